Context: an optimization exercise on an open-source flow, tuned for small area. The choices shown serve that exercise and are no tape-out recipe. RTL that was checked went through simulation tests only; none was proved equivalent to the original. Order is by start time. A run may have started before the one above it ended, and the first run may already hold edits. Not every run is shown, and edits may drop behaviour that the tests do not exercise. Function not checked in run 3: the RTL went through the layout flow alone. No activity file was given, so power comes from the tool's default toggle rates.

**flow/run.sh**
```bash
#!/bin/bash
# synth_recipe.tcl (not shown) runs the flow's synth.tcl, then flattens the netlist and writes it again
# the make line also repeats each setting of config.mk as NAME=value (left out here)
make -C /OpenROAD-flow-scripts/flow DESIGN_CONFIG=/design/flow/config.mk WORK_HOME=/design/flow/orfs CLKGATE_MAP_FILE= SYNTH_SCRIPT=/design/flow/synth_recipe.tcl finish
```
**flow/config.mk**
```make
export PLATFORM = sky130hd
export DESIGN_NAME = bar_overlay
export DESIGN_NICKNAME = bar_overlay
export VERILOG_FILES = /design/flow/design.v
export SDC_FILE = /design/flow/constraint.sdc
export NUM_CORES = 4
export LEC_CHECK = 0
export CAP_MARGIN = 20
export CORE_MARGIN = 2
export CORE_UTILIZATION = 40
export SLEW_MARGIN = 20
```
**flow/constraint.sdc**
```tcl
create_clock -name core_clock -period 10.0 [get_ports {clk}]
set_input_delay 2.0000 -clock core_clock [delete_from_list [all_inputs] [get_ports {clk}]]
set_output_delay 2.0000 -clock core_clock [all_outputs]
set_load 0.01 [all_outputs]
```
**flow/design.v**
```verilog
module bar_animator
#(
  parameter int VALUE_W      = 7,
  parameter int MAX_UNITS    = 100,
  parameter int PX_PER_UNIT  = 3,
  parameter int FLASH_FRAMES = 16,
  parameter int STEP_UNITS   = 1
) (
  input  logic             clk60MHz,
  input  logic             rst,
  input  logic             i_tick,
  input  logic [VALUE_W:0] i_value,
  input  logic [1:0]       i_mode,
  output logic [11:0]      o_len,
  output logic             o_neg,
  output logic             o_flash
);
  localparam logic [1:0] CENTRED = 2'd2;
  localparam int DW   = VALUE_W + 2;
  localparam int FC_W = ($clog2(FLASH_FRAMES + 1) < 2) ? 2 : $clog2(FLASH_FRAMES + 1);
  localparam logic signed [DW:0]   STEP_W = (DW+1)'(STEP_UNITS);
  localparam logic signed [DW-1:0] STEP_D = DW'(STEP_UNITS);
  logic [VALUE_W-1:0]   w_mag, w_tgt_mag, r_prev_mag;
  logic signed [DW-1:0] w_tgt_pos, w_tgt, w_next, r_disp;
  logic signed [DW:0]   w_diff;
  logic [DW-1:0]        w_abs;
  logic [FC_W-1:0]      r_flash;
  logic [11:0]          r_len;
  logic                 r_tick_d;
  assign w_mag     = i_value[VALUE_W-1:0];
  assign w_tgt_mag = (w_mag > VALUE_W'(MAX_UNITS)) ? VALUE_W'(MAX_UNITS) : w_mag;
  assign w_tgt_pos = $signed({2'b00, w_tgt_mag});
  assign w_tgt     = (i_mode == CENTRED && i_value[VALUE_W]) ? -w_tgt_pos : w_tgt_pos;
  assign w_diff    = {w_tgt[DW-1], w_tgt} - {r_disp[DW-1], r_disp};
  assign w_abs     = r_disp[DW-1] ? -r_disp : r_disp;
  always_comb begin
    w_next = w_tgt;
    if (w_diff > STEP_W)       w_next = r_disp + STEP_D;
    else if (w_diff < -STEP_W) w_next = r_disp - STEP_D;
  end
  always_ff @(posedge clk60MHz) begin
    if (rst) begin
      r_disp     <= '0;
      r_prev_mag <= '0;
      r_flash    <= '0;
      r_len      <= '0;
      r_tick_d   <= 1'b0;
    end else begin
      r_tick_d <= i_tick;
      if (i_tick) begin
        r_disp     <= w_next;
        r_prev_mag <= w_tgt_mag;
        if (w_tgt_mag < r_prev_mag) r_flash <= FC_W'(FLASH_FRAMES);
        else if (r_flash != '0)     r_flash <= r_flash - FC_W'(1);
      end
      if (r_tick_d) r_len <= 12'(w_abs) * 12'(PX_PER_UNIT);
    end
  end
  assign o_len   = r_len;
  assign o_neg   = r_disp[DW-1];
  assign o_flash = (r_flash != '0) && r_flash[1];
endmodule
module draw_bar_overlay
#(
  parameter int NUM_BARS     = 3,
  parameter int VALUE_W      = 7,
  parameter int MAX_UNITS    = 100,
  parameter int PX_PER_UNIT  = 3,
  parameter int BAR_H        = 20,
  parameter int BORDER_W     = 5,
  parameter int FLASH_FRAMES = 16,
  parameter int STEP_UNITS   = 1
) (
  input  logic                            clk60MHz,
  input  logic                            rst,
  input  logic [NUM_BARS-1:0][VALUE_W:0]  bar_value,
  input  logic [NUM_BARS-1:0][1:0]        bar_mode,
  input  logic [NUM_BARS-1:0][10:0]       bar_xpos,
  input  logic [NUM_BARS-1:0][10:0]       bar_ypos,
  input  logic [NUM_BARS-1:0][11:0]       bar_colour,
  input  logic [NUM_BARS-1:0][11:0]       bar_colour_neg,
  input  logic [10:0]                     in_vcount,
  input  logic                            in_vsync,
  input  logic                            in_vblnk,
  input  logic [10:0]                     in_hcount,
  input  logic                            in_hsync,
  input  logic                            in_hblnk,
  input  logic [11:0]                     in_rgb,
  output logic [10:0]                     out_vcount,
  output logic                            out_vsync,
  output logic                            out_vblnk,
  output logic [10:0]                     out_hcount,
  output logic                            out_hsync,
  output logic                            out_hblnk,
  output logic [11:0]                     out_rgb
);
  localparam logic [1:0]  GROW_RIGHT     = 2'd0;
  localparam logic [1:0]  GROW_LEFT      = 2'd1;
  localparam logic [1:0]  CENTRED        = 2'd2;
  localparam logic [1:0]  BAR_OFF        = 2'd3;
  localparam logic [11:0] BAR_FLASH_RGB  = 12'hFFF;
  localparam logic [11:0] BAR_BORDER_RGB = 12'h000;
  localparam logic signed [12:0] FW  = 13'(MAX_UNITS * PX_PER_UNIT);
  localparam logic signed [12:0] BW  = 13'(BORDER_W);
  localparam logic signed [12:0] BH1 = 13'(BAR_H - 1);
  localparam logic signed [12:0] ONE = 13'sd1;
  logic                      r_vblnk;
  logic                      w_tick;
  logic [NUM_BARS-1:0][11:0] w_len;
  logic [NUM_BARS-1:0]       w_neg, w_flash;
  logic signed [12:0]                    w_x, w_y;
  logic [12:0]               w_px;
  logic [11:0]               w_rgb;
  assign w_tick = in_vblnk & ~r_vblnk;
  assign w_x    = $signed({2'b00, in_hcount});
  assign w_y    = $signed({2'b00, in_vcount});
  for (genvar g = 0; g < NUM_BARS; g++) begin : g_bar
    bar_animator #(
      .VALUE_W(VALUE_W), .MAX_UNITS(MAX_UNITS), .PX_PER_UNIT(PX_PER_UNIT),
      .FLASH_FRAMES(FLASH_FRAMES), .STEP_UNITS(STEP_UNITS)
    ) u_anim (
      .clk60MHz(clk60MHz), .rst(rst), .i_tick(w_tick),
      .i_value(bar_value[g]), .i_mode(bar_mode[g]),
      .o_len(w_len[g]), .o_neg(w_neg[g]), .o_flash(w_flash[g])
    );
  end
  function automatic logic [12:0] bar_px(
    input logic signed [12:0] x, input logic signed [12:0] y, input logic signed [12:0] xp, input logic signed [12:0] yp,
    input logic [1:0] mode, input logic [11:0] len, input logic neg,
    input logic flash, input logic [11:0] col, input logic [11:0] col_neg);
    logic signed [12:0] fxl, fxh, lo, hi, l;
    logic in_frame, in_ring, in_fill;
    logic [11:0] c;
    l   = $signed({1'b0, len});
    fxl = xp;
    fxh = xp;
    lo  = xp;
    hi  = xp - ONE;
    case (mode)
      GROW_RIGHT: begin fxh = xp + FW - ONE; hi = xp + l - ONE; end
      GROW_LEFT:  begin fxl = xp - FW + ONE; lo = xp - l + ONE; hi = xp; end
      CENTRED: begin
        fxl = xp - FW;
        fxh = xp + FW;
        if (neg) begin lo = xp - l; hi = xp - ONE; end
        else     begin lo = xp + ONE; hi = xp + l; end
      end
      default: ;
    endcase
    in_frame = x >= fxl && x <= fxh && y >= yp && y <= yp + BH1;
    in_ring  = !in_frame && x >= fxl - BW && x <= fxh + BW &&
               y >= yp - BW && y <= yp + BH1 + BW;
    in_fill  = len != '0 && x >= lo && x <= hi && y >= yp && y <= yp + BH1;
    c = flash ? BAR_FLASH_RGB : ((mode == CENTRED && neg) ? col_neg : col);
    if (mode == BAR_OFF) bar_px = 13'd0;
    else if (in_ring)    bar_px = {1'b1, BAR_BORDER_RGB};
    else if (in_fill)    bar_px = {1'b1, c};
    else                 bar_px = 13'd0;
  endfunction
  always_comb begin
    w_rgb = in_rgb;
    w_px  = '0;
    for (int i = NUM_BARS - 1; i >= 0; i--) begin
      w_px = bar_px(w_x, w_y, $signed({2'b00, bar_xpos[i]}), $signed({2'b00, bar_ypos[i]}),
                    bar_mode[i], w_len[i], w_neg[i], w_flash[i],
                    bar_colour[i], bar_colour_neg[i]);
      if (w_px[12]) w_rgb = w_px[11:0];
    end
  end
  always_ff @(posedge clk60MHz) begin
    if (rst) begin
      r_vblnk    <= 1'b0;
      out_vcount <= '0;
      out_vsync  <= 1'b0;
      out_vblnk  <= 1'b0;
      out_hcount <= '0;
      out_hsync  <= 1'b0;
      out_hblnk  <= 1'b0;
      out_rgb    <= '0;
    end else begin
      r_vblnk    <= in_vblnk;
      out_vcount <= in_vcount;
      out_vsync  <= in_vsync;
      out_vblnk  <= in_vblnk;
      out_hcount <= in_hcount;
      out_hsync  <= in_hsync;
      out_hblnk  <= in_hblnk;
      out_rgb    <= w_rgb;
    end
  end
endmodule
module bar_overlay #(
  parameter int NUM_BARS = 4
) (
  input  logic                  clk,
  input  logic                  rst,
  input  logic [NUM_BARS*8-1:0]  bar_value,
  input  logic [NUM_BARS*2-1:0]  bar_mode,
  input  logic [NUM_BARS*11-1:0] bar_xpos,
  input  logic [NUM_BARS*11-1:0] bar_ypos,
  input  logic [NUM_BARS*12-1:0] bar_colour,
  input  logic [NUM_BARS*12-1:0] bar_colour_neg,
  input  logic [10:0]           in_vcount,
  input  logic                  in_vsync,
  input  logic                  in_vblnk,
  input  logic [10:0]           in_hcount,
  input  logic                  in_hsync,
  input  logic                  in_hblnk,
  input  logic [11:0]           in_rgb,
  output logic [10:0]           out_vcount,
  output logic                  out_vsync,
  output logic                  out_vblnk,
  output logic [10:0]           out_hcount,
  output logic                  out_hsync,
  output logic                  out_hblnk,
  output logic [11:0]           out_rgb
);
  draw_bar_overlay #(.NUM_BARS(NUM_BARS)) u_ovl (
    .clk60MHz(clk), .rst(rst),
    .bar_value(bar_value), .bar_mode(bar_mode),
    .bar_xpos(bar_xpos), .bar_ypos(bar_ypos),
    .bar_colour(bar_colour), .bar_colour_neg(bar_colour_neg),
    .in_vcount(in_vcount), .in_vsync(in_vsync), .in_vblnk(in_vblnk),
    .in_hcount(in_hcount), .in_hsync(in_hsync), .in_hblnk(in_hblnk),
    .in_rgb(in_rgb),
    .out_vcount(out_vcount), .out_vsync(out_vsync), .out_vblnk(out_vblnk),
    .out_hcount(out_hcount), .out_hsync(out_hsync), .out_hblnk(out_hblnk),
    .out_rgb(out_rgb)
  );
endmodule
```
==> results.py, run 1 <==
metrics = {
    "pwr": {
        "p_per_area_nw_per_um2": 112,
        "seqPwrFrac_pct": 16.1,
        "p_int_mw": 2.66,
        "finalPower_mw": 5.37,
        "ir_drop_mv": 0.144,
        "p_sw_share_pct": 50.5,
        "clkPwrFrac_pct": 14.2,
        "combPwrFrac_pct": 69.7,
        "switchingPower_mw": 2.71,
        "leakage_nw": 19.4,
    },
    "synthesis": {
        "ys_warn_count": 2,
        "async_flop_share_pct": 0,
        "yosysTopAreaCell": "ha_1",
        "synthDistinctLibCells": 114,
        "synth_top_area_share_pct": 20.7,
        "synth_area_leaders": "ha_1, dfxtp_1, xnor2_1",
        "synth-seq-area-share_pct": 7.80,
        "yosysMostFrequentCell": "ha_1",
        "syn_nets": 6970,
        "synth_area_per_cell_um2": 7.16,
        "synth_ff_type": "dfxtp_1",
        "synth_seq_cells": 167,
        "synth.cell_area_um2": 42800,
        "yosys-top-cells-count": "ha_1, nand2_1, nor2_1, a21oi_1, inv_1",
        "synth_edf_count": 0,
        "syn-instance-count": 5982,
    },
    "floorplanning": {
        "die-area_um2": 110000,
        "chipHeight_um": 331,
        "rows": 120,
        "ios": 302,
        "start_util_pct": 40.2,
        "die_w_um": 331,
        "core_um2": 107000,
    },
    "run_status": {
        "status": "complete, no violations",
    },
    "global_routing": {
        "grt_antenna_before_repair": 14,
        "grt_pass1_wl_mm": 248,
        "grt_use_total_pct": 28.1,
        "grt_pass1_vias": 42500,
        "grt_max_degree": 81,
        "grt_remaining_overflow": 0,
    },
    "routing": {
        "vias": 46100,
        "drt_iter0_markers": 4184,
        "drtPass1Iterations": 6,
        "antenna_left": 0,
        "wirelength_mm": 162,
        "wire_per_inst_um": 21.5,
        "drc_errors": 0,
        "vias_per_cell": 6.15,
    },
    "setup_path": {
        "critical_path_class": "primary input to flop",
        "r2r-start": "u_ovl.g_bar[0].u_anim.r_len[0]",
        "crit_start": "bar_xpos[2]",
        "critical_path.endpoint": "u_ovl.out_rgb[10]",
        "path_max_fanout": 26,
        "worstPathArrival_ns": 8.53,
        "critPathRequiredTime_ns": 10.40,
        "critPathLaunchType": "primary input",
        "end_kind": "flop",
        "worstReg2RegEnd": "u_ovl.out_rgb[10]",
        "reg2reg_setup_slack_ns": 3.66,
        "rr_worst_depth": 21,
    },
    "timing": {
        "slew_viol_final": 0,
        "hold_violations": 0,
        "fin_worst_hold_slack_ns": 0.457,
        "fin_ws_ns": 1.87,
        "min_period_ns": 8.13,
        "setup_viol_count_final": 0,
        "rsz0062_at_grt": "false",
        "max_freq_mhz": 123,
        "fin_skew_ns": 0.0147,
        "finalSetupTns_ns": 0,
        "period_share_pct": 81.3,
        "relSlewSlack_pct": 12.9,
        "worst_pin_slew_ns": 1.30,
    },
    "cts": {
        "cts.htree.levels": 4,
        "post_cts_buffers": 0,
        "clock_path_buffers": 2,
        "cts_tree": "done",
        "cts_hold_buf": 0,
        "cts_resized": 0,
        "clk_pin_slew_ns": 0.08,
        "cts_root_buf": "clkbuf_16",
        "clock_sinks": 167,
        "cts_buffers": 17,
        "clock_latency_ns": 0.50,
    },
    "cells_and_area": {
        "syn2layout_area_growth_pct": 11.4,
        "drive_gt1_share_pct": 4.22,
        "fin_nets": 7068,
    },
    "placement": {
        "io_buffers": 301,
        "finalWeightedCongestion": 0.948,
        "dp_hpwl_mm": 124,
        "place_ws_ns": 1.44,
    },
    "flow_run": {
        "max_cap_violations": 0,
    },
    "min_path": {
        "hold_path.class": "flop to flop",
    },
}
[state kept, by name, indices dropped and copies added, names as in the netlist]
register and count:
u_ovl.out_vsync 1, u_ovl.out_vblnk 1, u_ovl.g_bar.u_anim.r_prev_mag 28, u_ovl.out_hblnk 1, u_ovl.out_hsync 1, u_ovl.out_rgb 12
u_ovl.g_bar.u_anim.r_tick_d 1, u_ovl.out_vcount 11, u_ovl.out_hcount 11, u_ovl.g_bar.u_anim.r_disp 36, u_ovl.g_bar.u_anim.r_len 44, u_ovl.g_bar.u_anim.r_flash 20
[worst max-delay path, stage by stage]
cell,delay (ns)
clkdlybuf4s50_1,0.46
buf_4,0.29
clkinv_1,0.31
ha_1,0.53
and4bb_2,0.34
a22oi_1,0.10
o21ai_0,0.25
o21ai_0,0.28
nand3b_1,0.30
or4b_2,0.68
xnor2_1,0.15
ha_1,0.31
o21a_1,0.12
o32ai_1,0.07
a31oi_1,0.19
nand2_1,0.07
mux2_2,0.29
o211ai_1,0.14
o221ai_1,0.35
a211oi_1,0.33
nand3_1,0.49
o221ai_1,0.44
[logic make-up (layout without fill, tap and decap cells)]
| family | count (synthesis) | after routing | share of synthesized area [%] |
|---|---|---|---|
| and+or+nand+nor | 1985 | 1985 | 23.6 |
| other | 0 | 8 | 0 |
| adders and majority gates | 725 | 725 | 21.5 |
| AOI/OAI and AO/OA | 1810 | 1810 | 28.9 |
| DFF | 167 | 167 | 7.80 |
| buffers and inverters | 741 | 852 | 6.68 |
| muxes | 89 | 89 | 2.11 |
| xor gates and xnor gates | 465 | 465 | 9.51 |
[cell usage in the layout, fill, tap and decap left out, types with 79 or more instances in the layout]
cell / Yosys / routed
o21ai_0: 344 / 343
a21oi_1: 410 / 410
inv_1: 399 / 398
a211oi_1: 94 / 93
dfxtp_1: 167 / 166
nand2_1: 481 / 481
nor2_1: 438 / 436
nor3_1: 163 / 163
a21o_1: 105 / 105
clkdlybuf4s50_1: 0 / 290
ha_1: 708 / 708
xor2_1: 114 / 114
o21a_1: 79 / 79
nand2b_1: 96 / 95
nor2b_1: 126 / 125
xnor2_1: 351 / 351
buf_4: 7 / 102
nand3_1: 192 / 192
[stage by stage]
step                util (%)  area, um^2  cells
finish                  44.8       47700   7504
CTS                     44.7       47700   7496
detailed placement      44.1       47100   7464
global placement        44.1       47000   7463
global route            44.8       47700   7502
floorplan                  -       42800   5982
[worst min-delay path by stage]
stage | from | to | slack, ns | cells past startpoint
2_1_floorplan | u_ovl.g_bar[0].u_anim.r_prev_mag[3] | u_ovl.g_bar[0].u_anim.r_prev_mag[3] | 0.44 | 2
3_3_place_gp | u_ovl.g_bar[1].u_anim.r_prev_mag[6] | u_ovl.g_bar[1].u_anim.r_prev_mag[6] | 0.44 | 2
3_5_place_dp | u_ovl.g_bar[0].u_anim.r_prev_mag[5] | u_ovl.g_bar[0].u_anim.r_prev_mag[5] | 0.45 | 2
4_1_cts | u_ovl.g_bar[0].u_anim.r_prev_mag[5] | u_ovl.g_bar[0].u_anim.r_prev_mag[5] | 0.46 | 2
5_1_grt | u_ovl.g_bar[1].u_anim.r_prev_mag[3] | u_ovl.g_bar[1].u_anim.r_prev_mag[3] | 0.48 | 2
6_report | u_ovl.g_bar[2].u_anim.r_prev_mag[6] | u_ovl.g_bar[2].u_anim.r_prev_mag[6] | 0.46 | 2
[power by group through the flow]
stage	clock (mW)	sequential, mW	combinational [mW]
final	0.760	0.866	3.74
after global routing	0.800	0.875	4.14
after CTS	0.778	0.860	3.68
after detailed placement	0	0.875	3.66
after global placement	0	0.874	3.62
after floorplan	0	0.821	2.68
[metal layers]
layer	global-route usage (%)	share of wire, %
met3	4.72	8.4
met2	42.6	42
met1	39.7	46
met4	10.3	3.6
met5	0	0.077
[final cells by class]
type	count	area, um^2
Timing Repair Buffer	404	3730
Clock inverter	14	211
Antenna cell	8	20.0
Fill cell	10900	58900
Sequential cell	167	3340
Tap cell	1403	1760
Clock buffer	18	429
Multi-Input combinational cell	5074	36700
Inverter	416	1560
==> run 2, diff against run 1 <==
==> flow/design.v (replaced) <==
module bar_animator (
  input  logic       clk,
  input  logic       rst,
  input  logic       i_tick,
  input  logic       i_tick_d,
  input  logic [7:0] i_value,
  input  logic [1:0] i_mode,
  output logic [6:0] o_mag,
  output logic       o_neg,
  output logic       o_flash
);
  logic [6:0] w_v, r_prev, r_mag;
  logic [4:0] r_flash;
  logic       r_neg, w_tneg, w_gt, w_ge, w_mz, w_same, w_inc, w_dec, r_inc, r_dec;
  assign w_v    = i_value[6:0];
  assign w_tneg = (i_mode == 2'd2) & i_value[7];
  assign w_ge   = w_v >= r_mag;
  assign w_gt   = (w_v > r_mag) & (r_mag != 7'd100);
  assign w_mz   = r_mag == 7'd0;
  assign w_same = w_tneg == r_neg;
  assign w_inc  = w_gt & (w_mz | w_same);
  assign w_dec  = ~w_mz & ~(w_same & w_ge);
  always_ff @(posedge clk) begin
    r_inc <= w_inc;
    r_dec <= w_dec;
  end
  always_ff @(posedge clk) begin
    if (rst) begin
      r_prev  <= '0;
      r_flash <= '0;
      r_neg   <= 1'b0;
      r_mag   <= '0;
    end else begin
      if (i_tick) begin
        r_prev <= w_v;
        if ((w_v < r_prev) && (w_v < 7'd100)) r_flash <= 5'd16;
        else if (r_flash != '0)               r_flash <= r_flash - 5'd1;
        if (w_mz)                        r_neg <= w_inc & w_tneg;
        else if (w_dec & (r_mag == 7'd1)) r_neg <= 1'b0;
      end
      if (i_tick_d) begin
        if (r_inc)      r_mag <= r_mag + 7'd1;
        else if (r_dec) r_mag <= r_mag - 7'd1;
      end
    end
  end
  assign o_mag   = r_mag;
  assign o_neg   = r_neg;
  assign o_flash = r_flash[1];
endmodule
module bar_pixel (
  input  logic [10:0] i_x,
  input  logic [10:0] i_y,
  input  logic [10:0] i_xp,
  input  logic [10:0] i_yp,
  input  logic [1:0]  i_mode,
  input  logic [6:0]  i_mag,
  input  logic        i_neg,
  output logic        o_hit,
  output logic        o_fill
);
  logic signed [11:0] s, e, dy;
  logic [8:0]  len;
  logic cen, flip, cin, fx, ox, fy, oy, fill_x, inner;
  assign cen  = i_mode[1];
  assign flip = cen ? i_neg : i_mode[0];
  assign cin  = ~(flip ^ cen);
  assign s    = $signed({1'b0, i_x}) + $signed({1'b1, ~i_xp}) + $signed({11'b0, cin});
  assign e    = s ^ {12{flip}};
  assign dy   = $signed({1'b0, i_y}) - $signed({1'b0, i_yp});
  assign len  = {2'b0, i_mag} + {1'b0, i_mag, 1'b0};
  assign fx = (e <= 299) && (cen ? (e >= -301) : (e >= 0));
  assign ox = (e <= 304) && (cen ? (e >= -306) : (e >= -5));
  assign fy = dy >= 0 && dy <= 19;
  assign oy = dy >= -5 && dy <= 24;
  assign fill_x = ~e[11] & (e[8:0] < len);
  assign inner  = fx & fy;
  assign o_hit  = (i_mode != 2'd3) & ox & oy & (~inner | fill_x);
  assign o_fill = inner;
endmodule
module bar_overlay #(
  parameter int NUM_BARS = 4
) (
  input  logic                  clk,
  input  logic                  rst,
  input  logic [NUM_BARS*8-1:0]  bar_value,
  input  logic [NUM_BARS*2-1:0]  bar_mode,
  input  logic [NUM_BARS*11-1:0] bar_xpos,
  input  logic [NUM_BARS*11-1:0] bar_ypos,
  input  logic [NUM_BARS*12-1:0] bar_colour,
  input  logic [NUM_BARS*12-1:0] bar_colour_neg,
  input  logic [10:0]           in_vcount,
  input  logic                  in_vsync,
  input  logic                  in_vblnk,
  input  logic [10:0]           in_hcount,
  input  logic                  in_hsync,
  input  logic                  in_hblnk,
  input  logic [11:0]           in_rgb,
  output logic [10:0]           out_vcount,
  output logic                  out_vsync,
  output logic                  out_vblnk,
  output logic [10:0]           out_hcount,
  output logic                  out_hsync,
  output logic                  out_hblnk,
  output logic [11:0]           out_rgb
);
  logic r_vblnk, r_tick_d, w_tick, w_none, w_pf;
  logic [NUM_BARS-1:0] w_hit, w_fill, w_neg, w_flash, w_sel, w_pc, w_pn;
  logic [NUM_BARS-1:0][6:0] w_mag;
  logic [11:0] w_rgb;
  assign w_tick = in_vblnk & ~r_vblnk;
  for (genvar g = 0; g < NUM_BARS; g++) begin : g_bar
    bar_animator u_anim (
      .clk(clk), .rst(rst), .i_tick(w_tick), .i_tick_d(r_tick_d),
      .i_value(bar_value[g*8 +: 8]), .i_mode(bar_mode[g*2 +: 2]),
      .o_mag(w_mag[g]), .o_neg(w_neg[g]), .o_flash(w_flash[g])
    );
    bar_pixel u_px (
      .i_x(in_hcount), .i_y(in_vcount),
      .i_xp(bar_xpos[g*11 +: 11]), .i_yp(bar_ypos[g*11 +: 11]),
      .i_mode(bar_mode[g*2 +: 2]), .i_mag(w_mag[g]), .i_neg(w_neg[g]),
      .o_hit(w_hit[g]), .o_fill(w_fill[g])
    );
  end
  always_comb begin
    for (int i = 0; i < NUM_BARS; i++) begin
      w_sel[i] = ~rst & w_hit[i];
      for (int j = 0; j < i; j++) w_sel[i] = w_sel[i] & ~w_hit[j];
      w_pc[i] = w_sel[i] & w_fill[i] & ~w_flash[i] & ~(bar_mode[i*2 +: 2] == 2'd2 && w_neg[i]);
      w_pn[i] = w_sel[i] & w_fill[i] & ~w_flash[i] &  (bar_mode[i*2 +: 2] == 2'd2 && w_neg[i]);
    end
    w_pf   = |(w_sel & w_fill & w_flash);
    w_none = ~rst & ~|w_hit;
    for (int b = 0; b < 12; b++) begin
      w_rgb[b] = w_pf | (w_none & in_rgb[b]);
      for (int i = 0; i < NUM_BARS; i++)
        w_rgb[b] = w_rgb[b] | (w_pc[i] & bar_colour[i*12 + b]) | (w_pn[i] & bar_colour_neg[i*12 + b]);
    end
  end
  always_ff @(posedge clk) begin
    out_rgb <= w_rgb;
    if (rst) begin
      r_vblnk    <= 1'b0;
      r_tick_d   <= 1'b0;
      out_vcount <= '0;
      out_vsync  <= 1'b0;
      out_vblnk  <= 1'b0;
      out_hcount <= '0;
      out_hsync  <= 1'b0;
      out_hblnk  <= 1'b0;
    end else begin
      r_vblnk    <= in_vblnk;
      r_tick_d   <= w_tick;
      out_vcount <= in_vcount;
      out_vsync  <= in_vsync;
      out_vblnk  <= in_vblnk;
      out_hcount <= in_hcount;
      out_hsync  <= in_hsync;
      out_hblnk  <= in_hblnk;
    end
  end
endmodule
==> run 2 against run 1 <==
Against the previous run:
- first-iteration DRC count fell by 77%
- design area fell by 57%
- clock-buffer cell count fell by 1
- setup slack improved by 0.72 ns
- register-to-register slack improved by 0.75 ns
- critical path depth did not move
- clock power fell by 7.9%
- worst hold slack got worse by 0.0032 ns
- critical path type unchanged
==> results.py, run 2 <==
metrics = {
    "synthesis": {
        "syn_nets": 2657,
        "syn-instance-count": 2126,
        "ys_warn_count": 2,
        "synth_area_leaders": "ha_1, dfxtp_1, xnor2_1",
        "synth_edf_count": 0,
        "synth_ff_type": "dfxtp_1",
        "async_flop_share_pct": 0,
        "synth_seq_cells": 127,
        "yosysTopAreaCell": "ha_1",
        "yosys-top-cells-count": "ha_1, inv_1, nand2_1, nor2_1, a21oi_1",
        "synth_area_per_cell_um2": 7.65,
        "synth_top_area_share_pct": 19.3,
        "yosysMostFrequentCell": "ha_1",
        "synth-seq-area-share_pct": 15.6,
        "synthDistinctLibCells": 76,
        "synth.cell_area_um2": 16300,
    },
    "cts": {
        "clk_pin_slew_ns": 0.07,
        "cts_root_buf": "clkbuf_16",
        "clock_path_buffers": 2,
        "cts_tree": "done",
        "cts_buffers": 17,
        "cts_hold_buf": 0,
        "clock_latency_ns": 0.45,
        "cts.htree.levels": 4,
        "post_cts_buffers": 0,
        "cts_resized": 0,
        "clock_sinks": 127,
    },
    "floorplanning": {
        "start_util_pct": 40.7,
        "die-area_um2": 42300,
        "ios": 302,
        "rows": 73,
        "die_w_um": 206,
        "core_um2": 39900,
        "chipHeight_um": 206,
    },
    "cells_and_area": {
        "final_util_pct": 51.1,
        "mostFrequentLayoutCell": "clkdlybuf4s50_1",
        "register_area_um2": 2540,
        "drive_gt1_share_pct": 3.46,
        "fillCellCount": 3867,
        "fin_nets": 2920,
        "final_cell_mix": "clkdlybuf4s50_1, ha_1, inv_1, nand2_1, nor2_1",
        "syn2layout_area_growth_pct": 25.6,
        "largestRegisters": "g_bar.u_anim.r_mag (28), g_bar.u_anim.r_prev (28), g_bar.u_anim.r_flash (20)",
        "multiInputGateArea_um2": 12700,
    },
    "run_status": {
        "status": "complete, no violations",
    },
    "routing": {
        "drt_iter0_markers": 949,
        "antenna_left": 0,
        "vias_per_cell": 5.53,
        "vias": 16200,
        "wl_met2_mm": 23.4,
        "wire_per_inst_um": 17.6,
        "wl_met1_mm": 23.8,
        "drc_errors": 0,
        "drtPass1Iterations": 5,
        "wirelength_mm": 51.7,
        "top_layer_used": "met5",
        "routed-wl-met3_mm": 2.98,
    },
    "timing": {
        "slew_viol_final": 0,
        "fin_worst_hold_slack_ns": 0.454,
        "hold_violations": 0,
        "fin_skew_ns": 0.0134,
        "rsz0062_at_grt": "false",
        "relSlewSlack_pct": 31.5,
        "period_share_pct": 74.2,
        "worst_pin_slew_ns": 1.03,
        "max_freq_mhz": 135,
        "setup_viol_count_final": 0,
        "finalSetupTns_ns": 0,
        "min_period_ns": 7.42,
    },
    "setup_path": {
        "critPathLaunchType": "primary input",
        "path_max_fanout": 11,
        "crit_path_top_delay_cell": "nor4b_2",
        "worstPathArrival_ns": 7.81,
        "reg2reg_setup_slack_ns": 4.41,
        "max_stage_delay_ns": 0.86,
        "end_kind": "flop",
        "critPathRequiredTime_ns": 10.39,
        "critical_path_class": "primary input to flop",
        "worstPathCellList": "clkdlybuf4s50_1, inv_1, mux2i_1, fa_1, inv_1, fa_1, nor2b_1, o2111a_1, nor3_1, xnor2_1, ha_1, a21o_1, a21oi_1, nand2_1, o21ai_0, a211o_1, o2111ai_1, or3_1, nor4_1, nor4b_2, a222oi_1, nand3_1",
    },
    "global_routing": {
        "grt_pass1_vias": 15700,
        "grt_remaining_overflow": 0,
        "grt_max_degree": 74,
        "grt_antenna_before_repair": 2,
        "grt_pass1_wl_mm": 82.5,
        "grt_use_total_pct": 24.6,
    },
    "flow_run": {
        "max_cap_violations": 0,
    },
    "placement": {
        "finalWeightedCongestion": 0.912,
        "io_buffers": 301,
        "dp_hpwl_mm": 42.9,
    },
    "pwr": {
        "leakage_nw": 8.77,
        "ir_drop_mv": 0.135,
        "p_per_area_nw_per_um2": 118,
    },
    "min_path": {
        "hold_path.class": "flop to flop",
    },
}
==> run 2: through the flow <==
stage	cells	worst slack (ns)	cell area [um^2]	power [mW]
3_5_place_dp	2895	2.18	19800	1.71
4_1_cts	2927	2.63	20400	2.43
5_1_grt	2927	2.14	20400	2.59
3_3_place_gp	2895	2.32	19800	1.69
6_report	2928	2.58	20400	2.41
2_1_floorplan	2126	3.85	16300	1.37
==> run 2: worst paths after layout <==
kind | startpoint | to | cells past startpoint
setup / recovery | bar_mode[7] | out_rgb[1] | 22
hold reg to reg | g_bar[3].u_anim.r_prev[1] | g_bar[3].u_anim.r_prev[1] | 2
setup reg to reg | g_bar[3].u_anim.r_neg | out_rgb[1] | 21
hold / removal | g_bar[3].u_anim.r_prev[1] | g_bar[3].u_anim.r_prev[1] | 2
==> run 2: area by class of cell <==
type / count / share of cell area (%)
repair buffers: 310 / 15.1
multi-input cells: 1717 / 62.2
well taps: 525 / 3.22
inverters: 216 / 3.97
flip-flops and latches: 127 / 12.5
clock buffers: 17 / 2.08
diodes: 1 / 0.0123
clock inverters: 15 / 1.01
==> run 2: cell families (layout without fill, tap and decap cells) <==
group	Yosys count	after routing	share of synthesized area (%)
simple gates	664	664	20.2
xor+xnor	150	150	8.38
flops	127	127	15.6
fa+ha+maj	267	267	21.3
buf+inv	282	558	6.56
other cells	0	1	0
mux	56	56	3.59
compound gates	580	580	24.3
==> run 2: power by group <==
group | switching, mW | internal (mW) | leakage, nW | total [mW]
clock | 0.280 | 0.420 | 0.301 | 0.700
sequential | 0.0472 | 0.555 | 1.05 | 0.602
combinational | 0.605 | 0.508 | 7.42 | 1.11
total | 0.932 | 1.48 | 8.77 | 2.41
==> run 2: critical path, delay by kind of cell <==
| kind | cells | cell delay (ns) |
|---|---|---|
| adder cells (fa/ha/maj) | 3 | 1.06 |
| multiplexers | 1 | 0.31 |
| AO/OA/AOI/OAI | 7 | 1.34 |
| XOR/XNOR | 1 | 0.40 |
| AND/OR/NAND/NOR | 7 | 1.88 |
| buffers and inverters | 3 | 0.78 |
==> run 2: metal layers <==
metal	GRT usage (%)	vias to the layer above
met2	40.3	472
li1	-	8224
met1	32.0	7430
met4	8.50	2
met5	0	-
met3	4.85	68
==> run 3, diff against run 2 <==
--- a/flow/design.v
+++ b/flow/design.v
@@ -4,4 +4,5 @@
   input  logic       i_tick,
   input  logic       i_tick_d,
+  input  logic       i_prev_ok,
   input  logic [7:0] i_value,
   input  logic [1:0] i_mode,
@@ -24,8 +25,8 @@
     r_inc <= w_inc;
     r_dec <= w_dec;
+    if (i_tick) r_prev <= w_v;
   end
   always_ff @(posedge clk) begin
     if (rst) begin
-      r_prev  <= '0;
       r_flash <= '0;
       r_neg   <= 1'b0;
@@ -33,6 +34,5 @@
     end else begin
       if (i_tick) begin
-        r_prev <= w_v;
-        if ((w_v < r_prev) && (w_v < 7'd100)) r_flash <= 5'd16;
+        if (i_prev_ok && (w_v < r_prev) && (w_v < 7'd100)) r_flash <= 5'd16;
         else if (r_flash != '0)               r_flash <= r_flash - 5'd1;
         if (w_mz)                        r_neg <= w_inc & w_tneg;
@@ -105,5 +105,5 @@
   output logic [11:0]           out_rgb
 );
-  logic r_vblnk, r_tick_d, w_tick, w_none, w_pf;
+  logic r_vblnk, r_tick_d, r_prev_ok, w_tick, w_none, w_pf;
   logic [NUM_BARS-1:0] w_hit, w_fill, w_neg, w_flash, w_sel, w_pc, w_pn;
   logic [NUM_BARS-1:0][6:0] w_mag;
@@ -112,5 +112,5 @@
   for (genvar g = 0; g < NUM_BARS; g++) begin : g_bar
     bar_animator u_anim (
-      .clk(clk), .rst(rst), .i_tick(w_tick), .i_tick_d(r_tick_d),
+      .clk(clk), .rst(rst), .i_tick(w_tick), .i_tick_d(r_tick_d), .i_prev_ok(r_prev_ok),
       .i_value(bar_value[g*8 +: 8]), .i_mode(bar_mode[g*2 +: 2]),
       .o_mag(w_mag[g]), .o_neg(w_neg[g]), .o_flash(w_flash[g])
@@ -143,4 +143,5 @@
       r_vblnk    <= 1'b0;
       r_tick_d   <= 1'b0;
+      r_prev_ok  <= 1'b0;
       out_vcount <= '0;
       out_vsync  <= 1'b0;
@@ -152,4 +153,5 @@
       r_vblnk    <= in_vblnk;
       r_tick_d   <= w_tick;
+      if (w_tick) r_prev_ok <= 1'b1;
       out_vcount <= in_vcount;
       out_vsync  <= in_vsync;
==> flow/flow/run.sh (new file) <==
#!/bin/bash
# Own layout flow: the standard layout (standard.sh) from floorplan on,
# fed with an area-oriented synthesis of the same RTL (synth.tcl), tried
# with several ABC scripts in parallel; the smallest netlist whose
# registers match the standard synthesis's (names and cells) is laid out.
# Each tool's output goes to a log file of its own in this folder.
set -uo pipefail
W=$PWD
F=$W/flow
R=$W/orfs/results/$FLOW_PLATFORM/bar_overlay/base

regs() { grep -oE '^ *sky130_fd_sc_hd__(df|dl|sdf|edf)[a-z0-9_]* +[^ ]+' "$1" | awk '{print $1, $2}' | sort; }

# 1. the standard synthesis: the registers to keep
bash standard.sh synth > $W/std_synth.log 2>&1 || { echo "standard synthesis failed"; exit 1; }
cp $R/1_2_yosys.v $W/std_1_2_yosys.v
regs $W/std_1_2_yosys.v > $W/std_regs.txt
std_area=$(awk '/Chip area/{print $NF}' $W/orfs/reports/$FLOW_PLATFORM/bar_overlay/base/synth_stat.txt)
echo "standard synthesis: area $std_area, $(wc -l < $W/std_regs.txt) registers"

# 2. area-oriented synthesis, one ABC script per job
for s in 1 2 3 4; do
  ( export MY_ABC=$F/abc_$s.script
    make -C $FLOW_HOME DESIGN_CONFIG=$W/config.mk WORK_HOME=$W/syn_$s CLKGATE_MAP_FILE= \
      SYNTH_SCRIPT=$F/synth.tcl synth > $W/syn_$s.log 2>&1 ) &
done
wait

best=""; best_area=$std_area
for s in 1 2 3 4; do
  n=$W/syn_$s/results/$FLOW_PLATFORM/bar_overlay/base/1_2_yosys.v
  st=$W/syn_$s/reports/$FLOW_PLATFORM/bar_overlay/base/synth_stat.txt
  [[ -f $n && -f $st ]] || { echo "script $s: no netlist"; continue; }
  a=$(awk '/Chip area/{print $NF}' $st)
  if regs $n | cmp -s - $W/std_regs.txt; then
    echo "script $s: area $a, registers match"
    if awk -v a=$a -v b=$best_area 'BEGIN{exit !(a < b)}'; then best=$s; best_area=$a; fi
  else
    echo "script $s: area $a, registers differ"
  fi
done

# 3. lay out the chosen netlist with the standard flow
if [[ -n $best ]]; then
  echo "using script $best (area $best_area)"
  cp $W/syn_$best/results/$FLOW_PLATFORM/bar_overlay/base/1_2_yosys.v $R/1_2_yosys.v
  rm -f $R/1_synth.odb $R/1_synth.sdc
else
  echo "using the standard synthesis"
fi
bash standard.sh > $W/std_layout.log 2>&1 || { echo "layout failed"; tail -20 $W/std_layout.log; exit 1; }
echo "layout done"
==> flow/flow/abc_1.script (new file) <==
strash
dc2
dch
amap
==> flow/flow/abc_2.script (new file) <==
strash
&get -n
&deepsyn -T 60
&put
dch
amap
==> flow/flow/abc_3.script (new file) <==
strash
dc2
resub -K 8
dc2
dch
amap
==> flow/flow/abc_4.script (new file) <==
strash
&get -n
&deepsyn -T 90 -S 7
&put
dc2
dch
amap
==> flow/flow/synth.tcl (new file) <==
# ORFS synthesis as synth_recipe.tcl runs it (synth -nofsm -noshare, then
# flatten and the same renames), with an area-oriented mapping:
#  - adders and comparators keep Yosys's default carry logic (no
#    Kogge-Stone extra map) and are not extracted into half/full adder cells,
#  - ABC maps the logic with the script in MY_ABC, with no delay target.
# Registers are untouched by any of this, so they come out with the names
# and cells the standard synthesis gives them (run.sh checks that).
proc synth {args} {
  set i [lsearch $args -extra-map]
  if {$i >= 0} { set args [lreplace $args $i [expr {$i+1}]] }
  yosys synth -nofsm -noshare {*}$args
}
proc extract_fa {args} { puts "extract_fa skipped" }
proc abc {args} {
  set i [lsearch $args -script]
  set args [lreplace $args $i [expr {$i+1}] -script $::env(MY_ABC)]
  set i [lsearch $args -D]
  if {$i >= 0} { set args [lreplace $args $i [expr {$i+1}]] }
  yosys abc {*}$args
}
source $::env(SCRIPTS_DIR)/synth.tcl
# left out here: clear keep_hierarchy, flatten, clean up, hide names made inside functions, write 1_2_yosys.v
==> flow/standard.sh (new file) <==
#!/bin/bash
# synth_recipe.tcl (not shown) runs the flow's synth.tcl, then flattens the netlist and writes it again
# the make line also repeats each setting of config.mk as NAME=value (left out here)
make -C /OpenROAD-flow-scripts/flow DESIGN_CONFIG=/design/flow/config.mk WORK_HOME=/design/flow/orfs CLKGATE_MAP_FILE= SYNTH_SCRIPT=/design/flow/synth_recipe.tcl "${@:-finish}"
removed: flow/run.sh
==> run 3 against run 2 <==
Against the previous run:
- still clean
- flip-flop and latch count up 1
- design area down 29%
- fmax down 8.5%
- synthesized cell count down 22%
- sequential power down 2%
- critical path type unchanged
- largest cell class unchanged
- largest power group is now the clock network
- highest routed layer is now met4
==> results.py, run 3 <==
metrics = {
    "routing": {
        "wl_met1_mm": 17.7,
        "top_layer_used": "met4",
        "wl_met2_mm": 18.4,
        "drc_errors": 0,
        "drt_iter0_markers": 1068,
        "drtPass1Iterations": 6,
        "antenna_left": 0,
        "routed-wl-met3_mm": 2.77,
        "wire_per_inst_um": 17.0,
        "wirelength_mm": 39.8,
        "vias": 12900,
        "vias_per_cell": 5.51,
    },
    "cts": {
        "cts_tree": "done",
        "post_cts_buffers": 0,
        "clock_path_buffers": 2,
        "cts_root_buf": "clkbuf_16",
        "cts_buffers": 17,
        "cts.htree.levels": 4,
        "cts_hold_buf": 0,
        "cts_resized": 0,
        "clock_sinks": 128,
        "clk_pin_slew_ns": 0.06,
        "clock_latency_ns": 0.44,
    },
    "floorplanning": {
        "die-area_um2": 27300,
        "start_util_pct": 40.3,
        "chipHeight_um": 165,
        "rows": 59,
        "ios": 302,
        "die_w_um": 165,
        "core_um2": 25800,
    },
    "setup_path": {
        "crit_path_top_delay_cell": "clkdlybuf4s50_1",
        "end_kind": "flop",
        "r2r-start": "g_bar[1].u_anim.r_neg",
        "crit_start": "in_vcount[1]",
        "crit_top_cell": "a21oi_1",
        "critical_path_class": "primary input to flop",
        "critPathLaunchType": "primary input",
        "max_stage_delay_ns": 0.50,
        "critPathRequiredTime_ns": 10.32,
        "path_max_fanout": 12,
        "worstPathArrival_ns": 8.43,
    },
    "cells_and_area": {
        "mostFrequentLayoutCell": "nor2_1",
        "syn2layout_area_growth_pct": 39.8,
        "fin_nets": 2251,
        "final_cell_mix": "nor2_1, clkdlybuf4s50_1, clkinv_1, nand2_1, a21oi_1",
        "largestRegisters": "g_bar.u_anim.r_mag (28), g_bar.u_anim.r_prev (28), g_bar.u_anim.r_flash (20)",
        "multiInputGateArea_um2": 6860,
        "fillCellCount": 2541,
        "register_area_um2": 2840,
        "drive_gt1_share_pct": 2.15,
    },
    "global_routing": {
        "grt_pass1_wl_mm": 59.6,
        "grt_remaining_overflow": 0,
        "grt_pass1_vias": 11500,
        "grt_max_degree": 46,
        "grt_use_total_pct": 28.1,
        "grt_antenna_before_repair": 2,
    },
    "timing": {
        "relSlewSlack_pct": 25.5,
        "finalSetupTns_ns": 0,
        "fin_ws_ns": 1.89,
        "rsz0062_at_grt": "false",
        "max_freq_mhz": 123,
        "fin_skew_ns": 0.0163,
        "fin_worst_hold_slack_ns": 0.470,
        "slew_viol_final": 0,
        "worst_pin_slew_ns": 1.11,
        "hold_violations": 0,
        "setup_viol_count_final": 0,
        "period_share_pct": 81.1,
        "min_period_ns": 8.11,
    },
    "synthesis": {
        "syn_nets": 1922,
        "synth.cell_area_um2": 10400,
        "synth_area_per_cell_um2": 6.28,
        "ys_warn_count": 2,
        "syn-instance-count": 1658,
    },
    "pwr": {
        "p_per_area_nw_per_um2": 131,
        "leakage_nw": 5.24,
        "ir_drop_mv": 0.111,
    },
    "min_path": {
        "hold_path.class": "flop to flop",
        "worst_hold_startpoint": "g_bar[1].u_anim.r_flash[0]",
    },
    "flow_run": {
        "max_cap_violations": 0,
    },
    "placement": {
        "dp_hpwl_mm": 32.0,
        "io_buffers": 301,
        "finalWeightedCongestion": 0.955,
        "place_ws_ns": 1.44,
    },
    "run_status": {
        "status": "complete, no violations",
    },
}
==> run 3: through the flow <==
step	total power, mW	area [um^2]	std cells	util, %
2_1_floorplan	0.971	10400	1658	-
3_3_place_gp	1.22	13900	2303	53.9
3_5_place_dp	1.22	13900	2303	53.9
4_1_cts	1.92	14600	2335	56.3
5_1_grt	2.02	14600	2337	56.3
6_report	1.91	14600	2338	56.4
==> run 3: worst paths after layout <==
check	end	slack, ns	depth (start not counted)
worst min register to register	g_bar[1].u_anim.r_flash[0]	0.47	2
worst max-delay path	out_rgb[4]	1.89	37
worst max register to register	out_rgb[4]	4.06	30
worst min-delay path	g_bar[1].u_anim.r_flash[0]	0.47	2
==> run 3: routing by layer <==
layer,GRT usage [%],vias up
met3,4.87,56
li1,-,6612
met1,38.4,5782
met4,8.03,0
met2,45.6,423
met5,0,-
==> run 3: worst max-delay path, delay by kind of cell <==
| family | cells | cell delay (ns) |
|---|---|---|
| simple gates | 15 | 2.44 |
| buf+inv | 6 | 1.33 |
| compound gates | 16 | 2.65 |
==> run 3: power by group <==
part	switching [mW]	internal, mW	leakage (nW)
Sequential	0.0247	0.566	1.09
Clock	0.264	0.425	0.300
Combinational	0.359	0.273	3.85
Total	0.647	1.26	5.24
==> run 3: final cells by class <==
class                           count  share of cell area, %
Antenna cell                        3                 0.0516
Inverter                          193                   4.98
Timing Repair Buffer              310                   21.1
Clock inverter                     13                   1.29
Tap cell                          335                   2.88
Multi-Input combinational cell   1337                   47.1
Clock buffer                       19                   3.04
Sequential cell                   128                   19.5
==> run 4, diff against run 3 <==
--- a/flow/design.v
+++ b/flow/design.v
@@ -60,19 +60,21 @@
   output logic        o_fill
 );
-  logic signed [11:0] s, e, dy;
-  logic [8:0]  len;
-  logic cen, flip, cin, fx, ox, fy, oy, fill_x, inner;
+  logic [11:0] s, dy;
+  logic [8:0]  u, len;
+  logic cen, flip, cin, inr, eneg, fx, ox, fy, oy, fill_x, inner;
   assign cen  = i_mode[1];
   assign flip = cen ? i_neg : i_mode[0];
   assign cin  = ~(flip ^ cen);
-  assign s    = $signed({1'b0, i_x}) + $signed({1'b1, ~i_xp}) + $signed({11'b0, cin});
-  assign e    = s ^ {12{flip}};
-  assign dy   = $signed({1'b0, i_y}) - $signed({1'b0, i_yp});
+  assign s    = {1'b0, i_x} + {1'b1, ~i_xp} + {11'b0, cin};
+  assign dy   = {1'b0, i_y} - {1'b0, i_yp};
   assign len  = {2'b0, i_mag} + {1'b0, i_mag, 1'b0};
-  assign fx = (e <= 299) && (cen ? (e >= -301) : (e >= 0));
-  assign ox = (e <= 304) && (cen ? (e >= -306) : (e >= -5));
-  assign fy = dy >= 0 && dy <= 19;
-  assign oy = dy >= -5 && dy <= 24;
-  assign fill_x = ~e[11] & (e[8:0] < len);
+  assign inr  = (s[11:9] == 3'b000) | (s[11:9] == 3'b111);
+  assign eneg = s[9] ^ flip;
+  assign u    = s[8:0] ^ {9{flip}};
+  assign fx = inr & (eneg ? (cen & (u >= 9'd211)) : (u <= 9'd299));
+  assign ox = inr & (eneg ? (cen ? (u >= 9'd206) : (u >= 9'd507)) : (u <= 9'd304));
+  assign fy = (dy[11:5] == 7'd0) & (dy[4:0] <= 5'd19);
+  assign oy = ((dy[11:5] == 7'd0) & (dy[4:0] <= 5'd24)) | ((dy[11:3] == 9'h1FF) & (dy[2:0] >= 3'd3));
+  assign fill_x = ~eneg & (u < len);
   assign inner  = fx & fy;
   assign o_hit  = (i_mode != 2'd3) & ox & oy & (~inner | fill_x);
--- a/flow/flow/run.sh
+++ b/flow/flow/run.sh
@@ -49,4 +49,9 @@
   echo "using the standard synthesis"
 fi
-bash standard.sh > $W/std_layout.log 2>&1 || { echo "layout failed"; tail -20 $W/std_layout.log; exit 1; }
+# port buffers of the smallest buffer cell; clock tree of small buffers,
+# with no dummy loads
+bash standard.sh \
+  BUFFER_PORTS_ARGS="-buffer_cell sky130_fd_sc_hd__buf_1" \
+  CTS_ARGS="-sink_clustering_enable -repair_clock_nets -dont_use_dummy_load -root_buf sky130_fd_sc_hd__clkbuf_8 -buf_list sky130_fd_sc_hd__clkbuf_8" \
+  finish > $W/std_layout.log 2>&1 || { echo "layout failed"; tail -20 $W/std_layout.log; exit 1; }
 echo "layout done"
==> run 4 against run 3 <==
Against the previous run:
- still clean
- utilization fell by 8.1 points
- clock power decreased by 48%
- global-route usage decreased by 0.18 points
- design area down 16%
- non-clock buffer count fell by 3
- clock-buffer cell count is 2 lower
- synthesized cell count shrank 2.4%
- synthesized area decreased by 0.82%
- routed wire length is 1.9% lower
- setup slack got worse by 0.35 ns
- register-to-register slack worse by 0.87 ns
- critical path type unchanged
- largest power group is now sequential cells
==> results.py, run 4 <==
metrics = {
    "floorplanning": {
        "die_w_um": 165,
        "start_util_pct": 40.9,
        "die-area_um2": 27100,
        "core_um2": 25300,
        "chipHeight_um": 165,
        "rows": 58,
        "ios": 302,
    },
    "global_routing": {
        "grt_pass1_vias": 11400,
        "grt_use_total_pct": 27.9,
        "met3_usage_pct": 4.50,
        "use_met2_pct": 44.9,
        "grt_antenna_before_repair": 4,
        "top_usage_layer": "met2",
        "grt_max_degree": 69,
        "grt_pass1_wl_mm": 59.0,
        "grt_remaining_overflow": 0,
        "globalRouteMet1Util_pct": 37.8,
    },
    "pwr": {
        "p_int_mw": 0.892,
        "switchingPower_mw": 0.574,
        "ir_drop_mv": 0.0708,
        "seqPwrFrac_pct": 40.2,
        "clkPwrFrac_pct": 24.7,
        "p_per_area_nw_per_um2": 120,
        "leakage_nw": 4.13,
        "combPwrFrac_pct": 35.2,
        "p_sw_share_pct": 39.1,
    },
    "timing": {
        "finalSetupTns_ns": 0,
        "max_freq_mhz": 118,
        "setup_viol_count_final": 0,
        "hold_violations": 0,
        "worst_pin_slew_ns": 0.987,
        "relSlewSlack_pct": 33.9,
        "rsz0062_at_grt": "false",
        "min_period_ns": 8.46,
        "period_share_pct": 84.6,
        "fin_skew_ns": 0.0324,
        "fin_ws_ns": 1.54,
        "slew_viol_final": 0,
    },
    "routing": {
        "drtPass1Iterations": 7,
        "wire_per_inst_um": 17.1,
        "drt_iter0_markers": 1110,
        "wirelength_mm": 39.0,
        "vias": 12700,
        "drc_errors": 0,
        "vias_per_cell": 5.59,
        "antenna_left": 0,
    },
    "synthesis": {
        "ys_warn_count": 2,
        "synth.cell_area_um2": 10300,
        "synth_area_per_cell_um2": 6.38,
        "syn_nets": 1882,
        "syn-instance-count": 1618,
    },
    "cells_and_area": {
        "fin_cells": 2277,
        "final_cell_mix": "nor2_1, buf_1, clkinv_1, o21ai_0, a21oi_1",
        "largestRegisters": "g_bar.u_anim.r_mag (28), g_bar.u_anim.r_prev (28), g_bar.u_anim.r_flash (20)",
        "multiInputGateArea_um2": 6780,
        "finish.instance_area_um2": 12200,
        "register_area_um2": 2840,
        "fillCellCount": 2717,
        "drive_gt1_share_pct": 1.34,
        "fin_nets": 2208,
        "syn2layout_area_growth_pct": 17.9,
        "mostFrequentLayoutCell": "nor2_1",
    },
    "run_status": {
        "status": "complete, no violations",
    },
    "setup_path": {
        "critPathRequiredTime_ns": 10.30,
        "critPathLaunchType": "primary input",
        "crit_path_top_delay_cell": "nor4b_1",
        "max_stage_delay_ns": 0.74,
        "rr_worst_depth": 34,
        "crit_top_cell": "nor2_1",
        "end_kind": "flop",
        "path_max_fanout": 17,
        "critical_path_class": "primary input to flop",
        "worstPathArrival_ns": 8.76,
    },
    "cts": {
        "cts_buffers": 17,
        "post_cts_buffers": 0,
        "clock_sinks": 128,
        "cts_resized": 0,
        "cts.htree.levels": 4,
        "cts_root_buf": "clkbuf_8",
        "cts_tree": "done",
        "cts_hold_buf": 0,
        "clk_pin_slew_ns": 0.06,
        "clock_path_buffers": 2,
        "clock_latency_ns": 0.47,
    },
    "placement": {
        "dp.cells": 2255,
        "place_ws_ns": 1.22,
        "place_area_um2": 11900,
        "io_buffers": 301,
        "dp_hpwl_mm": 31.2,
        "finalWeightedCongestion": 0.945,
    },
    "min_path": {
        "hold_path.class": "flop to flop",
        "whs_path_depth": 2,
    },
    "flow_run": {
        "max_cap_violations": 0,
    },
}
-- run 4: cell type report --
class / count / area share [%]
tap: 330 / 3.39
antenna: 5 / 0.103
multi-input combinational: 1299 / 55.7
sequential: 128 / 23.3
timing repair buffer: 307 / 9.66
inverter: 191 / 5.89
clock buffer: 17 / 1.92
-- run 4: critical path, delay by kind of cell --
family                 cells  cell delay [ns]
AND/OR/NAND/NOR           14             2.35
AO/OA/AOI/OAI             16             2.89
buffers and inverters      5             1.50
-- run 4: power by group through the flow --
stage          clock network [mW]  registers, mW  logic (mW)
2_1_floorplan                   0          0.599       0.339
5_1_grt                     0.388          0.593       0.583
4_1_cts                     0.369          0.588       0.509
3_3_place_gp                    0          0.600       0.502
6_report                    0.361          0.589       0.515
3_5_place_dp                    0          0.600       0.506
-- run 4: metrics by stage --
| stage | hold slack [ns] | power [mW] | utilization, % |
|---|---|---|---|
| after floorplan | 0.440 | 0.938 | - |
| after global placement | 0.451 | 1.10 | 47.2 |
| after detailed placement | 0.455 | 1.11 | 47.2 |
| after CTS | 0.466 | 1.47 | 48.2 |
| after global routing | 0.494 | 1.56 | 48.2 |
| final | 0.468 | 1.47 | 48.2 |
-- run 4: path summary, 6_finish.rpt --
check                                   from                          to  slack (ns)
hold / removal    g_bar[2].u_anim.r_flash[0]  g_bar[2].u_anim.r_flash[0]        0.47
setup reg to reg       g_bar[0].u_anim.r_neg                  out_rgb[2]        3.19
setup / recovery                 bar_mode[1]                  out_rgb[2]        1.54
hold reg to reg   g_bar[2].u_anim.r_flash[0]  g_bar[2].u_anim.r_flash[0]        0.47
-- run 4: metal layers --
layer / vias up / wire [um]
li1: 6511 / -
met1: 5716 / 17500
met2: 441 / 17700
met3: 63 / 2680
met4: 0 / 1090
met5: - / 0
==> run 5, diff against run 4 <==
--- a/flow/design.v
+++ b/flow/design.v
@@ -27,4 +27,7 @@
     if (i_tick) r_prev <= w_v;
   end
+  logic w_vz, w_m1;
+  assign w_vz = w_v == 7'd0;
+  assign w_m1 = r_mag == 7'd1;
   always_ff @(posedge clk) begin
     if (rst) begin
@@ -35,7 +38,6 @@
       if (i_tick) begin
         if (i_prev_ok && (w_v < r_prev) && (w_v < 7'd100)) r_flash <= 5'd16;
-        else if (r_flash != '0)               r_flash <= r_flash - 5'd1;
-        if (w_mz)                        r_neg <= w_inc & w_tneg;
-        else if (w_dec & (r_mag == 7'd1)) r_neg <= 1'b0;
+        else if (r_flash != '0)                            r_flash <= r_flash - 5'd1;
+        if (w_mz | w_m1) r_neg <= w_tneg & ~w_vz & (w_mz | r_neg);
       end
       if (i_tick_d) begin
==> flow/flow/abc_1.script (replaced) <==
strash
dc2
resub -K 8
dc2
dch
amap
==> flow/flow/abc_2.script (replaced) <==
strash
&get -n
&deepsyn -T 60 -S 3
&put
dc2
&get -n
&deepsyn -T 60 -S 5
&put
dch
amap
==> flow/flow/abc_3.script (replaced) <==
strash
&get -n
&deepsyn -T 60
&put
dch
amap
==> flow/flow/abc_4.script (replaced) <==
strash
dc2
dch
amap
==> flow/flow/lcu_ripple.v (new file) <==
(* techmap_celltype = "$lcu" *)
module _80_lcu_ripple (P, G, CI, CO);
  parameter WIDTH = 2;
  (* force_downto *)
  input [WIDTH-1:0] P, G;
  input CI;
  (* force_downto *)
  output [WIDTH-1:0] CO;
  genvar i;
  assign CO[0] = G[0] | (P[0] & CI);
  generate for (i = 1; i < WIDTH; i = i + 1) begin : g
    assign CO[i] = G[i] | (P[i] & CO[i-1]);
  end endgenerate
endmodule
--- a/flow/flow/synth.tcl
+++ b/flow/flow/synth.tcl
@@ -1,12 +1,15 @@
 # ORFS synthesis as synth_recipe.tcl runs it (synth -nofsm -noshare, then
 # flatten and the same renames), with an area-oriented mapping:
-#  - adders and comparators keep Yosys's default carry logic (no
-#    Kogge-Stone extra map) and are not extracted into half/full adder cells,
+#  - adders and comparators get ripple carry logic (lcu_ripple.v in place of
+#    the Kogge-Stone extra map) and are not extracted into half/full adder
+#    cells,
 #  - ABC maps the logic with the script in MY_ABC, with no delay target.
 # Registers are untouched by any of this, so they come out with the names
 # and cells the standard synthesis gives them (run.sh checks that).
+set ::my_dir [file dirname [file normalize [info script]]]
 proc synth {args} {
   set i [lsearch $args -extra-map]
   if {$i >= 0} { set args [lreplace $args $i [expr {$i+1}]] }
+  lappend args -extra-map $::my_dir/lcu_ripple.v
   yosys synth -nofsm -noshare {*}$args
 }
==> run 5 against run 4 <==
Against the previous run:
- flip-flop and latch count unchanged
- power rose by 4.5%
- final cell count down 2.2%
- largest cell class unchanged
- clock power decreased by 2%
- die area down 1.2%
- fmax is 13% higher
- critical path type unchanged
- first-iteration DRC count shrank 8.7%
- highest routed layer is now met5
- via count down 2.3%
- clock skew shrank 0.0020 ns
- synthesized area down 1.2%
- sequential power rose by 5.6%
==> results.py, run 5 <==
metrics = {
    "cells_and_area": {
        "fin_nets": 2160,
        "mostFrequentLayoutCell": "buf_1",
        "largestRegisters": "g_bar.u_anim.r_mag (28), g_bar.u_anim.r_prev (28), g_bar.u_anim.r_flash (20)",
        "finish.instance_area_um2": 12100,
        "final_cell_mix": "buf_1, nor2_1, o21ai_0, clkinv_1, nand2_1",
        "drive_gt1_share_pct": 1.53,
        "syn2layout_area_growth_pct": 18.3,
    },
    "pwr": {
        "p_int_mw": 0.934,
        "p_per_area_nw_per_um2": 127,
        "p_sw_share_pct": 39.0,
        "combPwrFrac_pct": 36.4,
        "leakage_nw": 4.06,
        "clkPwrFrac_pct": 23.0,
        "seqPwrFrac_pct": 40.6,
        "switchingPower_mw": 0.598,
        "ir_drop_mv": 0.0633,
    },
    "placement": {
        "place_area_um2": 11800,
        "io_buffers": 301,
        "dp_hpwl_mm": 30.2,
        "finalWeightedCongestion": 0.923,
    },
    "timing": {
        "fin_skew_ns": 0.0304,
        "relSlewSlack_pct": 29.3,
        "worst_pin_slew_ns": 1.06,
        "setup_viol_count_final": 0,
        "min_period_ns": 7.48,
        "hold_violations": 0,
        "finalSetupTns_ns": 0,
        "rsz0062_at_grt": "false",
        "slew_viol_final": 0,
        "max_freq_mhz": 134,
        "period_share_pct": 74.8,
    },
    "setup_path": {
        "critical_path_class": "primary input to flop",
        "max_stage_delay_ns": 0.51,
        "crit_path_top_delay_cell": "and2_0",
        "path_max_fanout": 12,
        "crit_buf_inv": 2,
        "critPathRequiredTime_ns": 10.33,
        "end_kind": "flop",
        "crit_top_cell": "nand2_1",
        "worstPathArrival_ns": 7.81,
        "crit_family": "simple AND/OR/NAND/NOR gates",
        "critPathLaunchType": "primary input",
    },
    "synthesis": {
        "synth.cell_area_um2": 10200,
        "synth_area_per_cell_um2": 6.50,
        "ys_warn_count": 2,
        "syn_nets": 1833,
        "syn-instance-count": 1569,
    },
    "global_routing": {
        "grt_pass1_vias": 11200,
        "grt_remaining_overflow": 0,
        "grt_max_degree": 35,
        "grt_antenna_before_repair": 7,
        "grt_pass1_wl_mm": 57.7,
        "grt_use_total_pct": 27.6,
    },
    "flow_run": {
        "max_cap_violations": 0,
    },
    "cts": {
        "cts.htree.levels": 4,
        "cts_buffers": 17,
        "cts_root_buf": "clkbuf_8",
        "clock_sinks": 128,
        "clock_latency_ns": 0.47,
        "cts_tree": "done",
        "cts_resized": 0,
        "cts_hold_buf": 0,
        "clk_pin_slew_ns": 0.09,
        "clock_path_buffers": 2,
        "post_cts_buffers": 0,
    },
    "floorplanning": {
        "start_util_pct": 40.6,
        "core_um2": 25100,
        "chipHeight_um": 164,
        "ios": 302,
        "die_w_um": 164,
        "rows": 58,
        "die-area_um2": 26800,
    },
    "run_status": {
        "status": "complete, no violations",
    },
    "routing": {
        "wire_per_inst_um": 16.8,
        "antenna_left": 0,
        "vias_per_cell": 5.58,
        "drt_iter0_markers": 1013,
        "drtPass1Iterations": 7,
        "vias": 12400,
        "drc_errors": 0,
        "wirelength_mm": 37.5,
    },
    "min_path": {
        "hold_path.class": "flop to flop",
    },
}
==> run 5: per-layer routing <==
| metal | vias up | wire length (um) | track usage, % |
|---|---|---|---|
| met5 | - | 40 | 0 |
| met4 | 6 | 990 | 9.53 |
| met2 | 487 | 16700 | 43.8 |
| li1 | 6449 | - | - |
| met3 | 65 | 3440 | 7.55 |
| met1 | 5431 | 16300 | 36.1 |
==> run 5: through the flow <==
step,setup WS (ns),utilization (%),instances,total power [mW],hold WS (ns)
6_report,2.52,48.0,2228,1.53,0.484
5_1_grt,1.82,48.0,2226,1.65,0.521
4_1_cts,2.59,47.9,2223,1.53,0.488
3_5_place_dp,2.17,47.0,2206,1.18,0.475
3_3_place_gp,2.27,47.0,2206,1.18,0.473
2_1_floorplan,3.32,-,1569,1.01,0.443
==> run 5: worst paths after layout <==
kind                                                 start                    endpoint  slack (ns)  cells past startpoint
worst min register to register  g_bar[2].u_anim.r_flash[4]  g_bar[2].u_anim.r_flash[4]        0.48                      2
worst max register to register       g_bar[0].u_anim.r_neg                  out_rgb[0]        4.18                     35
worst min-delay path            g_bar[2].u_anim.r_flash[4]  g_bar[2].u_anim.r_flash[4]        0.48                      2
worst max-delay path                          in_hcount[0]                  out_rgb[0]        2.52                     36
==> run 5: worst reg2reg max path: cells and delay by family (launching register included) <==
| family | cells | cell delay (ns) |
|---|---|---|
| AO/OA/AOI/OAI | 15 | 2.59 |
| buffers and inverters | 1 | 0.08 |
| flip-flops | 1 | 0.41 |
| AND/OR/NAND/NOR | 19 | 2.62 |
==> run 5: power by group through the flow <==
stage | Combinational (mW) | Sequential (mW) | Clock (mW)
after floorplan | 0.387 | 0.624 | 0
after global placement | 0.545 | 0.632 | 0
after detailed placement | 0.551 | 0.631 | 0
after CTS | 0.553 | 0.621 | 0.360
after global routing | 0.643 | 0.628 | 0.380
final | 0.557 | 0.622 | 0.353
==> run 5: final cells by class <==
type                       instances  area (um^2)
inverter                         184          691
fill                            2675        13000
clock buffer                      17          234
antenna                            4         10.0
multi-input combinational       1257         6690
sequential                       128         2840
tap                              330          413
timing repair buffer             308         1180
==> run 6, diff against run 5 <==
--- a/flow/flow/run.sh
+++ b/flow/flow/run.sh
@@ -2,5 +2,5 @@
 # Own layout flow: the standard layout (standard.sh) from floorplan on,
 # fed with an area-oriented synthesis of the same RTL (synth.tcl), tried
-# with several ABC scripts in parallel; the smallest netlist whose
+# with several ABC scripts, four at a time; the smallest netlist whose
 # registers match the standard synthesis's (names and cells) is laid out.
 # Each tool's output goes to a log file of its own in this folder.
@@ -20,13 +20,17 @@
 
 # 2. area-oriented synthesis, one ABC script per job
-for s in 1 2 3 4; do
+SCRIPTS=$(ls $F/abc_*.script | sed 's/.*abc_\([0-9]*\)\.script/\1/' | sort -n)
+n=0
+for s in $SCRIPTS; do
   ( export MY_ABC=$F/abc_$s.script
     make -C $FLOW_HOME DESIGN_CONFIG=$W/config.mk WORK_HOME=$W/syn_$s CLKGATE_MAP_FILE= \
       SYNTH_SCRIPT=$F/synth.tcl synth > $W/syn_$s.log 2>&1 ) &
+  n=$((n+1))
+  if (( n % 4 == 0 )); then wait; fi
 done
 wait
 
 best=""; best_area=$std_area
-for s in 1 2 3 4; do
+for s in $SCRIPTS; do
   n=$W/syn_$s/results/$FLOW_PLATFORM/bar_overlay/base/1_2_yosys.v
   st=$W/syn_$s/reports/$FLOW_PLATFORM/bar_overlay/base/synth_stat.txt
==> flow/flow/abc_5.script (new file) <==
strash
&get -n
&deepsyn -T 60 -S 3
&put
dc2
&get -n
&deepsyn -T 60 -S 5
&put
dc2
resub -K 8
dch
amap
==> flow/flow/abc_6.script (new file) <==
strash
dc2
resub -K 8
dc2
&get -n
&deepsyn -T 90 -S 9
&put
dch
amap
==> flow/flow/abc_7.script (new file) <==
strash
&get -n
&deepsyn -T 40 -S 1
&put
dc2
&get -n
&deepsyn -T 40 -S 2
&put
dc2
&get -n
&deepsyn -T 40 -S 4
&put
dch
amap
==> flow/flow/abc_8.script (new file) <==
strash
&get -n
&deepsyn -T 120
&put
dch
amap
==> run 6 against run 5 <==
Against the previous run:
- still clean
- non-clock buffer count unchanged
- register-to-register slack about the same
- via count unchanged
- worst hold slack unchanged
- largest power group unchanged
- highest routed layer unchanged
==> results.py, run 6 <==
metrics = {
    "routing": {
        "vias": 12400,
        "drt_iter0_markers": 1013,
        "vias_per_cell": 5.58,
        "drc_errors": 0,
        "wirelength_mm": 37.5,
        "wire_per_inst_um": 16.8,
        "antenna_left": 0,
        "drtPass1Iterations": 7,
    },
    "cts": {
        "cts_tree": "done",
        "cts_buffers": 17,
        "cts.htree.levels": 4,
        "cts_resized": 0,
        "cts_root_buf": "clkbuf_8",
        "clock_sinks": 128,
        "post_cts_buffers": 0,
        "clock_latency_ns": 0.47,
        "cts_hold_buf": 0,
        "clk_pin_slew_ns": 0.09,
        "clock_path_buffers": 2,
    },
    "synthesis": {
        "syn_nets": 1833,
        "ys_warn_count": 2,
        "syn-instance-count": 1569,
        "synth.cell_area_um2": 10200,
        "synth_area_per_cell_um2": 6.50,
    },
    "cells_and_area": {
        "mostFrequentLayoutCell": "buf_1",
        "syn2layout_area_growth_pct": 18.3,
        "fillCellCount": 2675,
        "drive_gt1_share_pct": 1.53,
        "final_cell_mix": "buf_1, nor2_1, o21ai_0, clkinv_1, nand2_1",
        "fin_nets": 2160,
        "fin_cells": 2228,
        "largestRegisters": "g_bar.u_anim.r_mag (28), g_bar.u_anim.r_prev (28), g_bar.u_anim.r_flash (20)",
        "finish.instance_area_um2": 12100,
    },
    "setup_path": {
        "critPathLaunchType": "primary input",
        "critPathRequiredTime_ns": 10.33,
        "crit_path_top_delay_cell": "and2_0",
        "path_max_fanout": 12,
        "crit_top_cell": "nand2_1",
        "end_kind": "flop",
        "max_stage_delay_ns": 0.51,
        "critical_path_class": "primary input to flop",
        "worstPathArrival_ns": 7.81,
    },
    "floorplanning": {
        "core_um2": 25100,
        "rows": 58,
        "start_util_pct": 40.6,
        "die-area_um2": 26800,
        "ios": 302,
        "die_w_um": 164,
        "chipHeight_um": 164,
    },
    "pwr": {
        "finalPower_mw": 1.53,
        "switchingPower_mw": 0.598,
        "ir_drop_mv": 0.0633,
        "leakage_nw": 4.06,
        "p_sw_share_pct": 39.0,
        "clkPwrFrac_pct": 23.0,
        "p_per_area_nw_per_um2": 127,
        "seqPwrFrac_pct": 40.6,
        "p_int_mw": 0.934,
        "combPwrFrac_pct": 36.4,
    },
    "timing": {
        "relSlewSlack_pct": 29.3,
        "finalSetupTns_ns": 0,
        "max_freq_mhz": 134,
        "slew_viol_final": 0,
        "period_share_pct": 74.8,
        "hold_violations": 0,
        "fin_skew_ns": 0.0304,
        "rsz0062_at_grt": "false",
        "worst_pin_slew_ns": 1.06,
        "min_period_ns": 7.48,
        "setup_viol_count_final": 0,
    },
    "global_routing": {
        "top_usage_layer": "met2",
        "grt_antenna_before_repair": 7,
        "globalRouteMet1Util_pct": 36.1,
        "use_met2_pct": 43.8,
        "grt_max_degree": 35,
        "grt_use_total_pct": 27.6,
        "grt_remaining_overflow": 0,
        "grt_pass1_vias": 11200,
        "met3_usage_pct": 7.55,
        "grt_pass1_wl_mm": 57.7,
    },
    "placement": {
        "dp_hpwl_mm": 30.2,
        "place_area_um2": 11800,
        "finalWeightedCongestion": 0.923,
        "dp.cells": 2206,
        "io_buffers": 301,
    },
    "flow_run": {
        "max_cap_violations": 0,
    },
    "min_path": {
        "hold_path.class": "flop to flop",
    },
    "run_status": {
        "status": "complete, no violations",
    },
}
[run 6: area by class of cell]
| cell class | count | area, um^2 | share of cell area [%] |
|---|---|---|---|
| Clock buffer | 17 | 234 | 1.94 |
| Multi-Input combinational cell | 1257 | 6690 | 55.5 |
| Antenna cell | 4 | 10.0 | 0.0830 |
| Timing Repair Buffer | 308 | 1180 | 9.81 |
| Sequential cell | 128 | 2840 | 23.6 |
| Inverter | 184 | 691 | 5.72 |
| Tap cell | 330 | 413 | 3.42 |
[run 6: metrics by stage]
step	utilization (%)	hold slack, ns	setup WS (ns)
floorplan	-	0.443	3.32
global placement	47.0	0.473	2.27
detailed placement	47.0	0.475	2.17
CTS	47.9	0.488	2.59
global route	48.0	0.521	1.82
finish	48.0	0.484	2.52
[run 6: critical path: cells and delay by family]
kind / cells / cell delay [ns]
AO/OA/AOI/OAI: 15 / 2.58
AND/OR/NAND/NOR: 19 / 2.76
buffers and inverters: 2 / 0.47
[run 6: per-layer routing]
layer | wire length [um] | part of all wire, %
met1 | 16300 | 44
met2 | 16700 | 45
met3 | 3440 | 9.2
met4 | 990 | 2.6
met5 | 40 | 0.11
[run 6: power by group through the flow]
stage	combinational, mW	sequential, mW	clock, mW
after detailed placement	0.551	0.631	0
after global routing	0.643	0.628	0.380
after global placement	0.545	0.632	0
after CTS	0.553	0.621	0.360
after floorplan	0.387	0.624	0
final	0.557	0.622	0.353
[run 6: path summary, 6_finish.rpt]
| check | from | endpoint | slack (ns) | cells past startpoint |
|---|---|---|---|---|
| worst max-delay path | in_hcount[0] | out_rgb[0] | 2.52 | 36 |
| worst max register to register | g_bar[0].u_anim.r_neg | out_rgb[0] | 4.18 | 35 |
| worst min-delay path | g_bar[2].u_anim.r_flash[4] | g_bar[2].u_anim.r_flash[4] | 0.48 | 2 |
| worst min register to register | g_bar[2].u_anim.r_flash[4] | g_bar[2].u_anim.r_flash[4] | 0.48 | 2 |
==> run 7, diff against run 6 <==
--- a/flow/design.v
+++ b/flow/design.v
@@ -17,5 +17,5 @@
   assign w_tneg = (i_mode == 2'd2) & i_value[7];
   assign w_ge   = w_v >= r_mag;
-  assign w_gt   = (w_v > r_mag) & (r_mag != 7'd100);
+  assign w_gt   = (w_v > r_mag) & ~(r_mag[6] & r_mag[5] & r_mag[2]);
   assign w_mz   = r_mag == 7'd0;
   assign w_same = w_tneg == r_neg;
==> run 7 against run 6 <==
Against the previous run:
- design area shrank 0.78%
- critical path type unchanged
- register-to-register slack lost 0.66 ns
- setup slack lost 0.59 ns
- first-iteration DRC count decreased by 12%
- final cell count decreased by 0.31%
- critical path depth fell by 9
- clock skew rose by 0.0064 ns
- global-route usage increased by 1.8 points
- highest routed layer is now met4
==> results.py, run 7 <==
metrics = {
    "run_status": {
        "status": "complete, no violations",
    },
    "setup_path": {
        "critical_path_class": "primary input to flop",
        "end_kind": "flop",
        "r2r-start": "g_bar[2].u_anim.r_neg",
        "path_max_fanout": 12,
        "worstPathArrival_ns": 8.37,
        "crit_start": "bar_mode[5]",
        "critPathLaunchType": "primary input",
        "critPathRequiredTime_ns": 10.30,
    },
    "min_path": {
        "hold_path.class": "flop to flop",
        "worst_hold_startpoint": "g_bar[1].u_anim.r_flash[4]",
    },
    "routing": {
        "vias": 12600,
        "vias_per_cell": 5.65,
        "wire_per_inst_um": 17.8,
        "drtPass1Iterations": 6,
        "drt_iter0_markers": 896,
        "antenna_left": 0,
        "drc_errors": 0,
        "wirelength_mm": 39.6,
    },
    "cells_and_area": {
        "final_cell_mix": "nor2_1, buf_1, o21ai_0, clkinv_1, nand2_1",
        "syn2layout_area_growth_pct": 18.2,
        "mostFrequentLayoutCell": "nor2_1",
        "finish.instance_area_um2": 12000,
        "largestRegisters": "g_bar.u_anim.r_mag (28), g_bar.u_anim.r_prev (28), g_bar.u_anim.r_flash (20)",
        "fin_cells": 2221,
        "fin_nets": 2151,
        "fillCellCount": 2717,
        "drive_gt1_share_pct": 1.33,
    },
    "synthesis": {
        "ys_warn_count": 2,
        "synth_area_per_cell_um2": 6.48,
        "synth.cell_area_um2": 10100,
        "syn_nets": 1826,
        "syn-instance-count": 1562,
    },
    "timing": {
        "period_share_pct": 80.8,
        "worst_pin_slew_ns": 1.15,
        "hold_violations": 0,
        "setup_viol_count_final": 0,
        "finalSetupTns_ns": 0,
        "slew_viol_final": 0,
        "min_period_ns": 8.08,
        "max_freq_mhz": 124,
        "relSlewSlack_pct": 23.2,
        "rsz0062_at_grt": "false",
        "fin_skew_ns": 0.0369,
    },
    "cts": {
        "cts_buffers": 17,
        "cts_tree": "done",
        "post_cts_buffers": 0,
        "clock_latency_ns": 0.46,
        "cts.htree.levels": 4,
        "cts_root_buf": "clkbuf_8",
        "clock_sinks": 128,
        "cts_resized": 0,
        "clk_pin_slew_ns": 0.07,
        "clock_path_buffers": 2,
        "cts_hold_buf": 0,
    },
    "placement": {
        "dp_hpwl_mm": 31.5,
        "place_area_um2": 11700,
        "finalWeightedCongestion": 0.944,
        "io_buffers": 301,
        "dp.cells": 2198,
    },
    "pwr": {
        "finalPower_mw": 1.53,
        "ir_drop_mv": 0.0747,
        "leakage_nw": 3.99,
        "p_per_area_nw_per_um2": 128,
    },
    "floorplanning": {
        "die_w_um": 163,
        "ios": 302,
        "die-area_um2": 26600,
        "start_util_pct": 40.5,
        "core_um2": 25000,
        "chipHeight_um": 163,
        "rows": 58,
    },
    "global_routing": {
        "grt_use_total_pct": 29.4,
        "grt_max_degree": 55,
        "grt_antenna_before_repair": 6,
        "grt_pass1_vias": 11400,
        "grt_pass1_wl_mm": 60.6,
        "grt_remaining_overflow": 0,
    },
    "flow_run": {
        "max_cap_violations": 0,
    },
}
[run 7: worst max-delay path: stages]
cell and delay, ns:
buf_1 0.28, clkinv_1 0.23, nor2_1 0.27, clkinv_1 0.13
o21ai_0 0.39, clkinv_1 0.53, a21oi_1 0.46, a22o_1 0.18
o21ai_0 0.11, a221o_1 0.35, o221a_1 0.13, a221o_1 0.26
o21ai_0 0.09, nand2_1 0.08, o221a_1 0.12, a21oi_1 0.15
o21ai_0 0.12, nor2_1 0.11, nor2_1 0.04, nand3b_1 0.15
nor2b_1 0.16, or4b_1 0.53, nand4_1 0.14, or3_1 0.18
o221ai_1 0.44, a2111oi_0 0.56, o2111ai_1 0.19
[run 7: final timing paths]
check                                             endpoint  slack [ns]  cells past startpoint
worst min-delay path            g_bar[1].u_anim.r_flash[4]        0.48                      2
worst max-delay path                            out_rgb[6]        1.92                     27
worst max register to register                  out_rgb[6]        3.52                     26
worst min register to register  g_bar[1].u_anim.r_flash[4]        0.48                      2
[run 7: power by group]
part | switching (mW) | total (mW) | internal (mW) | leakage, nW
Combinational | 0.358 | 0.558 | 0.200 | 2.78
Clock | 0.204 | 0.354 | 0.150 | 0.122
Sequential | 0.0420 | 0.623 | 0.581 | 1.09
[run 7: metal layers]
metal / GRT usage [%] / up-vias / wire length [um]
met5: 0 / - / 0
met3: 5.76 / 61 / 3370
met2: 47.8 / 545 / 17700
li1: - / 6416 / -
met1: 38.2 / 5528 / 17300
met4: 11.9 / 0 / 1190
[run 7: metrics by stage]
step                      worst slack (ns)  hold slack, ns  util, %
after detailed placement              1.58           0.478     46.8
after CTS                             2.01           0.486     47.7
after floorplan                       3.05           0.443        -
after global routing                  1.20           0.537     47.8
final                                 1.92           0.483     47.8
after global placement                1.67           0.470     46.8
[run 7: layout make-up]
type / count / area, um^2 / share of cell area, %
well taps: 330 / 413 / 3.45
flip-flops and latches: 128 / 2840 / 23.7
repair buffers: 306 / 1170 / 9.76
multi-input cells: 1254 / 6620 / 55.3
diodes: 6 / 15.0 / 0.125
clock buffers: 17 / 234 / 1.95
inverters: 180 / 676 / 5.64

[afterwards: timing with drivers on the ports]
In the flow no input, the clock included, has a driving cell. The finished layouts below were timed again as built, in two steps.
Step 1 sets driving cells, clkbuf_16 on the clock port and buf_2 on the other inputs (assumed; they add their load-dependent delay and slew).
Step 2 adds t to the input delays and takes it off the output delays; t is the mean of the earliest and latest rising clock arrival at the registers after step 1. Input paths then give back, and output paths get back, about the clock's delay inside the block.
Slacks: ideal / step 1 / step 2; pairs: ideal / step 1.
run | t, ns | slack for setup (ns) | worst register clock-pin slew, ns
run 1 | 0.546 | 1.866 / 1.893 / 1.347 | 0.08 / 0.08
run 2 | 0.496 | 2.583 / 2.607 / 2.110 | 0.07 / 0.07
run 3 | 0.477 | 1.892 / 1.919 / 1.442 | 0.07 / 0.07
run 4 | 0.497 | 1.544 / 1.568 / 1.070 | 0.10 / 0.10
run 5 | 0.497 | 2.516 / 2.505 / 2.008 | 0.09 / 0.09
run 6 | 0.497 | 2.516 / 2.505 / 2.008 | 0.09 / 0.09
run 7 | 0.489 | 1.921 / 1.930 / 1.441 | 0.09 / 0.09
After both steps every run listed still meets setup and hold. For run 1, which loses most, drivers alone change the setup slack by +0.027 ns; drivers and shift together by -0.519 ns.
